From an optimization exercise on the open Yosys and OpenROAD flow, aimed at small area; shortcuts taken in it are not production practice. Only simulation tests tie the RTL to the original design; equivalence was not proved. Runs are listed by start time; runs that overlapped did not see each other's results, and the first one shown may already differ from the original design. Not every run is shown, and edits may drop behaviour that the tests do not exercise. Power is estimated from default activity; no workload was simulated.

<file path="flow/design.v">
`default_nettype none
package rv_pkg;
    localparam int xlen = 32;
    localparam logic [6:0] op_lui    = 7'b0110111;
    localparam logic [6:0] op_auipc  = 7'b0010111;
    localparam logic [6:0] op_jal    = 7'b1101111;
    localparam logic [6:0] op_jalr   = 7'b1100111;
    localparam logic [6:0] op_branch = 7'b1100011;
    localparam logic [6:0] op_load   = 7'b0000011;
    localparam logic [6:0] op_store  = 7'b0100011;
    localparam logic [6:0] op_opimm  = 7'b0010011;
    localparam logic [6:0] op_op     = 7'b0110011;
    localparam logic [3:0] alu_add    = 4'd0;
    localparam logic [3:0] alu_sub    = 4'd1;
    localparam logic [3:0] alu_sll    = 4'd2;
    localparam logic [3:0] alu_srl    = 4'd3;
    localparam logic [3:0] alu_sra    = 4'd4;
    localparam logic [3:0] alu_slt    = 4'd5;
    localparam logic [3:0] alu_sltu   = 4'd6;
    localparam logic [3:0] alu_xor    = 4'd7;
    localparam logic [3:0] alu_or     = 4'd8;
    localparam logic [3:0] alu_and    = 4'd9;
    localparam logic [3:0] alu_pass_b = 4'd10;
    localparam logic [2:0] imm_i = 3'd0;
    localparam logic [2:0] imm_s = 3'd1;
    localparam logic [2:0] imm_b = 3'd2;
    localparam logic [2:0] imm_u = 3'd3;
    localparam logic [2:0] imm_j = 3'd4;
    localparam logic [1:0] wb_mem = 2'd0;
    localparam logic [1:0] wb_alu = 2'd1;
    localparam logic [1:0] wb_pc4 = 2'd2;
    localparam logic [2:0] f3_beq  = 3'b000;
    localparam logic [2:0] f3_bne  = 3'b001;
    localparam logic [2:0] f3_blt  = 3'b100;
    localparam logic [2:0] f3_bge  = 3'b101;
    localparam logic [2:0] f3_bltu = 3'b110;
    localparam logic [2:0] f3_bgeu = 3'b111;
    localparam logic [2:0] width_b  = 3'b000;
    localparam logic [2:0] width_h  = 3'b001;
    localparam logic [2:0] width_w  = 3'b010;
    localparam logic [2:0] width_bu = 3'b100;
    localparam logic [2:0] width_hu = 3'b101;
    typedef union packed {
        struct packed {
            logic [6:0] funct7;
            logic [4:0] rs2;
            logic [4:0] rs1;
            logic [2:0] funct3;
            logic [4:0] rd;
            logic [6:0] opcode;
        } r;
        struct packed {
            logic [11:0] imm_11_0;
            logic [4:0]  rs1;
            logic [2:0]  funct3;
            logic [4:0]  rd;
            logic [6:0]  opcode;
        } i;
        struct packed {
            logic [6:0] imm_11_5;
            logic [4:0] rs2;
            logic [4:0] rs1;
            logic [2:0] funct3;
            logic [4:0] imm_4_0;
            logic [6:0] opcode;
        } s;
        struct packed {
            logic       imm_12;
            logic [5:0] imm_10_5;
            logic [4:0] rs2;
            logic [4:0] rs1;
            logic [2:0] funct3;
            logic [3:0] imm_4_1;
            logic       imm_11;
            logic [6:0] opcode;
        } b;
        struct packed {
            logic [19:0] imm_31_12;
            logic [4:0]  rd;
            logic [6:0]  opcode;
        } u;
        struct packed {
            logic       imm_20;
            logic [9:0] imm_10_1;
            logic       imm_11;
            logic [7:0] imm_19_12;
            logic [4:0] rd;
            logic [6:0] opcode;
        } j;
    } instr_word_u;
endpackage
`default_nettype wire
`default_nettype none
`timescale 1ns/100ps
module instr_ctl (
    input  rv_pkg::instr_word_u instr,
    output logic ctl_a_sel,
    output logic ctl_b_sel,
    output logic [3:0] ctl_alu_sel,
    output logic [2:0] ctl_imm_sel,
    output logic ctl_reg_wen,
    output logic ctl_mem_wr,
    output logic ctl_mem_rd,
    output logic ctl_br_un,
    output logic ctl_pc_sel,
    output logic [1:0] ctl_wb_sel,
    input  logic ctl_br_eq,
    input  logic ctl_br_lt
);
    function automatic logic [3:0] alu_decode(input logic [2:0] f3, input logic alt);
        case (f3)
            3'b000:  alu_decode = alt ? rv_pkg::alu_sub : rv_pkg::alu_add;
            3'b001:  alu_decode = rv_pkg::alu_sll;
            3'b010:  alu_decode = rv_pkg::alu_slt;
            3'b011:  alu_decode = rv_pkg::alu_sltu;
            3'b100:  alu_decode = rv_pkg::alu_xor;
            3'b101:  alu_decode = alt ? rv_pkg::alu_sra : rv_pkg::alu_srl;
            3'b110:  alu_decode = rv_pkg::alu_or;
            default: alu_decode = rv_pkg::alu_and;
        endcase
    endfunction
    logic is_branch;
    assign is_branch = (instr.b.opcode == rv_pkg::op_branch);
    assign ctl_br_un = is_branch && (instr.b.funct3[2:1] == 2'b11);
    always_comb begin
        ctl_a_sel   = 1'b0;
        ctl_b_sel   = 1'b1;
        ctl_alu_sel = rv_pkg::alu_add;
        ctl_imm_sel = rv_pkg::imm_i;
        ctl_reg_wen = 1'b0;
        ctl_mem_wr  = 1'b0;
        ctl_mem_rd  = 1'b0;
        ctl_wb_sel  = rv_pkg::wb_alu;
        case (instr.r.opcode)
            rv_pkg::op_lui: begin
                ctl_alu_sel = rv_pkg::alu_pass_b;
                ctl_imm_sel = rv_pkg::imm_u;
                ctl_reg_wen = 1'b1;
            end
            rv_pkg::op_auipc: begin
                ctl_a_sel   = 1'b1;
                ctl_imm_sel = rv_pkg::imm_u;
                ctl_reg_wen = 1'b1;
            end
            rv_pkg::op_jal: begin
                ctl_a_sel   = 1'b1;
                ctl_imm_sel = rv_pkg::imm_j;
                ctl_reg_wen = 1'b1;
                ctl_wb_sel  = rv_pkg::wb_pc4;
            end
            rv_pkg::op_jalr: begin
                ctl_reg_wen = 1'b1;    
                ctl_wb_sel  = rv_pkg::wb_pc4;
            end
            rv_pkg::op_branch: begin
                ctl_a_sel   = 1'b1;
                ctl_imm_sel = rv_pkg::imm_b;
            end
            rv_pkg::op_load: begin
                ctl_reg_wen = 1'b1;
                ctl_mem_rd  = 1'b1;
                ctl_wb_sel  = rv_pkg::wb_mem;
            end
            rv_pkg::op_store: begin
                ctl_imm_sel = rv_pkg::imm_s;
                ctl_mem_wr  = 1'b1;
            end
            rv_pkg::op_opimm: begin
                ctl_alu_sel = alu_decode(instr.i.funct3,
                                         instr.r.funct7[5] && (instr.i.funct3 == 3'b101));
                ctl_reg_wen = 1'b1;
            end
            rv_pkg::op_op: begin
                ctl_b_sel   = 1'b0;
                ctl_alu_sel = alu_decode(instr.r.funct3, instr.r.funct7[5]);
                ctl_reg_wen = 1'b1;
            end
            default: ;    
        endcase
    end
    always_comb begin
        ctl_pc_sel = 1'b0;
        if (instr.r.opcode == rv_pkg::op_jal || instr.r.opcode == rv_pkg::op_jalr) begin
            ctl_pc_sel = 1'b1;
        end else if (is_branch) begin
            case (instr.b.funct3)
                rv_pkg::f3_beq:  ctl_pc_sel = ctl_br_eq;
                rv_pkg::f3_bne:  ctl_pc_sel = !ctl_br_eq;
                rv_pkg::f3_blt:  ctl_pc_sel = ctl_br_lt;
                rv_pkg::f3_bge:  ctl_pc_sel = !ctl_br_lt;
                rv_pkg::f3_bltu: ctl_pc_sel = ctl_br_lt;
                rv_pkg::f3_bgeu: ctl_pc_sel = !ctl_br_lt;
                default:         ctl_pc_sel = 1'b0;    
            endcase
        end
    end
endmodule
`default_nettype wire
`default_nettype none
`timescale 1ns/100ps
module imm_gen (
    input  rv_pkg::instr_word_u      instr,
    input  logic [2:0]               imm_sel,
    output logic [rv_pkg::xlen-1:0]  imm
);
    always_comb begin
        case (imm_sel)
            rv_pkg::imm_i: imm = {{20{instr.i.imm_11_0[11]}}, instr.i.imm_11_0};
            rv_pkg::imm_s: imm = {{20{instr.s.imm_11_5[6]}}, instr.s.imm_11_5, instr.s.imm_4_0};
            rv_pkg::imm_b: begin
                imm = {{19{instr.b.imm_12}}, instr.b.imm_12, instr.b.imm_11,
                       instr.b.imm_10_5, instr.b.imm_4_1, 1'b0};
            end
            rv_pkg::imm_u: imm = {instr.u.imm_31_12, 12'h000};
            rv_pkg::imm_j: begin
                imm = {{11{instr.j.imm_20}}, instr.j.imm_20, instr.j.imm_19_12,
                       instr.j.imm_11, instr.j.imm_10_1, 1'b0};
            end
            default: imm = '0;
        endcase
    end
endmodule
`default_nettype wire
`default_nettype none
`timescale 1ns/100ps
module reg_file (
    input  logic                     clk,
    input  logic                     reset,
    input  logic [4:0]               rs1,
    input  logic [4:0]               rs2,
    input  logic [4:0]               rd,
    input  logic                     wen,
    input  logic [rv_pkg::xlen-1:0]  wdata,
    output logic [rv_pkg::xlen-1:0]  rdata1,
    output logic [rv_pkg::xlen-1:0]  rdata2
);
    logic [rv_pkg::xlen-1:0] regs [32];
    always_ff @(posedge clk) begin
        if (reset) begin
            for (int k = 0; k < 32; k++) begin
                regs[k] <= '0;
            end
        end else if (wen && rd != 5'd0) begin
            regs[rd] <= wdata;    
        end
    end
    assign rdata1 = regs[rs1];
    assign rdata2 = regs[rs2];
endmodule
`default_nettype wire
`default_nettype none
`timescale 1ns/100ps
module alu (
    input  logic [rv_pkg::xlen-1:0]  a,
    input  logic [rv_pkg::xlen-1:0]  b,
    input  logic [3:0]               op,
    output logic [rv_pkg::xlen-1:0]  y
);
    logic [4:0] shamt;
    assign shamt = b[4:0];
    always_comb begin
        case (op)
            rv_pkg::alu_add:    y = a + b;
            rv_pkg::alu_sub:    y = a - b;
            rv_pkg::alu_sll:    y = a << shamt;
            rv_pkg::alu_srl:    y = a >> shamt;
            rv_pkg::alu_sra:    y = $signed(a) >>> shamt;
            rv_pkg::alu_slt:    y = {31'd0, $signed(a) < $signed(b)};
            rv_pkg::alu_sltu:   y = {31'd0, a < b};
            rv_pkg::alu_xor:    y = a ^ b;
            rv_pkg::alu_or:     y = a | b;
            rv_pkg::alu_and:    y = a & b;
            rv_pkg::alu_pass_b: y = b;    
            default:            y = '0;
        endcase
    end
endmodule
`default_nettype wire
`default_nettype none
`timescale 1ns/100ps
module lsu (
    input  logic [rv_pkg::xlen-1:0]  addr,
    input  logic [2:0]               width,
    input  logic [rv_pkg::xlen-1:0]  store_data,
    input  logic                     wr,
    input  logic                     rd,
    output logic [rv_pkg::xlen-1:0]  dmem_addr,
    output logic [rv_pkg::xlen-1:0]  dmem_wdata,
    output logic [3:0]               dmem_be,
    output logic                     dmem_we,
    output logic                     dmem_re,
    input  logic [rv_pkg::xlen-1:0]  dmem_rdata,
    output logic [rv_pkg::xlen-1:0]  load_data
);
    logic [rv_pkg::xlen-1:0] lane;
    assign dmem_addr = {addr[31:2], 2'b00};
    assign dmem_we   = wr;
    assign dmem_re   = rd;
    always_comb begin
        case (width)
            rv_pkg::width_b, rv_pkg::width_bu: begin
                dmem_wdata = {4{store_data[7:0]}};
                dmem_be    = 4'b0001 << addr[1:0];
            end
            rv_pkg::width_h, rv_pkg::width_hu: begin
                dmem_wdata = {2{store_data[15:0]}};
                dmem_be    = addr[1] ? 4'b1100 : 4'b0011;
            end
            default: begin
                dmem_wdata = store_data;
                dmem_be    = 4'b1111;
            end
        endcase
    end
    assign lane = dmem_rdata >> {addr[1:0], 3'b000};    
    always_comb begin
        case (width)
            rv_pkg::width_b:  load_data = {{24{lane[7]}}, lane[7:0]};
            rv_pkg::width_bu: load_data = {24'd0, lane[7:0]};
            rv_pkg::width_h:  load_data = {{16{lane[15]}}, lane[15:0]};
            rv_pkg::width_hu: load_data = {16'd0, lane[15:0]};
            rv_pkg::width_w:  load_data = dmem_rdata;
            default:          load_data = dmem_rdata;
        endcase
    end
endmodule
`default_nettype wire
`default_nettype none
`timescale 1ns/100ps
module rv_datapath (
    input  logic                     clk,
    input  logic                     reset,
    input  logic ctl_a_sel,
    input  logic ctl_b_sel,
    input  logic [3:0] ctl_alu_sel,
    input  logic [2:0] ctl_imm_sel,
    input  logic ctl_reg_wen,
    input  logic ctl_mem_wr,
    input  logic ctl_mem_rd,
    input  logic ctl_br_un,
    input  logic ctl_pc_sel,
    input  logic [1:0] ctl_wb_sel,
    output logic ctl_br_eq,
    output logic ctl_br_lt,
    output rv_pkg::instr_word_u      instr,
    output logic [rv_pkg::xlen-1:0]  imem_addr,
    input  logic [rv_pkg::xlen-1:0]  imem_data,
    output logic [rv_pkg::xlen-1:0]  dmem_addr,
    output logic [rv_pkg::xlen-1:0]  dmem_wdata,
    output logic [3:0]               dmem_be,
    output logic                     dmem_we,
    output logic                     dmem_re,
    input  logic [rv_pkg::xlen-1:0]  dmem_rdata,
    output logic                     retire_valid,
    output logic [rv_pkg::xlen-1:0]  retire_pc,
    output logic                     retire_rd_wen,
    output logic [4:0]               retire_rd,
    output logic [rv_pkg::xlen-1:0]  retire_rd_data
);
    logic [rv_pkg::xlen-1:0] pc;
    logic [rv_pkg::xlen-1:0] pc_plus4;
    logic [rv_pkg::xlen-1:0] next_pc;
    logic [rv_pkg::xlen-1:0] rdata1;
    logic [rv_pkg::xlen-1:0] rdata2;
    logic [rv_pkg::xlen-1:0] imm;
    logic [rv_pkg::xlen-1:0] op_a;
    logic [rv_pkg::xlen-1:0] op_b;
    logic [rv_pkg::xlen-1:0] alu_y;
    logic [rv_pkg::xlen-1:0] load_data;
    logic [rv_pkg::xlen-1:0] wb_data;
    logic                    live;
    logic                    wen;
    assign live = !reset;    
    assign instr     = imem_data;
    assign imem_addr = pc;
    assign pc_plus4  = pc + 32'd4;
    assign next_pc   = ctl_pc_sel ? {alu_y[31:1], 1'b0} : pc_plus4;
    always_ff @(posedge clk) begin
        if (reset) begin
            pc <= '0;
        end else begin
            pc <= next_pc;
        end
    end
    assign wen = ctl_reg_wen && live;
    reg_file u_reg_file (
        .clk    (clk),
        .reset  (reset),
        .rs1    (instr.r.rs1),
        .rs2    (instr.r.rs2),
        .rd     (instr.r.rd),
        .wen    (wen),
        .wdata  (wb_data),
        .rdata1 (rdata1),
        .rdata2 (rdata2)
    );
    imm_gen u_imm_gen (
        .instr   (instr),
        .imm_sel (ctl_imm_sel),
        .imm     (imm)
    );
    assign ctl_br_eq = (rdata1 == rdata2);
    assign ctl_br_lt = ctl_br_un ? (rdata1 < rdata2) : ($signed(rdata1) < $signed(rdata2));
    assign op_a = ctl_a_sel ? pc : rdata1;
    assign op_b = ctl_b_sel ? imm : rdata2;
    alu u_alu (
        .a  (op_a),
        .b  (op_b),
        .op (ctl_alu_sel),
        .y  (alu_y)
    );
    lsu u_lsu (
        .addr       (alu_y),
        .width      (instr.r.funct3),
        .store_data (rdata2),
        .wr         (ctl_mem_wr && live),
        .rd         (ctl_mem_rd && live),
        .dmem_addr  (dmem_addr),
        .dmem_wdata (dmem_wdata),
        .dmem_be    (dmem_be),
        .dmem_we    (dmem_we),
        .dmem_re    (dmem_re),
        .dmem_rdata (dmem_rdata),
        .load_data  (load_data)
    );
    always_comb begin
        case (ctl_wb_sel)
            rv_pkg::wb_mem: wb_data = load_data;
            rv_pkg::wb_pc4: wb_data = pc_plus4;
            rv_pkg::wb_alu: wb_data = alu_y;
            default:        wb_data = alu_y;
        endcase
    end
    assign retire_valid   = live;
    assign retire_pc      = pc;
    assign retire_rd_wen  = wen && (instr.r.rd != 5'd0);
    assign retire_rd      = instr.r.rd;
    assign retire_rd_data = wb_data;
endmodule
`default_nettype wire
`default_nettype none
`timescale 1ns/100ps
module rv_core (
    input  logic                     clk,
    input  logic                     reset,
    output logic [rv_pkg::xlen-1:0]  imem_addr,
    input  logic [rv_pkg::xlen-1:0]  imem_data,
    output logic [rv_pkg::xlen-1:0]  dmem_addr,
    output logic [rv_pkg::xlen-1:0]  dmem_wdata,
    output logic [3:0]               dmem_be,
    output logic                     dmem_we,
    output logic                     dmem_re,
    input  logic [rv_pkg::xlen-1:0]  dmem_rdata,
    output logic                     retire_valid,
    output logic [rv_pkg::xlen-1:0]  retire_pc,
    output logic                     retire_rd_wen,
    output logic [4:0]               retire_rd,
    output logic [rv_pkg::xlen-1:0]  retire_rd_data
);
    rv_pkg::instr_word_u instr;
    logic ctl_a_sel;
    logic ctl_b_sel;
    logic [3:0] ctl_alu_sel;
    logic [2:0] ctl_imm_sel;
    logic ctl_reg_wen;
    logic ctl_mem_wr;
    logic ctl_mem_rd;
    logic ctl_br_un;
    logic ctl_pc_sel;
    logic [1:0] ctl_wb_sel;
    logic ctl_br_eq;
    logic ctl_br_lt;
    instr_ctl u_instr_ctl (
        .instr (instr),
        .ctl_a_sel        (ctl_a_sel),
        .ctl_b_sel        (ctl_b_sel),
        .ctl_alu_sel      (ctl_alu_sel),
        .ctl_imm_sel      (ctl_imm_sel),
        .ctl_reg_wen      (ctl_reg_wen),
        .ctl_mem_wr       (ctl_mem_wr),
        .ctl_mem_rd       (ctl_mem_rd),
        .ctl_br_un        (ctl_br_un),
        .ctl_pc_sel       (ctl_pc_sel),
        .ctl_wb_sel       (ctl_wb_sel),
        .ctl_br_eq        (ctl_br_eq),
        .ctl_br_lt        (ctl_br_lt)
    );
    rv_datapath u_rv_datapath (
        .clk            (clk),
        .reset          (reset),
        .ctl_a_sel        (ctl_a_sel),
        .ctl_b_sel        (ctl_b_sel),
        .ctl_alu_sel      (ctl_alu_sel),
        .ctl_imm_sel      (ctl_imm_sel),
        .ctl_reg_wen      (ctl_reg_wen),
        .ctl_mem_wr       (ctl_mem_wr),
        .ctl_mem_rd       (ctl_mem_rd),
        .ctl_br_un        (ctl_br_un),
        .ctl_pc_sel       (ctl_pc_sel),
        .ctl_wb_sel       (ctl_wb_sel),
        .ctl_br_eq        (ctl_br_eq),
        .ctl_br_lt        (ctl_br_lt),
        .instr          (instr),
        .imem_addr      (imem_addr),
        .imem_data      (imem_data),
        .dmem_addr      (dmem_addr),
        .dmem_wdata     (dmem_wdata),
        .dmem_be        (dmem_be),
        .dmem_we        (dmem_we),
        .dmem_re        (dmem_re),
        .dmem_rdata     (dmem_rdata),
        .retire_valid   (retire_valid),
        .retire_pc      (retire_pc),
        .retire_rd_wen  (retire_rd_wen),
        .retire_rd      (retire_rd),
        .retire_rd_data (retire_rd_data)
    );
endmodule
`default_nettype wire
</file>
<file path="flow/constraint.sdc">
create_clock -name core_clock -period 12.0 [get_ports {clk}]
set_input_delay 2.4000 -clock core_clock [delete_from_list [all_inputs] [get_ports {clk}]]
set_output_delay 2.4000 -clock core_clock [all_outputs]
set_load 0.01 [all_outputs]
</file>
<file path="flow/config.mk">
export PLATFORM = sky130hd
export DESIGN_NAME = rv_core
export DESIGN_NICKNAME = rv_core
export VERILOG_FILES = /design/flow/design.v
export SDC_FILE = /design/flow/constraint.sdc
export NUM_CORES = 4
export LEC_CHECK = 0
export CAP_MARGIN = 20
export CORE_MARGIN = 2
export CORE_UTILIZATION = 40
export SETUP_SLACK_MARGIN = 0.5
export SLEW_MARGIN = 20
</file>
<file path="flow/run.sh">
#!/bin/bash
# synth_recipe.tcl (not shown) runs the flow's synth.tcl, then flattens the netlist and writes it again
# the make line also repeats each setting of config.mk as NAME=value (left out here)
make -C /OpenROAD-flow-scripts/flow DESIGN_CONFIG=/design/flow/config.mk WORK_HOME=/design/flow/orfs CLKGATE_MAP_FILE= SYNTH_SCRIPT=/design/flow/synth_recipe.tcl finish
</file>
==> notes.md, run 1 <==
CTS H-tree lvls=3; RSZ-0062 raised after global routing=false; top_reg_cell synth=edfxtp_1; transition time of the tightest slew-check pin=about 1.2 ns; Psw=4.334 mW; DRC viols=0; WP buf/inv=10; antenna-violating nets left=0; CP Data Required Time=9.60 ns; internal power=7.699 mW; synth top area cells=edfxtp_1 44%, mux2i_1 10%, mux4_2 9.9%; crit path launch type=input port; grt met2 use=0.5757; row cnt=152; Crit path top cell by count=buf_4; final worst slack=0.5189 ns; Min-Delay Path Class=flop to flop; outcome=finished clean; TritonCTS clock tree=built; CTS max path bufs=3; Max VDD drop=0.0001247 V; Reg2Reg Setup Slack=5.00 ns; met3 Track Usage GR=0.1368; Yosys reg bits=1,055; DP HPWL=around 230 mm; GPL Wtd Cong=1.049; fin nets=6,741; Yosys cell types=roughly 110; Die W=420.9 um; fin. max-slew vios=0; grt ovf=0; sequential share of power=0.353; Worst path max stage delay=0.55 ns; CTS Root Cell=clkbuf_16; drt wl/cell=between 30 and 40 um; Core Box Area=172,100 um2; f_max=about 87 MHz; Post-Synthesis Cells=a little over 6,000; initial antenna violation count=15; Die ar.=around 180,000 um2; worst slack, placed=-0.1549 ns; first-pass GRT wire length=about 480 mm; WHS=0.6545 ns; final hold vios=0; Synth async-reset ratio=0; area delta synth->final=19.48%; layout cell share with drive strength beyond 1=0.2343; vias in the first global route=60,017; Synth top area share=0.4424; DR vias/cell=6.973; Top Ports=about 240; largest net degree at the start of global routing=94; CP max-delay cell=or4_4; crit path capture=retire_rd_data[14]; sequential area share after synthesis=0.4513; combinational power share=0.337; Cells after DPL=8,660; peak fanout along the critical path=21; Worst EP arrival=slightly above 9 ns; cell family with most CP delay=compound AO/OA/AOI/OAI gates; Clock Sinks=1,055; part of the power in the clock network=0.310; Critical Path Start=imem_data[20]; All-Layer GR Usage=0.3923; pwr dens=144.9 nW/um2; period utilisation layout=0.9568; initial core utilization=0.4038; most used routing layer=met2; final worst path period need=11.48 ns; clock-pin transition on the worst setup and hold timing paths=0.06 ns; endpoints failing setup=0; Worst R2R Start=u_rv_datapath.u_reg_file.regs[15][6]$_SDFFCE_PN0P_; Setup crit end kind=primary output; leakage=31.20 nW; syn avg cell area=11.31 um2; Synth Cell Area=69,510 um2; Reg-to-Reg End=u_rv_datapath.u_reg_file.regs[20][9]$_SDFFCE_PN0P_; drt first pass iters=7; die height=approximately 420 um; final clock skew=0.06555 ns; Post-Route WL=about 360 mm; EDFF count, synth=1,024; vias=about 63,000; Port Buffer Count=between 200 and 250; worst reg2reg path depth=25; Net Sw Frac=0.3602; critical path class=input port to primary output; total CTS buffers=about 120; area leader, netlist=edfxtp_1; Post-Layout Cell Count=about 9,000; Yosys warnings=6; met1 Usage GRT=0.4581; number of stages on the worst setup path=27; worst-skew pair later-pin latency=between 0.8 and 0.9 ns; Iter 0 DRT Violations=9,360; Rel. slew slack=0.1740; MaxCap Viol Count=0
==> flip-flops by register name, summed over array words and instances (netlist names) <==
signal and cells:
u_rv_datapath.u_reg_file.regs 1024, u_rv_datapath.pc 31
==> cell families after synthesis <==
logic type	after synthesis	synth area share
compound gates	2137	0.1923
fa+ha+maj	132	0.02398
buf+inv	857	0.05692
other cells	1	0.00005395
flops	1055	0.4513
mux	1060	0.2087
xor+xnor	52	0.006552
simple gates	854	0.06023
==> through the flow <==
| stage | util | area [um2] | TNS, ns | total power [mW] |
|---|---|---|---|---|
| finish | 0.4825 | 83050 | 0 | 12.03 |
| CTS | 0.4780 | 82270 | 0 | 11.82 |
| global placement | 0.4525 | 77890 | -5.594 | 8.134 |
| global route | 0.4823 | 83020 | 0 | 12.27 |
| detailed placement | 0.4526 | 77900 | -0.4211 | 8.140 |
| floorplan | - | 69800 | 0 | 6.150 |
==> synth_stat cells (15+ instances only) <==
| master | instances |
|---|---|
| a21oi_1 | 1084 |
| edfxtp_1 | 1024 |
| mux2i_1 | 697 |
| clkbuf_1 | 372 |
| mux4_2 | 304 |
| a22oi_1 | 288 |
| nand2_1 | 238 |
| nor2_1 | 237 |
| buf_2 | 183 |
| a211oi_1 | 175 |
| o21ai_0 | 136 |
| ha_1 | 130 |
| inv_1 | 116 |
| buf_4 | 104 |
| a31oi_1 | 101 |
| nand3_1 | 82 |
| nor3_1 | 64 |
| mux2_2 | 56 |
| buf_1 | 52 |
| nor4_1 | 38 |
| xnor2_1 | 36 |
| a21o_1 | 35 |
| dfxtp_1 | 31 |
| a221oi_1 | 30 |
| o211ai_1 | 29 |
| o22ai_1 | 27 |
| and3b_1 | 26 |
| nand4_1 | 26 |
| o21a_1 | 24 |
| nor2b_1 | 22 |
| and3_1 | 21 |
| nand2b_1 | 20 |
| buf_6 | 16 |
| xor2_1 | 16 |
| o2111ai_1 | 15 |
==> worst reg2reg max path: cells and delay by family, from the launching register on <==
| family | cells | cell delay (ns) |
|---|---|---|
| AOI/OAI and AO/OA | 9 | 1.85 |
| adders and majority gates | 1 | 0.41 |
| buffers and inverters | 8 | 1.87 |
| DFF | 1 | 0.39 |
| muxes | 3 | 1.28 |
| and+or+nand+nor | 4 | 0.94 |
==> worst min path at each step <==
stage / from / endpoint / slack [ns] / cells after the start
after global routing: u_rv_datapath.pc[2]$_SDFF_PP0_ / u_rv_datapath.pc[2]$_SDFF_PP0_ / 0.68 / 2
after floorplan: u_rv_datapath.pc[2]$_SDFF_PP0_ / u_rv_datapath.pc[2]$_SDFF_PP0_ / 0.62 / 1
final: u_rv_datapath.pc[2]$_SDFF_PP0_ / u_rv_datapath.pc[2]$_SDFF_PP0_ / 0.65 / 2
after detailed placement: u_rv_datapath.pc[2]$_SDFF_PP0_ / u_rv_datapath.pc[2]$_SDFF_PP0_ / 0.63 / 2
after CTS: u_rv_datapath.pc[2]$_SDFF_PP0_ / u_rv_datapath.pc[2]$_SDFF_PP0_ / 0.65 / 2
after global placement: u_rv_datapath.pc[2]$_SDFF_PP0_ / u_rv_datapath.pc[2]$_SDFF_PP0_ / 0.64 / 2
==> layout by cell type (no fill, tap or decap), types with 55 or more instances in the layout <==
| master | netlist | final |
|---|---|---|
| a22oi_1 | 288 | 267 |
| mux2i_1 | 697 | 690 |
| nand2_1 | 238 | 171 |
| a21oi_1 | 1084 | 1067 |
| a211oi_1 | 175 | 169 |
| buf_12 | 0 | 68 |
| edfxtp_1 | 1024 | 1024 |
| mux2_2 | 56 | 55 |
| a31oi_1 | 101 | 100 |
| clkdlybuf4s50_1 | 0 | 191 |
| ha_1 | 130 | 130 |
| inv_1 | 116 | 114 |
| mux4_2 | 304 | 304 |
| o21ai_0 | 136 | 133 |
| nand2_2 | 3 | 70 |
| nand3_1 | 82 | 80 |
| nor2_1 | 237 | 233 |
| nor3_1 | 64 | 60 |
| clkbuf_16 | 0 | 122 |
| buf_4 | 104 | 635 |
==> what timing repair did <==
action | in CTS | in global routing
pin swaps | 25 | 21
cloned | 3 | 4
hold buffers | 0 | 0
hold endpoints to repair | 0 | 0
resized for setup | 83 | 74
setup buffers | 27 | 40
setup endpoints to repair | 33 | 40
==> power groups by stage <==
stage	Sequential, mW	Clock (mW)	Combinational, mW
2_1_floorplan	4.28	0	1.87
3_3_place_gp	4.31	0	3.83
3_5_place_dp	4.31	0	3.83
4_1_cts	4.24	3.72	3.87
5_1_grt	4.25	3.85	4.17
6_report	4.24	3.73	4.06
==> area by class of cell <==
class                           count  area [um2]
Antenna cell                       14       35.03
Inverter                          130       495.5
Sequential cell                  1055       31370
Tap cell                         2310        2890
Fill cell                       15473       89070
Clock buffer                      139        3032
Clock inverter                     79       808.3
Timing Repair Buffer              968        9029
Multi-Input combinational cell   4271       35390
==> routing by layer <==
layer / part of all wire / wire length, um
met5: 0.00011 / 38
met3: 0.13 / 47380
met2: 0.43 / 152300
met4: 0.10 / 37040
met1: 0.33 / 119100
==> run 2: changes to the inputs <==
==> flow/design.v (replaced) <==
`default_nettype none
package rv_pkg;
    localparam int xlen = 32;
    localparam logic [6:0] op_lui    = 7'b0110111;
    localparam logic [6:0] op_auipc  = 7'b0010111;
    localparam logic [6:0] op_jal    = 7'b1101111;
    localparam logic [6:0] op_jalr   = 7'b1100111;
    localparam logic [6:0] op_branch = 7'b1100011;
    localparam logic [6:0] op_load   = 7'b0000011;
    localparam logic [6:0] op_store  = 7'b0100011;
    localparam logic [6:0] op_opimm  = 7'b0010011;
    localparam logic [6:0] op_op     = 7'b0110011;
    localparam logic [3:0] alu_add    = 4'd0;
    localparam logic [3:0] alu_sub    = 4'd1;
    localparam logic [3:0] alu_sll    = 4'd2;
    localparam logic [3:0] alu_srl    = 4'd3;
    localparam logic [3:0] alu_sra    = 4'd4;
    localparam logic [3:0] alu_slt    = 4'd5;
    localparam logic [3:0] alu_sltu   = 4'd6;
    localparam logic [3:0] alu_xor    = 4'd7;
    localparam logic [3:0] alu_or     = 4'd8;
    localparam logic [3:0] alu_and    = 4'd9;
    localparam logic [3:0] alu_pass_b = 4'd10;
    localparam logic [2:0] imm_i = 3'd0;
    localparam logic [2:0] imm_s = 3'd1;
    localparam logic [2:0] imm_b = 3'd2;
    localparam logic [2:0] imm_u = 3'd3;
    localparam logic [2:0] imm_j = 3'd4;
    localparam logic [1:0] wb_mem = 2'd0;
    localparam logic [1:0] wb_alu = 2'd1;
    localparam logic [1:0] wb_pc4 = 2'd2;
    localparam logic [2:0] f3_beq  = 3'b000;
    localparam logic [2:0] f3_bne  = 3'b001;
    localparam logic [2:0] f3_blt  = 3'b100;
    localparam logic [2:0] f3_bge  = 3'b101;
    localparam logic [2:0] f3_bltu = 3'b110;
    localparam logic [2:0] f3_bgeu = 3'b111;
    localparam logic [2:0] width_b  = 3'b000;
    localparam logic [2:0] width_h  = 3'b001;
    localparam logic [2:0] width_w  = 3'b010;
    localparam logic [2:0] width_bu = 3'b100;
    localparam logic [2:0] width_hu = 3'b101;
    typedef union packed {
        struct packed {
            logic [6:0] funct7;
            logic [4:0] rs2;
            logic [4:0] rs1;
            logic [2:0] funct3;
            logic [4:0] rd;
            logic [6:0] opcode;
        } r;
        struct packed {
            logic [11:0] imm_11_0;
            logic [4:0]  rs1;
            logic [2:0]  funct3;
            logic [4:0]  rd;
            logic [6:0]  opcode;
        } i;
        struct packed {
            logic [6:0] imm_11_5;
            logic [4:0] rs2;
            logic [4:0] rs1;
            logic [2:0] funct3;
            logic [4:0] imm_4_0;
            logic [6:0] opcode;
        } s;
        struct packed {
            logic       imm_12;
            logic [5:0] imm_10_5;
            logic [4:0] rs2;
            logic [4:0] rs1;
            logic [2:0] funct3;
            logic [3:0] imm_4_1;
            logic       imm_11;
            logic [6:0] opcode;
        } b;
        struct packed {
            logic [19:0] imm_31_12;
            logic [4:0]  rd;
            logic [6:0]  opcode;
        } u;
        struct packed {
            logic       imm_20;
            logic [9:0] imm_10_1;
            logic       imm_11;
            logic [7:0] imm_19_12;
            logic [4:0] rd;
            logic [6:0] opcode;
        } j;
    } instr_word_u;
endpackage
`default_nettype wire
`default_nettype none
`timescale 1ns/100ps
module instr_ctl (
    input  logic [31:0] instr,
    input  logic        live,
    output logic        is_br,
    output logic        is_jal,
    output logic        is_jalr,
    output logic        is_store,
    output logic        sel_rs2,     
    output logic        sub,
    output logic        uns,
    output logic        wen,         
    output logic        mem_rd,
    output logic        mem_wr,
    output logic        w_sum,
    output logic        w_sr,
    output logic        w_sl,
    output logic        w_p,
    output logic        w_g,
    output logic        w_lt,
    output logic        w_ld,
    output logic        w_pc4,
    output logic        is_u,        
    output logic        rs1_en,      
    output logic        sel_pc       
);
    logic [6:0] op;
    logic [2:0] f3;
    logic       is_lui, is_auipc, is_load, is_op, is_alu;
    assign op = instr[6:0];
    assign f3 = instr[14:12];
    assign is_lui   = (op == rv_pkg::op_lui);
    assign is_auipc = (op == rv_pkg::op_auipc);
    assign is_jal   = (op == rv_pkg::op_jal);
    assign is_jalr  = (op == rv_pkg::op_jalr);
    assign is_br    = (op == rv_pkg::op_branch);
    assign is_load  = (op == rv_pkg::op_load);
    assign is_store = (op == rv_pkg::op_store);
    assign is_op    = (op == rv_pkg::op_op);
    assign is_alu   = is_op | (op == rv_pkg::op_opimm);
    assign sel_rs2 = is_op | is_br;
    assign sub     = is_br | (is_alu & (f3[2:1] == 2'b01)) | (is_op & (f3 == 3'b000) & instr[30]);
    assign uns     = is_br ? f3[1] : f3[0];
    assign wen    = live & (is_lui | is_auipc | is_jal | is_jalr | is_load | is_alu);
    assign mem_rd = live & is_load;
    assign mem_wr = live & is_store;
    assign is_u   = is_lui | is_auipc;
    assign rs1_en = ~is_u;
    assign sel_pc = is_auipc;
    assign w_sum = live & ((is_alu & (f3 == 3'b000)) | is_u);
    assign w_sl  = live & is_alu & (f3 == 3'b001);
    assign w_lt  = live & is_alu & (f3[2:1] == 2'b01);
    assign w_sr  = live & is_alu & (f3 == 3'b101);
    assign w_p   = live & is_alu & (f3 == 3'b100 || f3 == 3'b110);
    assign w_g   = live & is_alu & (f3 == 3'b111 || f3 == 3'b110);
    assign w_ld  = live & is_load;
    assign w_pc4 = live & (is_jal | is_jalr);
endmodule
`default_nettype wire
`default_nettype none
`timescale 1ns/100ps
module imm_gen (
    input  logic [31:0]  instr,
    input  logic         is_store,
    input  logic         is_u,
    input  logic         is_jal,
    output logic [31:0]  imm_alu,
    output logic [20:1]  imm_pc
);
    assign imm_alu[31:12] = is_u ? instr[31:12] : {20{instr[31]}};
    assign imm_alu[11]    = ~is_u & instr[31];
    assign imm_alu[10:5]  = {6{~is_u}} & instr[30:25];
    assign imm_alu[4:0]   = {5{~is_u}} & (is_store ? instr[11:7] : instr[24:20]);
    assign imm_pc = is_jal ? {instr[31], instr[19:12], instr[20], instr[30:21]}
                           : {{9{instr[31]}}, instr[7], instr[30:25], instr[11:8]};
endmodule
`default_nettype wire
`default_nettype none
`timescale 1ns/100ps
module rf_cell (
    input  logic clk,
    input  logic wd,
    input  logic en,
    input  logic en_n,
    output logic q
);
    always_ff @(posedge clk) begin
        q <= (wd & en) | (q & en_n);
    end
endmodule
module rf_aoi3 (
    input  logic [2:0] d,
    input  logic [2:0] s,
    output logic       y_n
);
    assign y_n = ~|(d & s);
endmodule
module rf_read_bit (
    input  logic [30:0] d,
    input  logic [30:0] s,
    output logic        y
);
    logic [10:0] t_n;
    for (genvar g = 0; g < 10; g++) begin : g_aoi
        rf_aoi3 u_aoi (.d(d[3*g +: 3]), .s(s[3*g +: 3]), .y_n(t_n[g]));
    end
    assign t_n[10] = ~(d[30] & s[30]);
    assign y = ~&t_n;
endmodule
module rf_aoi2 (
    input  logic [1:0] d,
    input  logic [1:0] s,
    output logic       y_n
);
    assign y_n = ~|(d & s);
endmodule
module rf_read_bit_x (
    input  logic [30:0] d,
    input  logic [30:0] s,
    input  logic        x,
    input  logic        xs,
    output logic        y
);
    logic [10:0] t_n;
    for (genvar g = 0; g < 10; g++) begin : g_aoi
        rf_aoi3 u_aoi (.d(d[3*g +: 3]), .s(s[3*g +: 3]), .y_n(t_n[g]));
    end
    rf_aoi2 u_aoi2 (.d({x, d[30]}), .s({xs, s[30]}), .y_n(t_n[10]));
    assign y = ~&t_n;
endmodule
module reg_file (
    input  logic         clk,
    input  logic         reset,
    input  logic [4:0]   rs1,
    input  logic         rs1_en,     
    input  logic [31:0]  pc,
    input  logic         sel_pc,     
    input  logic [4:0]   rs2,
    input  logic [4:0]   rd,
    input  logic         wen,
    input  logic [31:0]  wdata,
    output logic [31:0]  rdata1,
    output logic [31:0]  rdata2
);
    logic [31:0] wd;
    logic [31:1] en, en_n;
    logic [30:0] sel1, sel2;
    logic [30:0] q [32];    
    assign wd = wdata;    
    for (genvar r = 1; r < 32; r++) begin : g_row
        assign en[r]     = reset | (wen && rd == 5'(r));
        assign en_n[r]   = ~en[r];
        assign sel1[r-1] = rs1_en && (rs1 == 5'(r));
        assign sel2[r-1] = (rs2 == 5'(r));
        for (genvar b = 0; b < 32; b++) begin : g_bit
            rf_cell u_cell (.clk(clk), .wd(wd[b]), .en(en[r]), .en_n(en_n[r]), .q(q[b][r-1]));
        end
    end
    for (genvar b = 0; b < 32; b++) begin : g_rd
        rf_read_bit_x u_rd1 (.d(q[b]), .s(sel1), .x(pc[b]), .xs(sel_pc), .y(rdata1[b]));
        rf_read_bit u_rd2 (.d(q[b]), .s(sel2), .y(rdata2[b]));
    end
endmodule
`default_nettype wire
`default_nettype none
`timescale 1ns/100ps
module add_blk4 (
    input  logic [3:0] a,
    input  logic [3:0] b,
    input  logic       cin,
    output logic [3:0] p,
    output logic [3:0] g,
    output logic [3:0] s,
    output logic       bg,
    output logic       bp
);
    logic [4:0] c;
    assign p = a ^ b;
    assign g = a & b;
    assign bg = g[3] | (p[3] & (g[2] | (p[2] & (g[1] | (p[1] & g[0])))));
    assign bp = &p;
    assign c[0] = cin;
    for (genvar k = 0; k < 4; k++) begin : g_c
        assign c[k+1] = g[k] | (p[k] & c[k]);
    end
    assign s = p ^ c[3:0];
endmodule
module add_cla (
    input  logic bg,
    input  logic bp,
    input  logic cin,
    output logic cout
);
    assign cout = bg | (bp & cin);
endmodule
module alu_add (
    input  logic [31:0] a,
    input  logic [31:0] b,
    input  logic        cin,
    output logic [31:0] p,
    output logic [31:0] g,
    output logic [31:0] s,
    output logic        cout
);
    logic [8:0] c;
    logic [7:0] bg, bp;
    assign c[0] = cin;
    for (genvar k = 0; k < 8; k++) begin : g_blk
        add_blk4 u_blk (.a(a[4*k +: 4]), .b(b[4*k +: 4]), .cin(c[k]),
                        .p(p[4*k +: 4]), .g(g[4*k +: 4]), .s(s[4*k +: 4]),
                        .bg(bg[k]), .bp(bp[k]));
        add_cla u_cla (.bg(bg[k]), .bp(bp[k]), .cin(c[k]), .cout(c[k+1]));
    end
    assign cout = c[8];
endmodule
module mux2i_bit (
    input  logic a,
    input  logic b,
    input  logic s,
    output logic y_n
);
    assign y_n = ~(s ? b : a);
endmodule
module shifter (
    input  logic [31:0] a,
    input  logic        left,
    input  logic [4:0]  sh,
    input  logic        fill,
    output logic [31:0] y
);
    logic [31:0] l [6];    
    logic        fill_n;
    assign fill_n = ~fill;
    for (genvar k = 0; k < 32; k++) begin : g_rev
        mux2i_bit u_m (.a(a[k]), .b(a[31 - k]), .s(left), .y_n(l[0][k]));
    end
    for (genvar j = 0; j < 5; j++) begin : g_lvl
        for (genvar k = 0; k < 32; k++) begin : g_bit
            if (k + (1 << j) < 32) begin : g_in
                mux2i_bit u_m (.a(l[j][k]), .b(l[j][k + (1 << j)]), .s(sh[j]), .y_n(l[j+1][k]));
            end else begin : g_fill
                mux2i_bit u_m (.a(l[j][k]), .b((j % 2 == 0) ? fill_n : fill), .s(sh[j]), .y_n(l[j+1][k]));
            end
        end
    end
    assign y = l[5];
endmodule
module alu (
    input  logic [31:0]  a,
    input  logic [31:0]  b,
    input  logic         sub,
    input  logic         uns,      
    input  logic         arith,    
    input  logic         left,     
    output logic [31:0]  sum,
    output logic [31:0]  p,
    output logic [31:0]  g,
    output logic [31:0]  shr,      
    output logic         lt,
    output logic         eq
);
    logic [31:0] bx;
    logic        cout;
    assign bx = b ^ {32{sub}};
    alu_add u_add (.a(a), .b(bx), .cin(sub), .p(p), .g(g), .s(sum), .cout(cout));
    assign lt = (uns || (a[31] == b[31])) ? ~cout : a[31];
    assign eq = &p;
    shifter u_sh (.a(a), .left(left), .sh(b[4:0]), .fill(arith & a[31]), .y(shr));
endmodule
`default_nettype wire
`default_nettype none
`timescale 1ns/100ps
module lsu (
    input  logic [1:0]   addr,
    input  logic [2:0]   width,
    input  logic [31:0]  store_data,
    output logic [31:0]  dmem_wdata,
    output logic [3:0]   dmem_be,
    input  logic [31:0]  dmem_rdata,
    output logic [31:0]  load_data
);
    logic       word, half, byte_, sign;
    logic [1:0] la;
    logic [7:0] lane0, lane1;
    assign word  = width[1];
    assign half  = ~width[1] & width[0];
    assign byte_ = ~width[1] & ~width[0];
    assign dmem_wdata[7:0]   = store_data[7:0];
    assign dmem_wdata[15:8]  = byte_ ? store_data[7:0] : store_data[15:8];
    assign dmem_wdata[23:16] = word ? store_data[23:16] : store_data[7:0];
    assign dmem_wdata[31:24] = word ? store_data[31:24] : (half ? store_data[15:8] : store_data[7:0]);
    assign dmem_be[0] = word | (addr == 2'd0) | (half & ~addr[1]);
    assign dmem_be[1] = word | (addr == 2'd1) | (half & ~addr[1]);
    assign dmem_be[2] = word | (addr == 2'd2) | (half & addr[1]);
    assign dmem_be[3] = word | (addr == 2'd3) | (half & addr[1]);
    assign la = word ? 2'd0 : addr;
    always_comb begin
        case (la)
            2'd0: begin lane0 = dmem_rdata[7:0];   lane1 = dmem_rdata[15:8];  end
            2'd1: begin lane0 = dmem_rdata[15:8];  lane1 = dmem_rdata[23:16]; end
            2'd2: begin lane0 = dmem_rdata[23:16]; lane1 = dmem_rdata[31:24]; end
            default: begin lane0 = dmem_rdata[31:24]; lane1 = 8'd0; end
        endcase
    end
    assign sign = ~width[2] & ~word & (half ? lane1[7] : lane0[7]);
    assign load_data[7:0]   = lane0;
    assign load_data[15:8]  = ({8{~byte_}} & lane1) | {8{sign & byte_}};
    assign load_data[31:16] = ({16{word}} & dmem_rdata[31:16]) | {16{sign}};
endmodule
`default_nettype wire
`default_nettype none
`timescale 1ns/100ps
module tgt_fa (
    input  logic a,
    input  logic b,
    input  logic c,
    output logic s,
    output logic co
);
    assign s  = a ^ b ^ c;
    assign co = (a & b) | (a & c) | (b & c);
endmodule
module pc_hi_chain (
    input  logic [10:0] a,
    output logic [10:0] all_ones,
    output logic [10:0] all_zeros
);
    assign all_ones[0]  = 1'b1;
    assign all_zeros[0] = 1'b1;
    for (genvar k = 1; k < 11; k++) begin : g_c
        assign all_ones[k]  = all_ones[k-1] & a[k-1];
        assign all_zeros[k] = all_zeros[k-1] & ~a[k-1];
    end
endmodule
module tgt_add (
    input  logic [31:1] pc,
    input  logic [20:1] imm,
    output logic [31:1] t
);
    logic [21:1] c;
    logic [10:0] all_ones, all_zeros;
    logic        up, down;
    assign c[1] = 1'b0;
    for (genvar k = 1; k <= 20; k++) begin : g_fa
        tgt_fa u_fa (.a(pc[k]), .b(imm[k]), .c(c[k]), .s(t[k]), .co(c[k+1]));
    end
    pc_hi_chain u_ch (.a(pc[31:21]), .all_ones(all_ones), .all_zeros(all_zeros));
    assign up   = c[21] & ~imm[20];
    assign down = ~c[21] & imm[20];
    assign t[31:21] = pc[31:21] ^ (({11{up}} & all_ones) | ({11{down}} & all_zeros));
endmodule
module pc_inc (
    input  logic [31:2] pc,
    output logic [31:2] y
);
    logic [32:2] c;
    assign c[2] = 1'b1;
    for (genvar k = 2; k < 32; k++) begin : g_b
        assign y[k]   = pc[k] ^ c[k];
        assign c[k+1] = pc[k] & c[k];
    end
endmodule
module rv_datapath (
    input  logic         clk,
    input  logic         reset,
    output logic [31:0]  imem_addr,
    input  logic [31:0]  imem_data,
    output logic [31:0]  dmem_addr,
    output logic [31:0]  dmem_wdata,
    output logic [3:0]   dmem_be,
    output logic         dmem_we,
    output logic         dmem_re,
    input  logic [31:0]  dmem_rdata,
    output logic         retire_valid,
    output logic [31:0]  retire_pc,
    output logic         retire_rd_wen,
    output logic [4:0]   retire_rd,
    output logic [31:0]  retire_rd_data
);
    logic [31:0] instr;
    logic [2:0]  f3;
    logic        live;
    logic        is_br, is_jal, is_jalr, is_store, sel_rs2, sub, uns, wen, mem_rd, mem_wr;
    logic        w_sum, w_sr, w_sl, w_p, w_g, w_lt, w_ld, w_pc4;
    logic        is_u, rs1_en, sel_pc;
    logic [31:1] pc_q;
    logic [31:0] pc, pc4, tgt, next_pc;
    logic [20:1] imm_pc;
    logic [31:0] rs1v, rs2v, imm_alu, op_b;
    logic [31:0] sum, p, g, shr, load_data, wb;
    logic        lt, eq, taken;
    logic        n_tgt, n_sum, n_pc4;
    assign instr = imem_data;
    assign f3    = instr[14:12];
    assign live  = ~reset;
    instr_ctl u_instr_ctl (
        .instr    (instr),
        .live     (live),
        .is_br    (is_br),
        .is_jal   (is_jal),
        .is_jalr  (is_jalr),
        .is_store (is_store),
        .sel_rs2  (sel_rs2),
        .sub      (sub),
        .uns      (uns),
        .wen      (wen),
        .mem_rd   (mem_rd),
        .mem_wr   (mem_wr),
        .w_sum    (w_sum),
        .w_sr     (w_sr),
        .w_sl     (w_sl),
        .w_p      (w_p),
        .w_g      (w_g),
        .w_lt     (w_lt),
        .w_ld     (w_ld),
        .w_pc4    (w_pc4),
        .is_u     (is_u),
        .rs1_en   (rs1_en),
        .sel_pc   (sel_pc)
    );
    assign pc = {pc_q, 1'b0};
    pc_inc u_pc_inc (.pc(pc[31:2]), .y(pc4[31:2]));
    assign pc4[1:0] = pc[1:0];
    imm_gen u_imm_gen (
        .instr    (instr),
        .is_store (is_store),
        .is_u     (is_u),
        .is_jal   (is_jal),
        .imm_alu  (imm_alu),
        .imm_pc   (imm_pc)
    );
    tgt_add u_tgt (.pc(pc[31:1]), .imm(imm_pc), .t(tgt[31:1]));
    assign tgt[0] = 1'b0;
    reg_file u_reg_file (
        .clk    (clk),
        .reset  (reset),
        .rs1    (instr[19:15]),
        .rs1_en (rs1_en),
        .pc     (pc),
        .sel_pc (sel_pc),
        .rs2    (instr[24:20]),
        .rd     (instr[11:7]),
        .wen    (wen),
        .wdata  (wb),
        .rdata1 (rs1v),
        .rdata2 (rs2v)
    );
    assign op_b = sel_rs2 ? rs2v : imm_alu;
    alu u_alu (
        .a     (rs1v),
        .b     (op_b),
        .sub   (sub),
        .uns   (uns),
        .arith (instr[30] & f3[2]),
        .left  (~f3[2]),
        .sum   (sum),
        .p     (p),
        .g     (g),
        .shr   (shr),
        .lt    (lt),
        .eq    (eq)
    );
    assign taken = is_br & (f3[2] | ~f3[1]) & ((f3[2] ? lt : eq) ^ f3[0]);
    assign n_tgt = live & (is_jal | taken);
    assign n_sum = live & is_jalr;
    assign n_pc4 = live & ~(is_jal | taken | is_jalr);
    assign next_pc = ({32{n_tgt}} & tgt) | ({32{n_sum}} & {sum[31:1], 1'b0}) | ({32{n_pc4}} & pc4);
    always_ff @(posedge clk) begin
        pc_q <= next_pc[31:1];    
    end
    lsu u_lsu (
        .addr       (sum[1:0]),
        .width      (f3),
        .store_data (rs2v),
        .dmem_wdata (dmem_wdata),
        .dmem_be    (dmem_be),
        .dmem_rdata (dmem_rdata),
        .load_data  (load_data)
    );
    always_comb begin
        for (int k = 0; k < 32; k++) begin
            wb[k] = (w_sum & sum[k]) | (w_sr & shr[k]) | (w_sl & shr[31 - k])
                  | (w_p & p[k]) | (w_g & g[k]) | (w_ld & load_data[k])
                  | (w_pc4 & pc4[k]);
        end
        wb[0] = wb[0] | (w_lt & lt);
    end
    assign imem_addr      = pc;
    assign dmem_addr      = {sum[31:2], 2'b00};
    assign dmem_we        = mem_wr;
    assign dmem_re        = mem_rd;
    assign retire_valid   = live;
    assign retire_pc      = pc;
    assign retire_rd_wen  = wen & (instr[11:7] != 5'd0);
    assign retire_rd      = instr[11:7];
    assign retire_rd_data = wb;
endmodule
`default_nettype wire
`default_nettype none
`timescale 1ns/100ps
module rv_core (
    input  logic                     clk,
    input  logic                     reset,
    output logic [rv_pkg::xlen-1:0]  imem_addr,
    input  logic [rv_pkg::xlen-1:0]  imem_data,
    output logic [rv_pkg::xlen-1:0]  dmem_addr,
    output logic [rv_pkg::xlen-1:0]  dmem_wdata,
    output logic [3:0]               dmem_be,
    output logic                     dmem_we,
    output logic                     dmem_re,
    input  logic [rv_pkg::xlen-1:0]  dmem_rdata,
    output logic                     retire_valid,
    output logic [rv_pkg::xlen-1:0]  retire_pc,
    output logic                     retire_rd_wen,
    output logic [4:0]               retire_rd,
    output logic [rv_pkg::xlen-1:0]  retire_rd_data
);
    rv_datapath u_rv_datapath (
        .clk            (clk),
        .reset          (reset),
        .imem_addr      (imem_addr),
        .imem_data      (imem_data),
        .dmem_addr      (dmem_addr),
        .dmem_wdata     (dmem_wdata),
        .dmem_be        (dmem_be),
        .dmem_we        (dmem_we),
        .dmem_re        (dmem_re),
        .dmem_rdata     (dmem_rdata),
        .retire_valid   (retire_valid),
        .retire_pc      (retire_pc),
        .retire_rd_wen  (retire_rd_wen),
        .retire_rd      (retire_rd),
        .retire_rd_data (retire_rd_data)
    );
endmodule
`default_nettype wire
==> flow/flow/run.sh (new file) <==
#!/bin/bash
# The standard layout (standard.sh), with every input and output port
# buffered by the smallest buffer cell instead of the default delay buffer,
# and cells off the critical paths downsized after global routing.
set -euo pipefail
export BUFFER_PORTS_ARGS="-buffer_cell sky130_fd_sc_hd__buf_1"
export RECOVER_POWER=100
bash standard.sh > standard.log 2>&1
==> flow/standard.sh (new file) <==
#!/bin/bash
# synth_recipe.tcl (not shown) runs the flow's synth.tcl, then flattens the netlist and writes it again
# the make line also repeats each setting of config.mk as NAME=value (left out here)
make -C /OpenROAD-flow-scripts/flow DESIGN_CONFIG=/design/flow/config.mk WORK_HOME=/design/flow/orfs CLKGATE_MAP_FILE= SYNTH_SCRIPT=/design/flow/synth_recipe.tcl "${@:-finish}"
--- a/flow/config.mk
+++ b/flow/config.mk
@@ -7,6 +7,11 @@
 export LEC_CHECK = 0
 export CAP_MARGIN = 20
+export CELL_PAD_IN_SITES_DETAIL_PLACEMENT = 1
 export CORE_MARGIN = 2
-export CORE_UTILIZATION = 40
-export SETUP_SLACK_MARGIN = 0.5
+export CORE_UTILIZATION = 50
+export CTS_BUF_LIST = sky130_fd_sc_hd__clkbuf_16
+export CTS_CLUSTER_DIAMETER = 80
+export CTS_CLUSTER_SIZE = 25
+export SETUP_SLACK_MARGIN = 0.3
 export SLEW_MARGIN = 20
+export SYNTH_HIERARCHICAL = 1
removed: flow/run.sh
==> notes.md, run 2 <==
DP HPWL=about 180 mm; SO Viols=max-capacitance violations, max-slew violations; sequential area share after synthesis=0.4262; DRC viols=0; commonest non-fill, non-tap cells in the layout=1,023 x dfxtp_1, 992 x a22o_1, 672 x a222oi_1, 227 x buf_4, 224 x buf_1; Post-Route WL=253.0 mm; internal power=~4.5 mW; Net Sw Frac=0.2836; WP buf/inv=9; endpoints failing setup=0; initial antenna violation count=18; Met3 Wirelength=36.84 mm; final worst path period need=11.88 ns; Top Ports=about 240; vias=about 51,000; Worst path max stage delay=0.91 ns; CTS max path bufs=3; initial core utilization=0.5049; part of the power in the clock network=0.340; die height=approximately 310 um; layout cell share with drive strength beyond 1=0.1175; Synth Cell Area=48,050 um2; area leader, netlist=dfxtp_1; final worst slack=0.1151 ns; placed cell area=between 50,000 and 60,000 um2; synth top area cells=dfxtp_1 43%, a22o_1 18%, a222oi_1 14%; antenna-violating nets left=0; Largest Register=u_rv_datapath.u_reg_file.g_row.g_bit.u_cell.q; Layout Utilization=0.5696; WHS=0.5140 ns; Yosys reg bits=1,023; Crit path top cell by count=clkbuf_1; routed wl met2=102.3 mm; Adder-Cell Fraction of Synth Area=0.03396; post-route cell area=~54,000 um2; Die W=roughly 310 um; Psw=1.766 mW; combinational power share=0.105; vias in the first global route=47,160; EDFF count, synth=0; cell with the most instances after synthesis=dfxtp_1; Synth async-reset ratio=0; CP cell instances=clkbuf_1 -> clkbuf_1 -> nand2_1 -> buf_4 -> nor3_4 -> buf_4 -> clkbuf_1 -> a222oi_1 -> nand4_1 -> a2111o_1 -> mux2_2 -> xor2_1 -> ha_1 -> a21oi_1 -> o21ai_1 -> a21o_1 -> inv_1 -> fa_1 -> inv_1 -> fa_1 -> fa_1 -> xor2_1 -> clkbuf_1 -> buf_1; pwr dens=approximately 110 nW/um2; Max VDD drop=around 0.00012 V; RSZ-0062 raised after global routing=true; final clock skew=0.02910 ns; drt first pass iters=14; post-synthesis simple-gate area fraction=0.07151; highest routed metal layer=met5; sequential share of power=0.555; period utilisation layout=0.9904; CTS Root Cell=clkbuf_16; worst slack, placed=-0.5124 ns; Core Box Area=95,150 um2; fin nets=4,881; syn avg cell area=around 11 um2; leakage=between 20 and 25 nW; area delta synth->final=12.82%; transition time of the tightest slew-check pin=2.840 ns; Worst EP arrival=9.48 ns; largest family of logic cells by synthesized area=compound AO/OA/AOI/OAI gates; fin. max-slew vios=1,092; met1 wire length=93.11 mm; area of the multi-input gates=27,420 um2; largest net degree at the start of global routing=around 60; critical path class=input port to primary output; TritonCTS clock tree=built; Compound-Gate Fraction of Synth Area=0.3788; Yosys warnings=13; Rel. slew slack=-0.9194; Setup crit end kind=primary output; Storage cell area=about 20,000 um2; Synth top area share=0.4263; fillers=just over 10,000; top_reg_cell synth=dfxtp_1; f_max=84.14 MHz; outcome=failed layout checks; final hold vios=0; clock-pin transition on the worst setup and hold timing paths=0.09 ns; total CTS buffers=51; CP max-delay cell=a222oi_1; drt wl/cell=42.13 um; CTS H-tree lvls=2; CP Data Required Time=between 9 and 10 ns; Die ar.=between 90,000 and 100,000 um2; Port Buffer Count=234; first-pass GRT wire length=about 360 mm; All-Layer GR Usage=0.4888; row cnt=113; cell family with most CP delay=compound AO/OA/AOI/OAI gates; post-synthesis mux area share=0.05552; worst-skew pair later-pin latency=about 0.72 ns; DR vias/cell=about 8.4; Yosys cell types=77; GPL Wtd Cong=between 1 and 1.5; top flop regs=u_rv_datapath.u_reg_file.g_row.g_bit.u_cell.q (992), u_rv_datapath.pc_q (31); Min-Delay Path Class=flop to flop; crit path launch type=input port; Clock Sinks=1,023; flip-flop count of the largest register after layout=992; MaxCap Viol Count=35; Post-Synthesis Cells=4,280; post-synthesis xor/xnor area fraction=0.009844; most common cell after layout, fill and taps aside=dfxtp_1; peak fanout along the critical path=15; Commonest cells post-synth=1,023 x dfxtp_1, 992 x a22o_1, 672 x a222oi_1, 205 x mux2i_1, 160 x nand2_1; Iter 0 DRT Violations=12,337; grt ovf=0
[run 2: changes by cell type in the layout (fill, tap and decap cells not counted), moves of 191 or more]
| cell | delta |
|---|---|
| a22o_1 | +986 |
| nor2_1 | -215 |
| buf_4 | -408 |
| mux2i_1 | -485 |
| a222oi_1 | +672 |
| edfxtp_1 | -1024 |
| clkdlybuf4s50_1 | -191 |
| buf_1 | +224 |
| dfxtp_1 | +992 |
| a21oi_1 | -1046 |
| mux4_2 | -304 |
[run 2: cell families (layout without fill, tap and decap cells)]
kind of cell	count (synthesis)	after routing
flops	1023	1023
xor+xnor	54	54
simple gates	626	629
mux	259	259
other cells	3	17
buf+inv	209	652
compound gates	2002	2002
fa+ha+maj	104	104
[run 2: cell type report]
type                            instances  area share
Tap cell                             1265     0.02920
Timing Repair Buffer                  527     0.05413
Inverter                               52    0.003601
Antenna cell                            9   0.0004155
Multi-Input combinational cell       3056      0.5059
Clock inverter                         20    0.004478
Clock buffer                           53     0.02447
Sequential cell                      1023      0.3778
[run 2: metal layers]
metal | up-vias | track usage
met5 | - | 0
met4 | 20 | 0.3050
met3 | 882 | 0.1643
met2 | 4368 | 0.6942
met1 | 25486 | 0.6363
li1 | 19752 | -
[run 2: Yosys stat by module, one instance, submodules excluded, a selection]
module         cell area, um2  flip-flops and latches  copies in the design  cells inside
add_blk4                165.2                       0                     8            18
add_cla                 7.507                       0                     8             1
alu                     402.9                       0                     1            52
instr_ctl               324.1                       0                     1            40
lsu                      1225                       0                     1           196
mux2i_bit               10.01                       0                   192             1
pc_hi_chain             201.4                       0                     1            32
pc_inc                  362.8                       0                     1            30
reg_file                 1032                       0                     1           188
rf_aoi3                 10.01                       0                   640             1
rf_cell                 28.78                       1                   992             2
rf_read_bit             27.53                       0                    32             4
rf_read_bit_x           23.77                       0                    32             4
rv_datapath              3022                      31                     1           344
tgt_add                 277.8                       0                     1            27
tgt_fa                  20.02                       0                    20             1
[run 2: repair_timing]
item	4_1_cts	5_1_grt
hold endpoints to repair	0	0
pin swaps	5	19
gates cloned	2	1
setup buffers	8	17
setup endpoints to repair	13	32
gates resized for setup	3	26
hold buffers	0	0
[run 2: final timing paths]
path / cells past startpoint / startpoint / slack [ns] / endpoint
worst max-delay path: 24 / imem_data[23] / 0.12 / dmem_addr[31]
worst min-delay path: 1 / flop / 0.51 / flop
worst max register to register: 25 / u_rv_datapath.pc_q[1]$_DFF_P_ / 2.25 / u_rv_datapath.pc_q[29]$_DFF_P_
worst min register to register: 1 / flop / 0.51 / flop
[run 2: power by group through the flow]
stage	logic (mW)	registers [mW]	clock network (mW)
final	0.653	3.46	2.12
after global routing	0.659	3.46	2.22
after CTS	0.619	3.46	2.11
after detailed placement	0.615	3.53	0
after global placement	0.605	3.53	0
after floorplan	0.324	3.52	0
[run 2: metrics by stage]
stage	cells	total power [mW]	setup TNS [ns]
CTS	5976	6.185	0
global placement	5892	4.138	-3.192
floorplan	4285	3.847	0
detailed placement	5893	4.148	-5.216
global route	5997	6.345	0
finish	6005	6.228	0
==> run 3: changes to the inputs <==
==> flow/flow/run.sh (replaced) <==
#!/bin/bash
# The standard layout (standard.sh), with every input and output port
# buffered by the smallest buffer cell instead of the default delay buffer.
set -euo pipefail
export BUFFER_PORTS_ARGS="-buffer_cell sky130_fd_sc_hd__buf_1"
bash standard.sh > standard.log 2>&1
--- a/flow/config.mk
+++ b/flow/config.mk
@@ -13,5 +13,5 @@
 export CTS_CLUSTER_DIAMETER = 80
 export CTS_CLUSTER_SIZE = 25
-export SETUP_SLACK_MARGIN = 0.3
+export SETUP_SLACK_MARGIN = 0.5
 export SLEW_MARGIN = 20
 export SYNTH_HIERARCHICAL = 1
==> notes.md, run 3 <==
outcome=finished clean; vias=51,019; worst reg2reg path depth=25; Synth async-reset ratio=0; syn avg cell area=11.23 um2; Max VDD drop=0.0001184 V; Iter 0 DRT Violations=12,737; Synth Cell Area=48,050 um2; endpoints failing setup=0; DR vias/cell=between 8 and 9; Die W=314.0 um; worst slack, placed=-0.09313 ns; initial core utilization=0.5049; Net Sw Frac=0.2856; initial antenna violation count=15; CTS H-tree lvls=2; cell with the most instances after synthesis=dfxtp_1; Post-Synthesis Cells=4,280; pwr dens=115.2 nW/um2; f_max=about 86 MHz; top flop regs=u_rv_datapath.u_reg_file.g_row.g_bit.u_cell.q (992), u_rv_datapath.pc_q (31); drt first pass iters=15; period utilisation layout=0.9670; highest routed metal layer=met5; Reg2Reg Setup Slack=2.79 ns; Layout Utilization=0.5814; routed wl met2=103.9 mm; Port Buffer Count=234; drt wl/cell=42.61 um; Die ar.=98,590 um2; Rel. slew slack=0.1599; area of the multi-input gates=~28,000 um2; post-route cell area=roughly 55,000 um2; most common cell after layout, fill and taps aside=dfxtp_1; Worst Hold Depth=1; area leader, netlist=dfxtp_1; sequential share of power=0.543; placed cell area=52,680 um2; TritonCTS clock tree=built; sequential area share after synthesis=0.4262; total CTS buffers=53; Storage cell area=20,480 um2; Yosys warnings=13; Min-Delay Path Class=flop to flop; layout cell share with drive strength beyond 1=0.1455; met1 wire length=around 90 mm; synth top area cells=dfxtp_1 43%, a22o_1 18%, a222oi_1 14%; peak fanout along the critical path=19; Top Ports=239; part of the power in the clock network=0.348; DRC viols=0; transition time of the tightest slew-check pin=roughly 1.3 ns; internal power=about 4.6 mW; Commonest cells post-synth=1,023 x dfxtp_1, 992 x a22o_1, 672 x a222oi_1, 205 x mux2i_1, 160 x nand2_1; fin nets=between 4,000 and 5,000; RSZ-0062 raised after global routing=true; largest net degree at the start of global routing=56; combinational power share=0.109; Worst R2R Start=u_rv_datapath.pc_q[1]$_DFF_P_; DP HPWL=178.6 mm; Yosys reg bits=1,023; crit path capture=retire_rd_data[26]; Critical Path Start=imem_data[19]; CP Data Required Time=9.60 ns; vias in the first global route=46,989; Synth top area share=0.4263; Largest Register=u_rv_datapath.u_reg_file.g_row.g_bit.u_cell.q; fillers=9,909; MaxCap Viol Count=0; Post-Route WL=around 260 mm; die height=314.0 um; Clock Sinks=1,023; Yosys cell types=77; Met3 Wirelength=40.24 mm; fin. max-slew vios=0; worst-skew pair later-pin latency=0.73 ns; Core Box Area=between 90,000 and 100,000 um2; Worst EP arrival=around 9 ns; EDFF count, synth=0; Psw=1.820 mW; antenna-violating nets left=0; leakage=~21 nW; final clock skew=0.04786 ns; commonest non-fill, non-tap cells in the layout=1,023 x dfxtp_1, 992 x a22o_1, 672 x a222oi_1, 295 x buf_4, 224 x buf_1; final worst path period need=11.60 ns; area delta synth->final=15.15%; GPL Wtd Cong=1.134; final worst slack=0.3959 ns; CTS Root Cell=clkbuf_16; Post-Layout Cell Count=approximately 6,000; Cells after DPL=5,894; CTS max path bufs=3; row cnt=113; Setup crit end kind=primary output; crit path launch type=input port; first-pass GRT wire length=358.1 mm; All-Layer GR Usage=0.4923; flip-flop count of the largest register after layout=992; final hold vios=0; top_reg_cell synth=dfxtp_1; clock-pin transition on the worst setup and hold timing paths=0.09 ns; CTS Hold Buffers Added=0; grt ovf=0; Reg-to-Reg End=u_rv_datapath.pc_q[31]$_DFF_P_; critical path class=input port to primary output
-- run 3: cells by family after synthesis --
kind of cell	count (synthesis)	synth area share
compound gates	2002	0.3788
xor+xnor	54	0.009844
fa+ha+maj	104	0.03396
buf+inv	209	0.02391
flops	1023	0.4262
mux	259	0.05552
other cells	3	0.0002344
simple gates	626	0.07151
-- run 3: worst min path at each step --
| stage | slack [ns] | from | to |
|---|---|---|---|
| finish | 0.51 | u_rv_datapath.u_reg_file.g_row[4].g_bit[23].u_cell.q$_DFF_P_ | u_rv_datapath.u_reg_file.g_row[4].g_bit[23].u_cell.q$_DFF_P_ |
| global route | 0.53 | u_rv_datapath.u_reg_file.g_row[12].g_bit[3].u_cell.q$_DFF_P_ | u_rv_datapath.u_reg_file.g_row[12].g_bit[3].u_cell.q$_DFF_P_ |
| CTS | 0.51 | flop | flop |
| detailed placement | 0.48 | flop | flop |
| global placement | 0.48 | flop | flop |
| floorplan | 0.46 | u_rv_datapath.u_reg_file.g_row[10].g_bit[0].u_cell.q$_DFF_P_ | u_rv_datapath.u_reg_file.g_row[10].g_bit[0].u_cell.q$_DFF_P_ |
-- run 3: Yosys stat by module, one instance, submodules excluded, a selection --
module | copies in the design | flip-flops and latches
mux2i_bit | 192 | 0
lsu | 1 | 0
reg_file | 1 | 0
instr_ctl | 1 | 0
add_blk4 | 8 | 0
shifter | 1 | 0
rf_aoi2 | 32 | 0
pc_inc | 1 | 0
tgt_add | 1 | 0
rf_read_bit | 32 | 0
imm_gen | 1 | 0
alu | 1 | 0
rf_aoi3 | 640 | 0
pc_hi_chain | 1 | 0
add_cla | 8 | 0
rv_datapath | 1 | 31
-- run 3: cell type report --
type	count	share of cell area
Antenna cell	3	0.0001357
Clock buffer	54	0.02442
Clock inverter	23	0.006626
Inverter	52	0.003596
Multi-Input combinational cell	3054	0.4997
Sequential cell	1023	0.3702
Tap cell	1265	0.02861
Timing Repair Buffer	556	0.06678
-- run 3: through the flow --
step | setup TNS, ns | power [mW] | hold WS, ns
global placement | 0 | 4.147 | 0.4769
CTS | 0 | 6.299 | 0.5091
global route | 0 | 6.482 | 0.5259
floorplan | 0 | 3.847 | 0.4636
finish | 0 | 6.373 | 0.5092
detailed placement | -0.5447 | 4.163 | 0.4802
-- run 3: worst max-delay path, stage by stage --
cell	delay, ns
buf_1	0.65
buf_4	0.31
nand4b_1	0.30
nor2_2	0.24
buf_4	0.30
a222oi_1	0.82
nand4_1	0.32
or3_4	0.54
ha_1	0.41
and4_1	0.23
a21o_1	0.19
a21o_1	0.26
a21o_1	0.23
inv_1	0.07
fa_1	0.17
inv_1	0.05
fa_1	0.38
fa_1	0.46
a222oi_1	0.40
nand3_2	0.25
buf_1	0.19
-- run 3: routing by layer --
metal,up-vias,track usage
li1,19794,-
met1,25544,0.6380
met2,4734,0.6935
met3,925,0.1849
met4,22,0.2947
met5,-,0
-- run 3: timing repair --
action / 4_1_cts / 5_1_grt
endpoints found under the setup margin: 8 / 35
hold endpoints to repair: 0 / 0
setup buffers: 9 / 41
pin swaps: 8 / 43
gates resized for setup: 11 / 63
gates cloned: 1 / 1
-- run 3: power by group through the flow --
stage	logic (mW)	clock network, mW	registers [mW]
finish	0.695	2.22	3.46
global route	0.695	2.32	3.46
CTS	0.635	2.21	3.46
detailed placement	0.630	0	3.53
global placement	0.614	0	3.53
floorplan	0.323	0	3.52
==> run 4: changes to the inputs <==
==> flow/run.sh (new file) <==
#!/bin/bash
# synth_recipe.tcl (not shown) runs the flow's synth.tcl, then flattens the netlist and writes it again
# the make line also repeats each setting of config.mk as NAME=value (left out here)
make -C /OpenROAD-flow-scripts/flow DESIGN_CONFIG=/design/flow/config.mk WORK_HOME=/design/flow/orfs CLKGATE_MAP_FILE= SYNTH_SCRIPT=/design/flow/synth_recipe.tcl finish
removed: flow/flow/run.sh
removed: flow/standard.sh
==> notes.md, run 4 <==
outcome=finished clean; f_max=85.17 MHz; Rel. slew slack=0.1710; worst slack, placed=-0.4802 ns; TritonCTS clock tree=built; Core Box Area=around 95,000 um2; Synth top area share=0.4263; transition time of the tightest slew-check pin=1.241 ns; fillers=9,832; DR vias/cell=8.432; first-pass GRT wire length=361.7 mm; DRC viols=0; Max VDD drop=0.0001141 V; Yosys reg bits=1,023; grt ovf=0; Post-Synthesis Cells=4,280; most common cell after layout, fill and taps aside=dfxtp_1; row cnt=113; clock-pin transition on the worst setup and hold timing paths=approximately 0.1 ns; Post-Route WL=258.1 mm; synth top area cells=dfxtp_1 43%, a22o_1 18%, a222oi_1 14%; critical path class=input port to primary output; CTS Hold Buffers Added=0; Iter 0 DRT Violations=12,765; area delta synth->final=19.57%; CTS Root Cell=clkbuf_16; antenna-violating nets left=0; cell with the most instances after synthesis=dfxtp_1; Commonest cells post-synth=1,023 x dfxtp_1, 992 x a22o_1, 672 x a222oi_1, 205 x mux2i_1, 160 x nand2_1; syn avg cell area=11.23 um2; Top Ports=239; initial core utilization=0.5049; top flop regs=u_rv_datapath.u_reg_file.g_row.g_bit.u_cell.q (992), u_rv_datapath.pc_q (31); Clock Sinks=1,023; area leader, netlist=dfxtp_1; Worst Hold Depth=1; vias=about 52,000; vias in the first global route=slightly below 50,000; flip-flop count of the largest register after layout=992; fin nets=4,993; WHS=0.5136 ns; CTS max path bufs=3; GPL Wtd Cong=1.108; Storage cell area=20,480 um2; Largest Register=u_rv_datapath.u_reg_file.g_row.g_bit.u_cell.q; final worst slack=0.2585 ns; Worst EP arrival=9.34 ns; largest net degree at the start of global routing=49; final clock skew=about 0.044 ns; total CTS buffers=52; Reg-to-Reg End=u_rv_datapath.pc_q[22]$_DFF_P_; layout cell share with drive strength beyond 1=0.1673; Port Buffer Count=234; Die W=314.0 um; crit path launch type=input port; worst reg2reg path depth=25; commonest non-fill, non-tap cells in the layout=1,023 x dfxtp_1, 992 x a22o_1, 672 x a222oi_1, 362 x buf_4, 205 x mux2i_1; Synth async-reset ratio=0; Worst R2R Start=u_rv_datapath.pc_q[1]$_DFF_P_; Min-Delay Path Class=flop to flop; period utilisation layout=0.9785; Setup crit end kind=primary output; Yosys cell types=77; DP HPWL=approximately 180 mm; CTS H-tree lvls=2; area of the multi-input gates=~28,000 um2; leakage=~22 nW; drt wl/cell=roughly 42 um; fin. max-slew vios=0; EDFF count, synth=0; top_reg_cell synth=dfxtp_1; MaxCap Viol Count=0; sequential area share after synthesis=0.4262; final worst path period need=11.74 ns; Die ar.=just under 100,000 um2; RSZ-0062 raised after global routing=true; initial antenna violation count=14; worst-skew pair later-pin latency=around 0.73 ns; CP Data Required Time=around 9.6 ns; final hold vios=0; Synth Cell Area=48,050 um2; pwr dens=110.8 nW/um2; Reg2Reg Setup Slack=2.96 ns; drt first pass iters=14; All-Layer GR Usage=0.4954; die height=314.0 um; Yosys warnings=13; endpoints failing setup=0; peak fanout along the critical path=11
==> run 4: cell counts after synthesis <==
No cell type changed its count.
==> run 4: logic make-up (layout without fill, tap and decap cells) <==
group / count (synthesis) / after routing / synth area share
multiplexers: 259 / 259 / 0.05552
buffers and inverters: 209 / 757 / 0.02391
adder cells (fa/ha/maj): 104 / 104 / 0.03396
flip-flops: 1023 / 1023 / 0.4262
XOR/XNOR: 54 / 54 / 0.009844
AND/OR/NAND/NOR: 626 / 634 / 0.07151
AO/OA/AOI/OAI: 2002 / 2002 / 0.3788
other: 3 / 14 / 0.0002344
==> run 4: worst max path at each step <==
| stage | startpoint | to | slack (ns) |
|---|---|---|---|
| after floorplan | imem_data[2] | u_rv_datapath.pc_q[30]$_DFF_P_ | 0.52 |
| after global placement | imem_data[2] | u_rv_datapath.pc_q[28]$_DFF_P_ | -0.37 |
| after detailed placement | imem_data[2] | u_rv_datapath.pc_q[22]$_DFF_P_ | -0.48 |
| after CTS | imem_data[3] | retire_rd_data[26] | 0.30 |
| after global routing | imem_data[5] | u_rv_datapath.pc_q[28]$_DFF_P_ | 0.46 |
| final | imem_data[19] | retire_rd_data[13] | 0.26 |
==> run 4: area by class of cell <==
cell class              count  share of cell area
multi-input cells        3061              0.4845
clock inverters            19            0.005097
clock buffers              53             0.02309
repair buffers            633             0.09949
well taps                1265             0.02755
diodes                      6           0.0002614
flip-flops and latches   1023              0.3565
inverters                  52            0.003485
==> run 4: report_power, final <==
group / total [mW] / internal (mW) / leakage, nW / switching, mW
Combinational: 0.753 / 0.237 / 13.3 / 0.515
Sequential: 3.46 / 3.42 / 8.25 / 0.0361
Clock: 2.15 / 0.892 / 0.789 / 1.26
==> run 4: through the flow <==
stage | util | setup TNS [ns] | area (um2) | power, mW | std cells
6_report | 0.6037 | 0 | 57450 | 6.363 | 6112
4_1_cts | 0.5950 | 0 | 56620 | 6.277 | 6061
2_1_floorplan | - | 0 | 48150 | 3.847 | 4285
3_5_place_dp | 0.5739 | -5.487 | 54610 | 4.210 | 5964
5_1_grt | 0.6037 | 0 | 57440 | 6.470 | 6110
3_3_place_gp | 0.5734 | -4.125 | 54560 | 4.200 | 5962
==> run 4: layer usage <==
layer  global-route usage  share of wire  wire length [um]
met4               0.2984          0.081             20930
met3               0.1801           0.15             39800
met5              0.01257        0.00034                89
met2               0.7162           0.41            105100
met1               0.6287           0.36             92180
==> run 4: worst max-delay path: stages <==
cell and delay [ns]:
clkdlybuf4s50_1 0.89, buf_4 0.26, nand4b_1 0.15, buf_6 0.22, buf_4 0.15, nor2_2 0.64, buf_4 0.36, a222oi_1 0.14
nand4_1 0.34, or3_1 0.73, mux2i_1 0.31, mux2i_1 0.34, mux2i_1 0.16, mux2i_1 0.27, mux2i_1 0.17, mux2i_1 0.52
a22oi_1 0.19, nand3_1 0.43, clkdlybuf4s50_1 0.63
==> run 4: timing repair <==
| action | 4_1_cts | 5_1_grt |
|---|---|---|
| setup endpoints to repair | 54 | 51 |
| cloned | 7 | 6 |
| gates resized for setup | 65 | 89 |
| setup buffers | 18 | 35 |
| pin swaps | 40 | 74 |
==> run 4: modules after synthesis (local to each module, per instance), excerpt <==
module	copies in the design	cell area (um2)	cells inside	flops+latches
rf_cell	992	28.78	2	1
add_cla	8	7.507	1	0
pc_inc	1	362.8	30	0
tgt_fa	20	20.02	1	0
lsu	1	1225	196	0
pc_hi_chain	1	201.4	32	0
add_blk4	8	165.2	18	0
reg_file	1	1032	188	0
tgt_add	1	277.8	27	0
imm_gen	1	495.5	94	0
mux2i_bit	192	10.01	1	0
rv_datapath	1	3022	344	31
==> run 5: changes to the inputs <==
==> flow/flow/run.sh (new file) <==
#!/bin/bash
# The standard layout (standard.sh), with every input and output port
# buffered by the smallest buffer cell instead of the default delay buffer.
set -euo pipefail
export BUFFER_PORTS_ARGS="-buffer_cell sky130_fd_sc_hd__buf_1"
bash standard.sh > standard.log 2>&1
==> flow/standard.sh (new file) <==
#!/bin/bash
# synth_recipe.tcl (not shown) runs the flow's synth.tcl, then flattens the netlist and writes it again
# the make line also repeats each setting of config.mk as NAME=value (left out here)
make -C /OpenROAD-flow-scripts/flow DESIGN_CONFIG=/design/flow/config.mk WORK_HOME=/design/flow/orfs CLKGATE_MAP_FILE= SYNTH_SCRIPT=/design/flow/synth_recipe.tcl "${@:-finish}"
--- a/flow/config.mk
+++ b/flow/config.mk
@@ -13,5 +13,5 @@
 export CTS_CLUSTER_DIAMETER = 80
 export CTS_CLUSTER_SIZE = 25
-export SETUP_SLACK_MARGIN = 0.5
+export SETUP_SLACK_MARGIN = 0.3
 export SLEW_MARGIN = 20
 export SYNTH_HIERARCHICAL = 1
removed: flow/run.sh
==> notes.md, run 5 <==
fillers=around 10,000; internal power=4.465 mW; Worst R2R Start=u_rv_datapath.pc_q[1]$_DFF_P_; synth top area cells=dfxtp_1 43%, a22o_1 18%, a222oi_1 14%; vias in the first global route=47,160; CTS max path bufs=3; fin nets=4,881; Max VDD drop=0.0001171 V; post-synthesis simple-gate area fraction=0.07151; post-synthesis xor/xnor area fraction=0.009844; Rel. slew slack=0.1370; area leader, netlist=dfxtp_1; Yosys reg bits=1,023; CP cell instances=buf_1 -> or3b_1 -> nor2_2 -> a222oi_1 -> nand4_1 -> a2111o_1 -> mux2_2 -> xor2_1 -> ha_1 -> and4_1 -> a21o_1 -> a21o_1 -> a21o_1 -> inv_1 -> fa_1 -> inv_1 -> fa_1 -> fa_1 -> a222oi_1 -> nand3_2 -> buf_1; combinational power share=0.105; cell with the most instances after synthesis=dfxtp_1; Critical Path Start=imem_data[23]; MaxCap Viol Count=0; Psw=1.772 mW; part of the power in the clock network=0.340; antenna-violating nets left=0; Net Sw Frac=0.2841; post-synthesis mux area share=0.05552; Die W=314.0 um; worst-skew pair later-pin latency=approximately 0.73 ns; Clock Sinks=approximately 1,000; most common cell after layout, fill and taps aside=dfxtp_1; pwr dens=114.3 nW/um2; Largest Register=u_rv_datapath.u_reg_file.g_row.g_bit.u_cell.q; DR vias/cell=about 8.4; Yosys warnings=13; Storage cell area=20,480 um2; Post-Route WL=253.2 mm; sequential share of power=0.554; Port Buffer Count=234; total CTS buffers=51; Top Ports=239; Min-Delay Path Class=flop to flop; vias=50,415; Die ar.=98,590 um2; period utilisation layout=0.9868; Compound-Gate Fraction of Synth Area=0.3788; sequential area share after synthesis=0.4262; f_max=84.45 MHz; die height=around 310 um; DP HPWL=180.1 mm; initial antenna violation count=16; drt first pass iters=14; area delta synth->final=13.53%; initial core utilization=0.5049; final worst slack=roughly 0.16 ns; largest family of logic cells by synthesized area=compound AO/OA/AOI/OAI gates; layout cell share with drive strength beyond 1=0.1363; crit path launch type=input port; All-Layer GR Usage=0.4888; TritonCTS clock tree=built; top_reg_cell synth=dfxtp_1; Setup crit end kind=primary output; largest net degree at the start of global routing=roughly 60; commonest non-fill, non-tap cells in the layout=1,023 x dfxtp_1, 992 x a22o_1, 672 x a222oi_1, 287 x buf_4, 228 x buf_1; Worst EP arrival=between 9 and 10 ns; Adder-Cell Fraction of Synth Area=0.03396; clock-pin transition on the worst setup and hold timing paths=about 0.090 ns; DRC viols=0; Synth top area share=0.4263; CP Data Required Time=9.60 ns; CP max-delay cell=a222oi_1; Commonest cells post-synth=1,023 x dfxtp_1, 992 x a22o_1, 672 x a222oi_1, 205 x mux2i_1, 160 x nand2_1; drt wl/cell=42.17 um; first-pass GRT wire length=356.3 mm; Core Box Area=95,150 um2; Yosys cell types=just under 80; GPL Wtd Cong=1.076; final worst path period need=11.84 ns; critical path class=input port to primary output; leakage=21.07 nW; final hold vios=0; row cnt=between 100 and 150; flip-flop count of the largest register after layout=992; RSZ-0062 raised after global routing=true; setup TNS=0 ns; WHS=around 0.51 ns; CTS H-tree lvls=2; Iter 0 DRT Violations=approximately 12,000; final clock skew=0.03018 ns; CTS Root Cell=clkbuf_16; Reg2Reg Setup Slack=approximately 2.4 ns; Synth async-reset ratio=0; peak fanout along the critical path=12; Post-Synthesis Cells=4,280; outcome=finished clean; syn avg cell area=11.23 um2; worst slack, placed=-0.5124 ns; top flop regs=u_rv_datapath.u_reg_file.g_row.g_bit.u_cell.q (992), u_rv_datapath.pc_q (31); transition time of the tightest slew-check pin=around 1.3 ns; grt ovf=0; fin. max-slew vios=0; EDFF count, synth=0; Worst path max stage delay=0.87 ns; Synth Cell Area=just under 50,000 um2; endpoints failing setup=0; area of the multi-input gates=approximately 28,000 um2
==> run 5: cell counts after synthesis <==
No cell type changed its count.
==> run 5: layer usage <==
layer	wire, um	global-route usage	share of wire	vias up
met2	103200	0.6942	0.41	4265
met5	125	0	0.00049	-
li1	-	-	-	19741
met4	19870	0.3050	0.078	18
met1	93580	0.6363	0.37	25538
met3	36430	0.1643	0.14	853
==> run 5: final cells by class <==
cell class / count / area share
multi-input combinational: 3056 / 0.5049
tap: 1265 / 0.02902
sequential: 1023 / 0.3754
clock inverter: 20 / 0.004450
timing repair buffer: 527 / 0.05799
inverter: 52 / 0.003578
antenna: 7 / 0.0003211
clock buffer: 53 / 0.02431
==> run 5: worst paths after layout <==
path / to / depth (start not counted)
setup / recovery: retire_rd_data[26] / 21
hold / removal: flop / 1
setup reg to reg: u_rv_datapath.pc_q[27]$_DFF_P_ / 25
hold reg to reg: flop / 1
==> run 5: power by group through the flow <==
stage	Combinational [mW]	Clock, mW	Sequential, mW
floorplan	0.324	0	3.52
global placement	0.605	0	3.53
detailed placement	0.615	0	3.53
CTS	0.619	2.11	3.46
global route	0.663	2.22	3.46
finish	0.658	2.12	3.46
==> run 5: Yosys stat by module, one instance, submodules excluded, excerpt <==
module,cells inside,area [um2],flip-flops and latches,copies in the design
rf_read_bit,4,27.53,0,32
instr_ctl,40,324.1,0,1
lsu,196,1225,0,1
shifter,1,3.754,0,1
alu,52,402.9,0,1
pc_inc,30,362.8,0,1
rf_aoi2,1,12.51,0,32
rf_cell,2,28.78,1,992
==> run 5: timing repair <==
| item | CTS | global route |
|---|---|---|
| gates resized for setup | 3 | 26 |
| hold endpoints to repair | 0 | 0 |
| cloned | 2 | 1 |
| setup buffers | 8 | 17 |
| hold buffers | 0 | 0 |
| pin swaps | 5 | 19 |
| endpoints found under the setup margin | 13 | 32 |
==> run 5: worst max-delay path: cells and delay by family <==
kind	cells	cell delay [ns]
AO/OA/AOI/OAI	6	2.48
AND/OR/NAND/NOR	5	1.76
multiplexers	1	0.31
adder cells (fa/ha/maj)	4	1.39
buffers and inverters	4	0.81
XOR/XNOR	1	0.26
==> run 5: cells by family (layout without fill, tap and decap cells) <==
kind of cell | after synthesis | in the layout
other cells | 3 | 15
compound gates | 2002 | 2002
simple gates | 626 | 629
buf+inv | 209 | 652
fa+ha+maj | 104 | 104
xor+xnor | 54 | 54
flops | 1023 | 1023
mux | 259 | 259
==> run 5: stage by stage <==
stage | instance area [um2] | utilization | instances | total power, mW
final | 54550 | 0.5733 | 6003 | 6.238
after global routing | 54530 | 0.5731 | 5996 | 6.349
after CTS | 54250 | 0.5701 | 5976 | 6.185
after detailed placement | 52600 | 0.5528 | 5893 | 4.148
after global placement | 52570 | 0.5525 | 5892 | 4.138
after floorplan | 48130 | - | 4285 | 3.847

-- afterwards: timing with drivers on the ports --
No port has a modelled driver above. Below, the same layouts with a new extraction and two added sets of constraints.
Step 1 assumes that a clkbuf_16 drives the clock port and a buf_2 every other input.
Step 2, shift: input delay + t, output delay - t, t = (earliest + latest rising clock arrival at the registers) / 2. This alone moves slack from input paths to output paths.
a / b / c = ideal / step 1 / step 2; a / b = the first two.
run | t (ns) | setup slack, ns | slew at the worst register clock pin (ns)
run 1 | 0.864 | 0.519 / 0.431 / 0.431 | 0.09 / 0.09
run 2 | 0.792 | 0.115 / 0.089 / -0.548 | 0.11 / 0.11
run 3 | 0.795 | 0.396 / 0.369 / -0.075 | 0.11 / 0.11
run 4 | 0.782 | 0.258 / 0.230 / -0.122 | 0.11 / 0.11
run 5 | 0.795 | 0.159 / 0.127 / -0.313 | 0.11 / 0.11
For run 2, which loses most, drivers alone change the setup slack by -0.026 ns; drivers and shift together by -0.663 ns.
